What follows belongs to an exercise in optimizing a design on an open flow for small area and a short achievable clock period; a production flow would make more cautious choices. RTL that was checked went through simulation tests only; none was proved equivalent to the original. Order is by start time. A run may have started before the one above it ended, and the first run may already hold edits. Not every run is shown, and edits may drop behaviour that the tests do not exercise. Function not checked in runs 2 to 5: the RTL went through the layout flow alone. Power is estimated from default activity; no workload was simulated.

### flow/config.mk
export PLATFORM = sky130hd
export DESIGN_NAME = sa_drain
export DESIGN_NICKNAME = sa_drain
export VERILOG_FILES = /design/flow/design.v
export SDC_FILE = /design/flow/constraint.sdc
export NUM_CORES = 4
export LEC_CHECK = 0
export CAP_MARGIN = 20
export CORE_MARGIN = 2
export CORE_UTILIZATION = 40
export PLACE_DENSITY = 0.6
export SLEW_MARGIN = 20
### flow/design.v
package sa_pkg;
  localparam int DW   = 16;
  localparam int FRAC = 13;
  typedef enum logic [1:0] {
    IDLE = 2'd0,
    RUN  = 2'd1,
    DONE = 2'd2
  } state_t;
endpackage
module sa_col_fifo #(
  parameter int DW    = 16,
  parameter int DEPTH = 8
) (
  input  logic                     clk,
  input  logic                     rst,
  input  logic                     flush,
  input  logic                     push,
  input  logic                     pop,
  input  logic [DW-1:0]            din,
  output logic [DW-1:0]            head,
  output logic [$clog2(DEPTH):0]   count,
  output logic                     full,
  output logic                     empty
);
  localparam int AW = $clog2(DEPTH);
  localparam int CW = AW + 1;
  logic [DW-1:0] mem [DEPTH];
  logic [AW-1:0] wr_ptr, rd_ptr;
  logic          do_push, do_pop;
  assign full    = (count == CW'(DEPTH));
  assign empty   = (count == '0);
  assign do_pop  = pop & ~empty;
  assign do_push = push & (~full | do_pop);
  assign head    = mem[rd_ptr];
  always_ff @(posedge clk) begin
    if (do_push && !rst && !flush) mem[wr_ptr] <= din;
  end
  always_ff @(posedge clk) begin
    if (rst || flush) begin
      wr_ptr <= '0;
      rd_ptr <= '0;
      count  <= '0;
    end else begin
      if (do_push) wr_ptr <= wr_ptr + 1'b1;
      if (do_pop)  rd_ptr <= rd_ptr + 1'b1;
      count <= count + CW'(do_push) - CW'(do_pop);
    end
  end
endmodule
module sa_drain #(
  parameter int N     = 8,
  parameter int DW    = sa_pkg::DW,
  parameter int DEPTH = 8
) (
  input  logic            I_CLK,
  input  logic            I_RST,
  input  logic            I_START,
  input  logic [7:0]      I_ROWS,
  input  logic [N-1:0]    I_COL_VLD,
  input  logic [N*DW-1:0] I_COL_D,
  output logic            O_VLD,
  input  logic            I_RDY,
  output logic [N*DW-1:0] O_ROW,
  output logic            O_LAST,
  output logic            O_DONE,
  output logic            O_AFULL,
  output logic            O_OVF
);
  localparam int CW = $clog2(DEPTH) + 1;
  sa_pkg::state_t state, state_nx;
  logic [7:0] rows_m1, row_cnt;
  logic [N-1:0][DW-1:0] col_d, col_head;
  logic [N-1:0][CW-1:0] col_cnt;
  logic [N-1:0] col_push, col_full, col_empty, col_ovf, col_af;
  logic run, hs, fin, load, flush;
  assign col_d  = I_COL_D;
  assign run    = (state == sa_pkg::RUN);
  assign hs     = O_VLD & I_RDY;
  assign O_LAST = O_VLD & (row_cnt == rows_m1);
  assign fin    = hs & O_LAST;
  assign load   = run & ~|col_empty & (~O_VLD | I_RDY) & ~fin;
  assign flush  = (state == sa_pkg::DONE);
  assign O_DONE = (state == sa_pkg::DONE);
  for (genvar j = 0; j < N; j++) begin : g_col
    assign col_push[j] = run & I_COL_VLD[j];
    assign col_ovf[j]  = col_push[j] & col_full[j] & ~load;
    assign col_af[j]   = (col_cnt[j] >= CW'(DEPTH - 1));
    sa_col_fifo #(.DW(DW), .DEPTH(DEPTH)) u_fifo (
      .clk   (I_CLK),
      .rst   (I_RST),
      .flush (flush),
      .push  (col_push[j]),
      .pop   (load),
      .din   (col_d[j]),
      .head  (col_head[j]),
      .count (col_cnt[j]),
      .full  (col_full[j]),
      .empty (col_empty[j])
    );
  end
  always_comb begin
    state_nx = state;
    case (state)
      sa_pkg::IDLE:    if (I_START) state_nx = sa_pkg::RUN;
      sa_pkg::RUN:     if (fin) state_nx = sa_pkg::DONE;
      sa_pkg::DONE:    state_nx = sa_pkg::IDLE;
      default: state_nx = sa_pkg::IDLE;
    endcase
  end
  always_ff @(posedge I_CLK) begin
    if (I_RST) begin
      state   <= sa_pkg::IDLE;
      rows_m1 <= '0;
      row_cnt <= '0;
      O_VLD   <= 1'b0;
      O_ROW   <= '0;
      O_AFULL <= 1'b0;
      O_OVF   <= 1'b0;
    end else begin
      state <= state_nx;
      if (state == sa_pkg::IDLE && I_START) begin
        rows_m1 <= I_ROWS - 8'd1;
        row_cnt <= '0;
      end else if (hs) begin
        row_cnt <= row_cnt + 8'd1;
      end
      if (load) begin
        O_VLD <= 1'b1;
        O_ROW <= col_head;
      end else if (hs) begin
        O_VLD <= 1'b0;
      end
      O_AFULL <= |col_af;
      if (|col_ovf) O_OVF <= 1'b1;
    end
  end
endmodule
### flow/run.sh
#!/bin/bash
# synth_recipe.tcl (not shown) runs the flow's synth.tcl, then flattens the netlist and writes it again
# the make line also repeats each setting of config.mk as NAME=value (left out here)
make -C /OpenROAD-flow-scripts/flow DESIGN_CONFIG=/design/flow/config.mk WORK_HOME=/design/flow/orfs CLKGATE_MAP_FILE= SYNTH_SCRIPT=/design/flow/synth_recipe.tcl finish
### flow/constraint.sdc
create_clock -name core_clock -period 4.5 [get_ports {I_CLK}]
set_input_delay 0.9000 -clock core_clock [delete_from_list [all_inputs] [get_ports {I_CLK}]]
set_output_delay 0.9000 -clock core_clock [all_outputs]
set_load 0.01 [all_outputs]
==> summary.txt, run 1 <==
Floorplanning
  – Number of core rows: 129
  – Chip height: 356 µm
  – Initial Util: 40.2%
  – Die Width: 356 µm
  – Die area: 127000 µm²
  – IO Pins: 281
  – Core footprint: 123000 µm²

Final layout
  – Final core occ: 48.1%
  – Ratio of cells with drive above 1 in the final layout: 24.6%
  – # nets final: 3275
  – Area added between synthesis and finish: 19.6%
  – Commonest non-fill, non-tap cell in the layout: edfxtp_1
  – Commonest non-fill, non-tap cells in the layout: edfxtp_1 (1024), clkdlybuf4s50_1 (279), mux4_2 (256)

Power
  – Reg power frac: 50.9%
  – Final Power: 25.0 mW
  – Combinational Power Share: 3.7%
  – Pwr Density: 423 nW/µm²
  – Switching portion of total power: 20.7%
  – P_sw: 5.18 mW
  – Clock power share: 45.3%
  – Internal power: 19.8 mW
  – Leakage power figure: 18.3 nW
  – Peak VDD IR: 0.453 mV

Synth
  – Top cell type's share of synthesized area: 62.2%
  – Cell Area, Synth: 49500 µm²
  – Synth async-reset ratio: 0%
  – Synth Warn #: 2
  – Syn_nets: 2905
  – Flops & latches, synth: 1253
  – Leading area contributor after synthesis: edfxtp_1
  – EDFF count, synth: 1024
  – Area contributors post-synth: edfxtp_1 (62%), mux4_2 (12%), dfxtp_1 (9.3%)
  – Sequential-to-total area share from yosys stat: 71.4%
  – Number of distinct library cells after synthesis: 53
  – Dominant synthesized flop cell: edfxtp_1
  – Synthesized area per cell: 18.5 µm²
  – Post-synthesis cell count: 2678

Critical path
  – Startpoint Class: flop
  – Worst EP required: 5090 ps
  – Critical path peak fanout: 10
  – Reg2reg start: row_cnt[4]
  – Critical Path End: g_col[3].u_fifo.count[2]
  – Critical R2R Capture: g_col[3].u_fifo.count[2]
  – Worst R2R Setup Slack: 810 ps
  – Reg2Reg Depth: 12
  – Crit end category: flop
  – Worst setup path startpoint: row_cnt[4]
  – Crit path DAT: 4280 ps
  – Crit Path Class: flop to flop

Global route
  – All-Layer GR Usage: 17.3%
  – First-pass GRT wire length: 164 mm
  – Pin count of the biggest net entering global routing: 103
  – Initial antenna violation count: 15
  – Grt ovf: 0
  – Vias in the first global route: 26400

Clock network
  – Bufs on Longest Clock Path: 3
  – Clock transition at path regs: 60 ps
  – Number of setup buffers added after CTS: 0
  – CTS tree: built
  – Later-pin clock latency in the skew report: 730 ps
  – Root Buffer Master: clkbuf_16
  – Clk sinks: 1253
  – H-tree Lvls: 4
  – CTS Hold Bufs: 0
  – Post-cts sizing count: 0
  – CTS Buf Count: 136

Detailed routing
  – Iteration count of the initial detailed-routing pass: 5
  – Wirelength per Cell: 22.6 µm
  – Final ANT Viol Nets: 0
  – Final wirelength: 108 mm
  – Initial DRC Count: 1562
  – DRC Markers: 0
  – Via Count: 25100
  – Vias per cell: 5.22

Hold path
  – Hold crit path type: flop to flop

Placement
  – Dpl hpwl: 65.5 mm
  – I/O Buffers: 280
  – Place WS: 674 ps
  – Routability congestion estimate: 0.770

Timing
  – Final worst setup slack: 812 ps
  – Finish-stage setup viols: 0
  – Worst-Margin Slew: 1020 ps
  – Final Cycle Share: 81.9%
  – Layout Skew: 28.5 ps
  – Final Hold Viols: 0
  – Slew headroom: 32.2%
  – Max frequency: 271 MHz
  – Min Tclk post-route: 3690 ps
  – Setup TNS: 0 ps
  – RSZ-0062 raised after global routing: no
  – Final count of pins violating max slew: 0

Outcome
  – Status: finished clean

Job
  – Max Cap Viol: 0
## critical path: stages (launching register included)
cell and delay [ps]:
dfxtp_1 400, xnor2_1 140, nand2_1 120, o41ai_4 830, a21o_2 510, buf_4 290, inv_1 80, ha_1 280
inv_1 50, ha_1 210, fa_1 410, xnor2_1 170, nor2_1 50
## how the worst min path moves through the flow
stage	startpoint	to	slack, ps	cells past startpoint
after floorplan	rows_m1[0]	rows_m1[0]	450	2
after global placement	O_OVF	O_OVF	460	2
after detailed placement	g_col[4].u_fifo.rd_ptr[1]	g_col[4].u_fifo.rd_ptr[1]	450	2
after CTS	g_col[4].u_fifo.rd_ptr[1]	g_col[4].u_fifo.rd_ptr[1]	460	2
after global routing	g_col[4].u_fifo.rd_ptr[1]	g_col[4].u_fifo.rd_ptr[1]	490	2
final	g_col[4].u_fifo.rd_ptr[1]	g_col[4].u_fifo.rd_ptr[1]	460	2
## power by group through the flow
stage	logic, mW	registers, mW	clock network [mW]
6_report	0.937	12.7	11.3
5_1_grt	1.03	12.7	12.1
4_1_cts	0.950	12.7	11.7
3_5_place_dp	0.943	13.0	0
3_3_place_gp	0.900	13.0	0
2_1_floorplan	0.475	13.0	0
## layer usage
| layer | vias to the layer above | share of wire [%] | global-route usage [%] | routed length, µm |
|---|---|---|---|---|
| li1 | 11400 | - | - | - |
| met1 | 12900 | 42 | 22.0 | 45800 |
| met2 | 566 | 50 | 29.0 | 53900 |
| met3 | 179 | 5.4 | 4.16 | 5890 |
| met4 | 22 | 2.5 | 5.52 | 2690 |
| met5 | - | 0.12 | 0 | 129 |
## metrics by stage
step	std cells	area, µm²	hold WS, ps
2_1_floorplan	2678	49500	446
3_3_place_gp	4547	54600	461
3_5_place_dp	4547	54600	451
4_1_cts	4798	59200	458
5_1_grt	4802	59200	488
6_report	4802	59200	456
## cells by family after synthesis
logic type                 after synthesis  share of synthesized area (%)
DFF                                   1253                           71.4
and+or+nand+nor                        459                           4.21
muxes                                  392                           14.4
AOI/OAI and AO/OA                      233                           4.91
buffers and inverters                  209                           1.99
adders and majority gates               79                           2.12
xor gates and xnor gates                53                          0.938
## cells in the mapped netlist, types with 9 or more instances
master	n
edfxtp_1	1024
mux4_2	256
nor2_1	254
dfxtp_1	229
mux2i_1	136
a211oi_2	128
clkbuf_1	85
ha_1	71
nand2_1	64
inv_1	59
xnor2_1	42
buf_2	37
a21oi_1	33
nand3_1	25
nor4_1	25
buf_6	20
nor3_1	14
and2_1	13
nand3b_1	13
nor3b_1	11
xor2_1	11
nand2b_1	10
a21o_1	9
## final cells by class
cell class,instances,area [µm²]
diodes,4,10.0
clock buffers,167,3700
clock inverters,84,918
fillers,10100,64000
inverters,60,241
multi-input cells,1216,13300
flip-flops and latches,1253,35400
well taps,1637,2050
repair buffers,381,3590
## flip-flops by register name, summed over array words and instances (netlist names)
register,cells
g_col.u_fifo.rd_ptr,24
O_VLD,1
row_cnt,8
O_ROW,128
g_col.u_fifo.wr_ptr,24
g_col.u_fifo.mem,1024
O_AFULL,1
g_col.u_fifo.count,32
rows_m1,8
state,2
O_OVF,1
==> inputs of run 2 (changes only) <==
==> flow/design.v (replaced) <==
package sa_pkg;
  localparam int DW   = 16;
  localparam int FRAC = 13;
  typedef enum logic [1:0] {
    IDLE = 2'd0,
    RUN  = 2'd1,
    DONE = 2'd2
  } state_t;
endpackage
module sa_col_fifo #(
  parameter int DW    = 16,
  parameter int DEPTH = 8
) (
  input  logic                     clk,
  input  logic                     rst,
  input  logic                     flush,
  input  logic                     vld,
  input  logic                     full_ok,    
  input  logic                     pop,
  input  logic [DW-1:0]            din,
  output logic [DW-1:0]            head,
  output logic                     nempty,
  output logic                     full,
  output logic                     afull
);
  localparam int AW = $clog2(DEPTH);
  localparam int CW = AW + 1;
  logic [DW-1:0] mem [DEPTH];
  logic [AW-1:0] wr_ptr, rd_ptr;
  logic [CW-1:0] count;
  logic          do_push;
  assign full    = count[AW];
  assign nempty  = |count;
  assign afull   = count[AW] | (&count[AW-1:0]);
  assign do_push = vld & full_ok;
  always_ff @(posedge clk) begin
    if (do_push) mem[wr_ptr] <= din;
  end
  always_comb begin
    head = '0;
    for (int k = 0; k < DEPTH; k++)
      head = head | (mem[k] & {DW{rd_ptr == AW'(k)}});
  end
  always_ff @(posedge clk) begin
    if (rst || flush) begin
      wr_ptr <= '0;
      rd_ptr <= '0;
      count  <= '0;
    end else begin
      if (do_push) wr_ptr <= wr_ptr + 1'b1;
      if (pop)     rd_ptr <= rd_ptr + 1'b1;
      count <= count + CW'(do_push) - CW'(pop);
    end
  end
endmodule
module sa_drain #(
  parameter int N     = 8,
  parameter int DW    = sa_pkg::DW,
  parameter int DEPTH = 8
) (
  input  logic            I_CLK,
  input  logic            I_RST,
  input  logic            I_START,
  input  logic [7:0]      I_ROWS,
  input  logic [N-1:0]    I_COL_VLD,
  input  logic [N*DW-1:0] I_COL_D,
  output logic            O_VLD,
  input  logic            I_RDY,
  output logic [N*DW-1:0] O_ROW,
  output logic            O_LAST,
  output logic            O_DONE,
  output logic            O_AFULL,
  output logic            O_OVF
);
  logic run;                  
  logic [7:0] rem;            
  logic [N-1:0][DW-1:0] col_head;
  logic [N-1:0] col_ne, col_full, col_af, col_ok, col_ovf;
  logic hs, fin, load, vld_nx;
  assign hs   = O_VLD & I_RDY;
  assign fin  = I_RDY & O_LAST;           
  assign load = run & (&col_ne) & (~O_VLD | (I_RDY & ~O_LAST));
  assign vld_nx = load | (O_VLD & ~I_RDY);
  for (genvar j = 0; j < N; j++) begin : g_col
    assign col_ok[j]  = ~col_full[j] | load;
    assign col_ovf[j] = run & I_COL_VLD[j] & col_full[j] & ~load;
    sa_col_fifo #(.DW(DW), .DEPTH(DEPTH)) u_fifo (
      .clk     (I_CLK),
      .rst     (I_RST),
      .flush   (O_DONE),
      .vld     (run & I_COL_VLD[j]),
      .full_ok (col_ok[j]),
      .pop     (load),
      .din     (I_COL_D[j*DW +: DW]),
      .head    (col_head[j]),
      .nempty  (col_ne[j]),
      .full    (col_full[j]),
      .afull   (col_af[j])
    );
  end
  always_ff @(posedge I_CLK) begin
    if (~O_VLD | I_RDY) O_ROW <= col_head;
  end
  always_ff @(posedge I_CLK) begin
    if (hs) rem <= rem - 8'd1;
    else if (~run & ~O_DONE & I_START) rem <= I_ROWS - 8'd1;
  end
  always_ff @(posedge I_CLK) begin
    if (I_RST) begin
      run     <= 1'b0;
      O_DONE  <= 1'b0;
      O_VLD   <= 1'b0;
      O_LAST  <= 1'b0;
      O_AFULL <= 1'b0;
      O_OVF   <= 1'b0;
    end else begin
      run     <= run ? ~fin : (~O_DONE & I_START);
      O_DONE  <= run & fin;
      O_VLD   <= vld_nx;
      O_LAST  <= vld_nx & (hs ? (rem == 8'd1) : (rem == 8'd0));
      O_AFULL <= |col_af;
      if (|col_ovf) O_OVF <= 1'b1;
    end
  end
endmodule
==> run 2 against run 1 <==
Die area is 4.1% lower. Core utilization up 0.21 points. First-iteration DRC count grew 70%. Critical path type unchanged.
==> summary.txt, run 2 <==
Outcome
  – Status: finished clean

Synth
  – Top cell type's share of synthesized area: 73.5%
  – Sequential-to-total area share from yosys stat: 77.1%
  – Most common cell in the netlist: edfxtp_1
  – Synth async-reset ratio: 0%
  – Synthesized area per cell: 17.9 µm²
  – Synth Warn #: 2
  – List of most frequent post-synthesis cells: edfxtp_1 (1160), a222oi_1 (192), mux2_2 (160), nand2_1 (113), clkbuf_1 (101)
  – Post-synthesis cell count: 2651
  – Syn_nets: 2906
  – Cell Area, Synth: 47400 µm²
  – Area contributors post-synth: edfxtp_1 (73%), a222oi_1 (4.1%), mux2_2 (3.8%)
  – EDFF count, synth: 1160
  – Number of distinct library cells after synthesis: 47
  – Dominant synthesized flop cell: edfxtp_1
  – Flops & latches, synth: 1246
  – Leading area contributor after synthesis: edfxtp_1

Detailed routing
  – Vias per cell: 5.53
  – DRC Markers: 0
  – Final ANT Viol Nets: 0
  – Iteration count of the initial detailed-routing pass: 10
  – Final wirelength: 109 mm
  – Initial DRC Count: 2658
  – Via Count: 25700
  – Wirelength per Cell: 23.4 µm

Job
  – Max Cap Viol: 0

Power
  – Peak VDD IR: 0.366 mV
  – Leakage power figure: 19.1 nW
  – Clock power share: 42.6%
  – Pwr Density: 433 nW/µm²
  – Combinational Power Share: 4.5%
  – Internal power: 19.4 mW
  – Reg power frac: 52.9%
  – P_sw: 5.18 mW
  – Switching portion of total power: 21.0%

Global route
  – First-pass GRT wire length: 163 mm
  – GR Layer Usage met1: 22.1%
  – Most Crowded Layer GR: met2
  – Grt ovf: 0
  – Vias in the first global route: 27100
  – GR Util met3: 3.96%
  – Pin count of the biggest net entering global routing: 72
  – All-Layer GR Usage: 17.7%
  – Met2 GRT Util: 30.7%
  – Initial antenna violation count: 11

Critical path
  – Reg2Reg Depth: 12
  – Crit path DAT: 3970 ps
  – Crit Path Class: flop to flop
  – CP max-delay cell: buf_4
  – Startpoint Class: flop
  – Worst R2R Setup Slack: 1130 ps
  – Critical path, cell by cell: buf_4 > inv_2 > a31oi_1 > and3_2 > buf_4 > a21oi_2 > inv_1 > ha_1 > inv_1 > fa_1 > xor2_1 > nor2_1
  – Worst EP required: 5100 ps
  – Delay of the slowest critical-path stage: 490 ps
  – Critical R2R Capture: g_col[4].u_fifo.count[2]
  – Critical path peak fanout: 30
  – Crit end category: flop
  – Reg2reg start: run

Hold path
  – Hold Crit Start: O_LAST
  – Hold crit path type: flop to flop
  – Hold depth: 2
  – WHS Endpoint: O_DONE

Final layout
  – Regs by FF count: g_col.u_fifo.mem x1024, O_ROW x128, g_col.u_fifo.count x32
  – Max reg flops: 1024
  – # nets final: 3265
  – Top reg by flops: g_col.u_fifo.mem
  – Layout Cells excl Fill: 4650
  – Ratio of cells with drive above 1 in the final layout: 16.9%
  – Commonest non-fill, non-tap cell in the layout: edfxtp_1
  – Commonest non-fill, non-tap cells in the layout: edfxtp_1 (1160), clkdlybuf4s50_1 (280), a222oi_1 (192)
  – Area added between synthesis and finish: 19.9%
  – Total of fill cells in the finished design: 9636
  – Final core occ: 48.3%
  – Area of the multi-input gates: 10200 µm²
  – Register Area: 36600 µm²

Timing
  – Layout Skew: 28.2 ps
  – Final Cycle Share: 74.9%
  – Finish-stage setup viols: 0
  – Min Tclk post-route: 3370 ps
  – Final hold slack: 484 ps
  – Max frequency: 297 MHz
  – Final count of pins violating max slew: 0
  – Slew headroom: 32.5%
  – RSZ-0062 raised after global routing: no
  – Setup TNS: 0 ps
  – Final Hold Viols: 0
  – Worst-Margin Slew: 1010 ps

Placement
  – Routability congestion estimate: 0.771
  – I/O Buffers: 280
  – Placed Cells: 4410
  – Dpl hpwl: 65.2 mm

Clock network
  – Post-cts sizing count: 0
  – Bufs on Longest Clock Path: 3
  – Clk sinks: 1246
  – H-tree Lvls: 4
  – Root Buffer Master: clkbuf_16
  – CTS Buf Count: 134
  – Later-pin clock latency in the skew report: 740 ps
  – Clock transition at path regs: 60 ps
  – CTS tree: built
  – Number of setup buffers added after CTS: 0
  – CTS Hold Bufs: 0

Floorplanning
  – Core footprint: 118000 µm²
  – Chip height: 348 µm
  – Die area: 121000 µm²
  – Die Width: 348 µm
  – Initial Util: 40.2%
  – IO Pins: 281
  – Number of core rows: 126
## run 2: cell types whose count changed after synthesis, sizes merged, moves of 122 or more
cell	delta
dfxtp	-143
mux4	-256
a222oi	+192
mux2	+160
edfxtp	+136
nor2	-211
a211oi	-122
## run 2: worst max path at each step
stage / startpoint / slack (ps) / end
floorplan: I_RDY / 540 / g_col[0].u_fifo.mem[4][0]
global placement: I_RDY / 750 / g_col[7].u_fifo.count[2]
detailed placement: I_RDY / 650 / g_col[7].u_fifo.count[2]
CTS: run / 1120 / g_col[4].u_fifo.count[2]
global route: run / 930 / g_col[1].u_fifo.count[2]
finish: run / 1130 / g_col[4].u_fifo.count[2]
## run 2: critical path: cells and delay by family (launching register included)
kind	cells	cell delay [ps]
buffers and inverters	5	1190
AND/OR/NAND/NOR	2	320
adder cells (fa/ha/maj)	2	620
AO/OA/AOI/OAI	2	610
flip-flops	1	310
XOR/XNOR	1	180
## run 2: power groups by stage
stage	combinational (mW)	sequential (mW)	clock (mW)
finish	1.11	13.0	10.5
global route	1.22	13.0	11.2
global placement	1.08	13.3	0
floorplan	0.468	13.3	0
CTS	1.13	13.0	10.8
detailed placement	1.12	13.3	0
## run 2: metrics by stage
step / setup slack (ps) / cell area (µm²) / total power [mW]
after detailed placement: 649 / 52600 / 14.4
after global routing: 927 / 56800 / 25.5
after floorplan: 541 / 47400 / 13.7
final: 1130 / 56800 / 24.6
after CTS: 1120 / 56800 / 24.9
after global placement: 750 / 52600 / 14.3
## run 2: cell families (layout without fill, tap and decap cells)
family	after synthesis	count (layout)	share of synthesized area, %
other cells	0	2	0
buf+inv	253	714	2.11
flops	1246	1246	77.1
xor+xnor	27	27	0.499
fa+ha+maj	107	107	2.95
compound gates	459	459	8.43
mux	252	252	5.74
simple gates	307	307	3.14
## run 2: area by class of cell
type / count / share of cell area (%)
multi-input combinational: 1152 / 18.0
timing repair buffer: 372 / 6.19
clock buffer: 161 / 6.15
antenna: 2 / 0.00880
sequential: 1246 / 64.3
inverter: 104 / 0.687
tap: 1536 / 3.38
clock inverter: 77 / 1.25
## run 2: routing by layer
layer	part of all wire (%)	up-vias
met3	6.4	175
li1	-	11600
met2	51	728
met5	0.091	-
met1	41	13200
met4	2.1	16
==> inputs of run 3 (changes only) <==
==> flow/design.v (replaced) <==
package sa_pkg;
  localparam int DW   = 16;
  localparam int FRAC = 13;
  typedef enum logic [1:0] {
    IDLE = 2'd0,
    RUN  = 2'd1,
    DONE = 2'd2
  } state_t;
endpackage
module sa_col_fifo #(
  parameter int DW    = 16,
  parameter int DEPTH = 8
) (
  input  logic                     clk,
  input  logic                     rst,
  input  logic                     flush,
  input  logic                     run,
  input  logic                     vld,
  input  logic                     pop,
  input  logic [$clog2(DEPTH)-1:0] rd_ptr,
  input  logic [DEPTH-1:0]         rd_sel,
  input  logic [DW-1:0]            din,
  output logic [DW-1:0]            head,
  output logic                     nempty,
  output logic                     full,
  output logic                     afull,
  output logic                     ovf
);
  localparam int AW = $clog2(DEPTH);
  localparam int CW = AW + 1;
  logic [DW-1:0] mem [DEPTH];
  logic [CW-1:0] count;
  logic [AW-1:0] wr_ptr;
  logic          we, inc;
  assign full   = count[AW];
  assign nempty = |count;
  assign afull  = count[AW] | (&count[AW-1:0]);
  assign wr_ptr = rd_ptr + count[AW-1:0];
  assign we     = vld & (~full | pop);
  assign inc    = run & we;
  assign ovf    = run & vld & full & ~pop;
  always_ff @(posedge clk) begin
    for (int k = 0; k < DEPTH; k++)
      if (we && wr_ptr == AW'(k)) mem[k] <= din;
  end
  always_comb begin
    head = '0;
    for (int k = 0; k < DEPTH; k++)
      head = head | (mem[k] & {DW{rd_sel[k]}});
  end
  always_ff @(posedge clk) begin
    if (rst || flush)      count <= '0;
    else if (inc && !pop)  count <= count + 1'b1;
    else if (pop && !inc)  count <= count - 1'b1;
  end
endmodule
module sa_drain #(
  parameter int N     = 8,
  parameter int DW    = sa_pkg::DW,
  parameter int DEPTH = 8
) (
  input  logic            I_CLK,
  input  logic            I_RST,
  input  logic            I_START,
  input  logic [7:0]      I_ROWS,
  input  logic [N-1:0]    I_COL_VLD,
  input  logic [N*DW-1:0] I_COL_D,
  output logic            O_VLD,
  input  logic            I_RDY,
  output logic [N*DW-1:0] O_ROW,
  output logic            O_LAST,
  output logic            O_DONE,
  output logic            O_AFULL,
  output logic            O_OVF
);
  localparam int AW = $clog2(DEPTH);
  logic run;                  
  logic [7:0] rem;            
  logic [AW-1:0] rd_ptr;      
  logic [DEPTH-1:0] rd_sel;
  logic [N-1:0][DW-1:0] col_head;
  logic [N-1:0] col_ne, col_full, col_af, col_ovf;
  logic hs, fin, load, vld_nx;
  assign hs   = O_VLD & I_RDY;
  assign fin  = I_RDY & O_LAST;           
  assign load = run & (&col_ne) & (~O_VLD | (I_RDY & ~O_LAST));
  assign vld_nx = load | (O_VLD & ~I_RDY);
  for (genvar k = 0; k < DEPTH; k++) begin : g_sel
    assign rd_sel[k] = (rd_ptr == AW'(k));
  end
  for (genvar j = 0; j < N; j++) begin : g_col
    sa_col_fifo #(.DW(DW), .DEPTH(DEPTH)) u_fifo (
      .clk    (I_CLK),
      .rst    (I_RST),
      .flush  (O_DONE),
      .run    (run),
      .vld    (I_COL_VLD[j]),
      .pop    (load),
      .rd_ptr (rd_ptr),
      .rd_sel (rd_sel),
      .din    (I_COL_D[j*DW +: DW]),
      .head   (col_head[j]),
      .nempty (col_ne[j]),
      .full   (col_full[j]),
      .afull  (col_af[j]),
      .ovf    (col_ovf[j])
    );
  end
  always_ff @(posedge I_CLK) begin
    if (~O_VLD | I_RDY) O_ROW <= col_head;
  end
  always_ff @(posedge I_CLK) begin
    if (hs) rem <= rem - 8'd1;
    else if (~run & ~O_DONE & I_START) rem <= I_ROWS - 8'd1;
  end
  always_ff @(posedge I_CLK) begin
    if (I_RST) rd_ptr <= '0;
    else if (load) rd_ptr <= rd_ptr + 1'b1;
  end
  always_ff @(posedge I_CLK) begin
    if (I_RST) begin
      run     <= 1'b0;
      O_DONE  <= 1'b0;
      O_VLD   <= 1'b0;
      O_LAST  <= 1'b0;
      O_AFULL <= 1'b0;
      O_OVF   <= 1'b0;
    end else begin
      run     <= run ? ~fin : (~O_DONE & I_START);
      O_DONE  <= run & fin;
      O_VLD   <= vld_nx;
      O_LAST  <= vld_nx & (hs ? (rem == 8'd1) : (rem == 8'd0));
      O_AFULL <= |col_af;
      if (|col_ovf) O_OVF <= 1'b1;
    end
  end
endmodule
--- a/flow/config.mk
+++ b/flow/config.mk
@@ -5,8 +5,10 @@
 export SDC_FILE = /design/flow/constraint.sdc
 export NUM_CORES = 4
 export LEC_CHECK = 0
+export ABC_CLOCK_PERIOD_IN_PS = 2000
 export CAP_MARGIN = 20
 export CORE_MARGIN = 2
 export CORE_UTILIZATION = 40
 export PLACE_DENSITY = 0.6
+export SETUP_SLACK_MARGIN = 2.2
 export SLEW_MARGIN = 20
==> run 3 against run 2 <==
Synthesized area shrank 5.8%. Via count rose by 0.86%. Sequential power about the same. Still clean.
==> summary.txt, run 3 <==
Critical path
  – Critical Path End: g_col[7].u_fifo.count[3]
  – Worst EP required: 5130 ps
  – Cell family with most CP delay: simple AND/OR/NAND/NOR gates
  – Worst R2R Setup Slack: 1650 ps
  – Critical path peak fanout: 7
  – Startpoint Class: flop
  – Crit Path Class: flop to flop
  – Critical path buffers and inverters: 3
  – Critical path, cell by cell: nor4_4 > nor4_2 > buf_6 > and3_4 > clkinvlp_4 > ha_2 > inv_2 > ha_4 > a21o_1 > a21oi_2 > mux2i_2 > mux2i_1
  – Reg2reg start: g_col[0].u_fifo.count[2]
  – CP max-delay cell: dfxtp_4
  – Delay of the slowest critical-path stage: 360 ps
  – Worst setup path startpoint: g_col[0].u_fifo.count[2]
  – Crit end category: flop
  – Critical R2R Capture: g_col[7].u_fifo.count[3]
  – CP Depth: 12
  – Crit path DAT: 3480 ps
  – Reg2Reg Depth: 12

Synth
  – EDFF count, synth: 1160
  – Flops & latches, synth: 1201
  – Synth Warn #: 3
  – Top cell type's share of synthesized area: 78.0%
  – Synthesized area per cell: 19.3 µm²
  – Cell Area, Synth: 44600 µm²
  – Leading area contributor after synthesis: edfxtp_1
  – Area contributors post-synth: edfxtp_1 (78%), a222oi_1 (5.7%), mux2i_1 (3.5%)
  – Synth async-reset ratio: 0%
  – Number of distinct library cells after synthesis: 42
  – Sequential-to-total area share from yosys stat: 79.9%
  – List of most frequent post-synthesis cells: edfxtp_1 (1160), a222oi_1 (256), mux2i_1 (157), a221o_1 (128), clkbuf_1 (114)
  – Syn_nets: 2522
  – Post-synthesis cell count: 2317
  – Dominant synthesized flop cell: edfxtp_1
  – Most common cell in the netlist: edfxtp_1

Floorplanning
  – Number of core rows: 122
  – IO Pins: 281
  – Core footprint: 111000 µm²
  – Initial Util: 40.3%
  – Die Width: 338 µm
  – Die area: 114000 µm²
  – Chip height: 338 µm

Final layout
  – Register Area: 35800 µm²
  – Area added between synthesis and finish: 33.5%
  – Total of fill cells in the finished design: 8477
  – Area of the multi-input gates: 10100 µm²
  – Regs by FF count: g_col.u_fifo.mem x1024, O_ROW x128, g_col.u_fifo.count x32
  – Commonest non-fill, non-tap cell in the layout: edfxtp_1
  – # nets final: 3162
  – Ratio of cells with drive above 1 in the final layout: 27.1%
  – Top reg by flops: g_col.u_fifo.mem
  – Commonest non-fill, non-tap cells in the layout: edfxtp_1 (1160), a222oi_1 (256), buf_6 (169)
  – Max reg flops: 1024

Detailed routing
  – Iteration count of the initial detailed-routing pass: 9
  – Final ANT Viol Nets: 0
  – Vias per cell: 5.69
  – Wirelength per Cell: 27.7 µm
  – Initial DRC Count: 2821
  – DRC Markers: 0
  – Via Count: 25900
  – Final wirelength: 126 mm

Global route
  – GR Layer Usage met1: 26.8%
  – Grt ovf: 0
  – Most Crowded Layer GR: met2
  – Met2 GRT Util: 36.8%
  – Vias in the first global route: 26300
  – All-Layer GR Usage: 21.1%
  – Initial antenna violation count: 15
  – GR Util met3: 3.68%
  – Pin count of the biggest net entering global routing: 79
  – First-pass GRT wire length: 174 mm

Clock network
  – Clk sinks: 1201
  – Root Buffer Master: clkbuf_16
  – Clock transition at path regs: 70 ps
  – CTS tree: built
  – Bufs on Longest Clock Path: 3
  – H-tree Lvls: 3
  – Later-pin clock latency in the skew report: 710 ps
  – CTS Buf Count: 121

Placement
  – Routability congestion estimate: 0.769
  – I/O Buffers: 280
  – Dpl hpwl: 60.8 mm

Timing
  – Slew headroom: 44.6%
  – Final count of pins violating max slew: 0
  – Worst-Margin Slew: 831 ps
  – Layout Skew: 26.5 ps
  – Setup TNS: 0 ps
  – Final Cycle Share: 63.3%
  – Max frequency: 351 MHz
  – Finish-stage setup viols: 0
  – Min Tclk post-route: 2850 ps
  – Final Hold Viols: 0
  – RSZ-0062 raised after global routing: yes

Power
  – Final Power: 24.8 mW
  – Peak VDD IR: 0.364 mV
  – Pwr Density: 416 nW/µm²
  – Leakage power figure: 20.7 nW

Hold path
  – Hold crit path type: flop to flop
  – Hold depth: 2

Outcome
  – Status: finished clean

Job
  – Max Cap Viol: 0
run 3: worst min path at each step:
stage,from,endpoint
6_report,O_OVF,O_OVF
5_1_grt,O_OVF,O_OVF
4_1_cts,O_OVF,O_OVF
3_5_place_dp,O_OVF,O_OVF
3_3_place_gp,O_OVF,O_OVF
2_1_floorplan,g_col[5].u_fifo.count[3],g_col[5].u_fifo.count[3]
run 3: stage by stage:
stage          hold WS [ps]  instances  setup WS (ps)  utilization (%)  cell area [µm²]
6_report                482       4554           1650             53.8            59600
3_5_place_dp            461       4036            569             45.3            50100
3_3_place_gp            468       4035            719             45.3            50100
2_1_floorplan           475       2317           1540                -            45100
5_1_grt                 484       4551           1500             53.8            59600
4_1_cts                 476       4475           1780             52.6            58200
run 3: power breakdown:
part / switching (mW) / internal (mW) / leakage (nW) / total [mW]
Combinational: 1.03 / 0.942 / 7.74 / 1.97
Sequential: 0.144 / 12.7 / 11.1 / 12.9
Clock: 4.12 / 5.81 / 1.92 / 9.93
run 3: area by class of cell:
class | count | area share, %
antenna | 7 | 0.0294
multi-input combinational | 944 | 17.0
sequential | 1201 | 60.1
clock inverter | 80 | 1.33
timing repair buffer | 663 | 12.9
tap | 1488 | 3.12
clock buffer | 145 | 5.27
inverter | 26 | 0.225
run 3: kinds of logic after synthesis:
group	after synthesis	share of synthesized area, %
buf+inv	172	1.54
simple gates	244	2.62
mux	159	3.57
xor+xnor	51	1.00
flops	1201	79.9
compound gates	433	9.52
fa+ha+maj	57	1.87
run 3: layer usage:
metal  up-vias  routed length (µm)
met5         -                  72
met4        12                2870
met3       191                9180
met2      1027               64700
met1     13400               49600
li1      11300                   -
run 3: worst reg2reg max path: cells and delay by family, from the launching register on:
kind / cells / cell delay, ps
adders and majority gates: 2 / 480
DFF: 1 / 360
and+or+nand+nor: 3 / 630
buffers and inverters: 3 / 480
AOI/OAI and AO/OA: 2 / 350
muxes: 2 / 490
run 3: what timing repair did:
| item | 4_1_cts | 5_1_grt |
|---|---|---|
| setup buffers | 156 | 50 |
| pin swaps | 136 | 71 |
| setup endpoints to repair | 1349 | 1205 |
| resized for setup | 789 | 165 |
| hold buffers | 0 | 0 |
| cloned | 58 | 22 |
==> inputs of run 4 (changes only) <==
==> flow/config.mk (replaced) <==
export PLATFORM = sky130hd
export DESIGN_NAME = sa_drain
export DESIGN_NICKNAME = sa_drain
export VERILOG_FILES = /design/flow/design.v
export SDC_FILE = /design/flow/constraint.sdc
export NUM_CORES = 4
export LEC_CHECK = 0
export CAP_MARGIN = 20
export CORE_MARGIN = 2
export CORE_UTILIZATION = 40
export PLACE_DENSITY = 0.6
export SLEW_MARGIN = 20
==> run 4 against run 3 <==
Critical path depth fell by 1. Register-to-register slack got worse by 740 ps. Synthesized area did not move. Count of clock-buffer cells in the layout did not move. Critical endpoint is now g_col[6].u_fifo.count[3].
==> summary.txt, run 4 <==
Clock network
  – H-tree Lvls: 3
  – CTS Hold Bufs: 0
  – Post-cts sizing count: 0
  – Number of setup buffers added after CTS: 0
  – CTS Buf Count: 117
  – Root Buffer Master: clkbuf_16
  – CTS tree: built
  – Clk sinks: 1201
  – Bufs on Longest Clock Path: 3
  – Later-pin clock latency in the skew report: 700 ps
  – Clock transition at path regs: 60 ps

Floorplanning
  – Initial Util: 40.3%
  – Die Width: 338 µm
  – Chip height: 338 µm
  – Die area: 114000 µm²
  – IO Pins: 281
  – Core footprint: 111000 µm²
  – Number of core rows: 122

Timing
  – Finish-stage setup viols: 0
  – Setup TNS: 0 ps
  – Max frequency: 279 MHz
  – Min Tclk post-route: 3590 ps
  – Final count of pins violating max slew: 0
  – Worst-Margin Slew: 1040 ps
  – RSZ-0062 raised after global routing: no
  – Final Cycle Share: 79.8%
  – Final hold slack: 518 ps
  – Slew headroom: 30.4%
  – Layout Skew: 28.1 ps
  – Final Hold Viols: 0

Job
  – Max Cap Viol: 0

Synth
  – Top cell type's share of synthesized area: 78.0%
  – Synth async-reset ratio: 0%
  – Cell Area, Synth: 44600 µm²
  – EDFF count, synth: 1160
  – Leading area contributor after synthesis: edfxtp_1
  – Syn_nets: 2522
  – Synth Warn #: 3
  – Number of distinct library cells after synthesis: 42
  – Synthesized area per cell: 19.3 µm²
  – Sequential-to-total area share from yosys stat: 79.9%
  – List of most frequent post-synthesis cells: edfxtp_1 (1160), a222oi_1 (256), mux2i_1 (157), a221o_1 (128), clkbuf_1 (114)
  – Post-synthesis cell count: 2317
  – Area contributors post-synth: edfxtp_1 (78%), a222oi_1 (5.7%), mux2i_1 (3.5%)
  – Flops & latches, synth: 1201
  – Most common cell in the netlist: edfxtp_1
  – Dominant synthesized flop cell: edfxtp_1

Placement
  – I/O Buffers: 280
  – Dpl hpwl: 59.7 mm
  – Routability congestion estimate: 0.776

Power
  – Pwr Density: 442 nW/µm²
  – Peak VDD IR: 0.368 mV
  – Leakage power figure: 18.3 nW
  – Final Power: 23.7 mW

Final layout
  – Commonest non-fill, non-tap cell in the layout: edfxtp_1
  – Ratio of cells with drive above 1 in the final layout: 12.6%
  – Top reg by flops: g_col.u_fifo.mem
  – Max reg flops: 1024
  – Regs by FF count: g_col.u_fifo.mem x1024, O_ROW x128, g_col.u_fifo.count x32
  – # nets final: 2873
  – Total of fill cells in the finished design: 8971
  – Final core occ: 48.5%
  – Area added between synthesis and finish: 20.3%
  – Commonest non-fill, non-tap cells in the layout: edfxtp_1 (1160), clkdlybuf4s50_1 (280), a222oi_1 (256)

Critical path
  – Critical path peak fanout: 10
  – Crit Path Class: flop to flop
  – Critical path, cell by cell: nor4_1 > nor4_2 > and3_2 > inv_1 > ha_1 > inv_1 > ha_1 > a21o_1 > a21oi_1 > mux2i_1 > mux2i_1
  – Critical R2R Capture: g_col[6].u_fifo.count[3]
  – Reg2reg start: g_col[6].u_fifo.count[1]
  – CP max-delay cell: nor4_2
  – Delay of the slowest critical-path stage: 760 ps
  – Crit end category: flop
  – Worst R2R Setup Slack: 910 ps
  – Startpoint Class: flop
  – Worst EP required: 5110 ps
  – Crit path DAT: 4200 ps
  – Reg2Reg Depth: 11

Hold path
  – Hold crit path type: flop to flop
  – Hold Crit Start: g_col[5].u_fifo.count[3]
  – WHS Endpoint: g_col[5].u_fifo.count[3]
  – Hold depth: 2

Detailed routing
  – Final ANT Viol Nets: 0
  – Vias per cell: 5.60
  – Iteration count of the initial detailed-routing pass: 9
  – Via Count: 23800
  – Wirelength per Cell: 24.3 µm
  – DRC Markers: 0
  – Final wirelength: 104 mm
  – Initial DRC Count: 2715

Global route
  – Pin count of the biggest net entering global routing: 107
  – Grt ovf: 0
  – All-Layer GR Usage: 17.8%
  – Vias in the first global route: 24500
  – Initial antenna violation count: 13
  – First-pass GRT wire length: 152 mm

Outcome
  – Status: finished clean
==> run 4: cell counts after synthesis <==
Identical to the previous run, type by type.
==> run 4: report_power, final <==
part           internal, mW  leakage (nW)  total [mW]  switching, mW
logic                 0.699          5.51        1.49          0.793
clock network          5.33          1.78        9.35           4.01
registers              12.7          11.1        12.9          0.157
==> run 4: logic make-up after synthesis <==
kind of cell    Yosys count  share of synthesized area [%]
compound gates          433                           9.52
fa+ha+maj                57                           1.87
simple gates            244                           2.62
xor+xnor                 51                           1.00
buf+inv                 172                           1.54
mux                     159                           3.57
flops                  1201                           79.9
==> run 4: worst max path at each step <==
stage	startpoint	endpoint	slack (ps)	depth (start not counted)
floorplan	I_RDY	g_col[1].u_fifo.mem[0][0]	840	5
global placement	I_RDY	g_col[5].u_fifo.count[3]	630	13
detailed placement	I_RDY	g_col[5].u_fifo.count[3]	510	13
CTS	g_col[6].u_fifo.count[1]	g_col[1].u_fifo.count[3]	920	11
global route	g_col[6].u_fifo.count[1]	g_col[6].u_fifo.count[3]	620	11
finish	g_col[6].u_fifo.count[1]	g_col[6].u_fifo.count[3]	910	11
==> run 4: layout make-up <==
type | instances | area (µm²) | share of cell area [%]
Antenna cell | 1 | 2.50 | 0.00466
Clock buffer | 145 | 3100 | 5.77
Clock inverter | 73 | 604 | 1.13
Inverter | 26 | 105 | 0.196
Multi-Input combinational cell | 944 | 8710 | 16.2
Sequential cell | 1201 | 35700 | 66.4
Tap cell | 1488 | 1860 | 3.47
Timing Repair Buffer | 378 | 3660 | 6.82
==> run 4: routing by layer <==
layer	up-vias	GRT usage [%]	part of all wire, %
li1	10600	-	-
met1	12300	22.4	40
met5	-	0	0.087
met3	154	3.27	6.2
met4	14	4.96	2.0
met2	751	31.6	51
==> run 4: metrics by stage <==
stage	setup WS (ps)	cell area (µm²)	cells
floorplan	844	44600	2317
global placement	627	50000	4037
detailed placement	514	50000	4037
CTS	923	53700	4255
global route	619	53700	4256
finish	911	53700	4256
==> run 4: worst max-delay path: cells and delay by family (launching register included) <==
kind                     cells  cell delay (ps)
flip-flops                   1              490
AND/OR/NAND/NOR              3             1280
adder cells (fa/ha/maj)      2              570
AO/OA/AOI/OAI                2              360
multiplexers                 2              450
buffers and inverters        2              370
==> inputs of run 5 (changes only) <==
--- a/flow/design.v
+++ b/flow/design.v
@@ -18,9 +18,8 @@
   input  logic                     vld,
   input  logic                     pop,
   input  logic [$clog2(DEPTH)-1:0] rd_ptr,
-  input  logic [DEPTH-1:0]         rd_sel,
   input  logic [DW-1:0]            din,
-  output logic [DW-1:0]            head,
+  output logic [DEPTH-1:0][DW-1:0] mem_q,
   output logic                     nempty,
   output logic                     full,
   output logic                     afull,
@@ -43,10 +42,8 @@
     for (int k = 0; k < DEPTH; k++)
       if (we && wr_ptr == AW'(k)) mem[k] <= din;
   end
-  always_comb begin
-    head = '0;
-    for (int k = 0; k < DEPTH; k++)
-      head = head | (mem[k] & {DW{rd_sel[k]}});
+  for (genvar k = 0; k < DEPTH; k++) begin : g_q
+    assign mem_q[k] = mem[k];
   end
   always_ff @(posedge clk) begin
     if (rst || flush)      count <= '0;
@@ -78,16 +75,13 @@
   logic [7:0] rem;            
   logic [AW-1:0] rd_ptr;      
   logic [DEPTH-1:0] rd_sel;
-  logic [N-1:0][DW-1:0] col_head;
+  logic [N-1:0][DEPTH-1:0][DW-1:0] col_mem;
   logic [N-1:0] col_ne, col_full, col_af, col_ovf;
   logic hs, fin, load, vld_nx;
   assign hs   = O_VLD & I_RDY;
   assign fin  = I_RDY & O_LAST;           
   assign load = run & (&col_ne) & (~O_VLD | (I_RDY & ~O_LAST));
   assign vld_nx = load | (O_VLD & ~I_RDY);
-  for (genvar k = 0; k < DEPTH; k++) begin : g_sel
-    assign rd_sel[k] = (rd_ptr == AW'(k));
-  end
   for (genvar j = 0; j < N; j++) begin : g_col
     sa_col_fifo #(.DW(DW), .DEPTH(DEPTH)) u_fifo (
       .clk    (I_CLK),
@@ -97,25 +91,39 @@
       .vld    (I_COL_VLD[j]),
       .pop    (load),
       .rd_ptr (rd_ptr),
-      .rd_sel (rd_sel),
       .din    (I_COL_D[j*DW +: DW]),
-      .head   (col_head[j]),
+      .mem_q  (col_mem[j]),
       .nempty (col_ne[j]),
       .full   (col_full[j]),
       .afull  (col_af[j]),
       .ovf    (col_ovf[j])
     );
   end
-  always_ff @(posedge I_CLK) begin
-    if (~O_VLD | I_RDY) O_ROW <= col_head;
+  logic row_en;
+  logic [DEPTH-1:0] row_sel;
+  logic [N*DW-1:0] row_nx;
+  assign row_en  = ~O_VLD | I_RDY;
+  assign row_sel = rd_sel & {DEPTH{row_en}};
+  for (genvar j = 0; j < N; j++) begin : g_row
+    assign row_nx[j*DW +: DW] = (O_ROW[j*DW +: DW] & {DW{~row_en}})
+                              | (col_mem[j][0] & {DW{row_sel[0]}}) | (col_mem[j][1] & {DW{row_sel[1]}})
+                              | (col_mem[j][2] & {DW{row_sel[2]}}) | (col_mem[j][3] & {DW{row_sel[3]}})
+                              | (col_mem[j][4] & {DW{row_sel[4]}}) | (col_mem[j][5] & {DW{row_sel[5]}})
+                              | (col_mem[j][6] & {DW{row_sel[6]}}) | (col_mem[j][7] & {DW{row_sel[7]}});
   end
+  always_ff @(posedge I_CLK) O_ROW <= row_nx;
   always_ff @(posedge I_CLK) begin
     if (hs) rem <= rem - 8'd1;
     else if (~run & ~O_DONE & I_START) rem <= I_ROWS - 8'd1;
   end
   always_ff @(posedge I_CLK) begin
-    if (I_RST) rd_ptr <= '0;
-    else if (load) rd_ptr <= rd_ptr + 1'b1;
+    if (I_RST) begin
+      rd_ptr <= '0;
+      rd_sel <= DEPTH'(1);
+    end else if (load) begin
+      rd_ptr <= rd_ptr + 1'b1;
+      rd_sel <= {rd_sel[DEPTH-2:0], rd_sel[DEPTH-1]};
+    end
   end
   always_ff @(posedge I_CLK) begin
     if (I_RST) begin
--- a/flow/config.mk
+++ b/flow/config.mk
@@ -8,5 +8,6 @@
 export CAP_MARGIN = 20
 export CORE_MARGIN = 2
 export CORE_UTILIZATION = 40
+export CTS_BUF_LIST = sky130_fd_sc_hd__clkbuf_8
 export PLACE_DENSITY = 0.6
 export SLEW_MARGIN = 20
==> run 5 against run 4 <==
Still clean. Core utilization up 0.30 points. Count of clock-buffer cells in the layout up 67. Sequential share of layout area down 1.5 points. Global-route usage up 2.2 points. Combinational power up 13%. Synthesized cell count up 12%. Fmax down 4.9%. Setup slack worse by 190 ps. Largest cell class unchanged.
==> summary.txt, run 5 <==
Clock network
  – Number of setup buffers added after CTS: 0
  – Root Buffer Master: clkbuf_8
  – Later-pin clock latency in the skew report: 870 ps
  – Bufs on Longest Clock Path: 3
  – CTS Hold Bufs: 0
  – CTS tree: built
  – Clock transition at path regs: 60 ps
  – Post-cts sizing count: 0
  – Clk sinks: 1209
  – H-tree Lvls: 4
  – CTS Buf Count: 190

Placement
  – Placed inst area: 49500 µm²
  – Place WS: 390 ps
  – Dpl hpwl: 64.2 mm
  – Routability congestion estimate: 0.798
  – I/O Buffers: 280
  – Placed Cells: 4305

Synth
  – Number of distinct library cells after synthesis: 48
  – Synth async-reset ratio: 0%
  – Sequential-to-total area share from yosys stat: 78.1%
  – Synthesized area per cell: 17.0 µm²
  – Synth Warn #: 3
  – Area contributors post-synth: edfxtp_1 (70%), dfxtp_1 (8.0%), a221oi_1 (5.1%)
  – Compound-Gate Fraction of Synth Area: 12.8%
  – Dominant synthesized flop cell: edfxtp_1
  – Syn_nets: 2806
  – Flops & latches, synth: 1209
  – Post-synthesis cell count: 2606
  – Simple-gate portion of the synthesized area: 3.77%
  – List of most frequent post-synthesis cells: edfxtp_1 (1032), a221oi_1 (256), a22o_1 (256), nor2_1 (198), dfxtp_1 (177)
  – Adder-Cell Fraction of Synth Area: 1.74%
  – EDFF count, synth: 1032
  – Most common cell in the netlist: edfxtp_1
  – Largest family of logic cells by synthesized area: compound AO/OA/AOI/OAI gates
  – Top cell type's share of synthesized area: 70.1%
  – Cell Area, Synth: 44200 µm²
  – Xor and xnor area share after synthesis: 0.991%
  – Mux share of post-synthesis cell area: 0.954%
  – Leading area contributor after synthesis: edfxtp_1

Detailed routing
  – Iteration count of the initial detailed-routing pass: 6
  – Vias per cell: 5.57
  – Final ANT Viol Nets: 0
  – DRC Markers: 0
  – Via Count: 26000
  – Final wirelength: 115 mm
  – Wirelength per Cell: 24.6 µm
  – Initial DRC Count: 2120

Final layout
  – Top reg by flops: g_col.u_fifo.mem
  – Commonest non-fill, non-tap cells in the layout: edfxtp_1 (1032), clkdlybuf4s50_1 (280), a22o_1 (256), a221oi_1 (256), clkbuf_8 (212)
  – Final instance area: 53300 µm²
  – Regs by FF count: g_col.u_fifo.mem x1024, O_ROW x128, g_col.u_fifo.count x32
  – Total of fill cells in the finished design: 9005
  – Commonest non-fill, non-tap cell in the layout: edfxtp_1
  – Ratio of cells with drive above 1 in the final layout: 13.5%
  – Layout Cells excl Fill: 4667
  – Max reg flops: 1024
  – # nets final: 3222
  – Area added between synthesis and finish: 20.6%

Outcome
  – Status: finished clean

Global route
  – Initial antenna violation count: 17
  – Grt ovf: 0
  – Pin count of the biggest net entering global routing: 65
  – Vias in the first global route: 26700
  – First-pass GRT wire length: 168 mm
  – All-Layer GR Usage: 20.0%

Critical path
  – Worst EP required: 5280 ps
  – Startpoint Class: flop
  – Worst R2R Setup Slack: 730 ps
  – Crit Path Class: flop to flop
  – Crit end category: flop
  – Crit path DAT: 4550 ps
  – Critical path peak fanout: 20

Timing
  – Final count of pins violating max slew: 0
  – Final worst setup slack: 725 ps
  – Layout Skew: 51.7 ps
  – Worst-Margin Slew: 1030 ps
  – Max frequency: 265 MHz
  – Min Tclk post-route: 3770 ps
  – Slew headroom: 31.1%
  – Finish-stage setup viols: 0
  – RSZ-0062 raised after global routing: no
  – Final Hold Viols: 0
  – Final Cycle Share: 83.9%

Floorplanning
  – Initial Util: 40.5%
  – IO Pins: 281
  – Die Width: 336 µm
  – Die area: 113000 µm²
  – Number of core rows: 121
  – Core footprint: 109000 µm²
  – Chip height: 336 µm

Power
  – Leakage power figure: 18.0 nW
  – Peak VDD IR: 0.230 mV
  – Final Power: 23.6 mW
  – Pwr Density: 443 nW/µm²

Job
  – Max Cap Viol: 0

Hold path
  – Hold crit path type: flop to flop
## run 5: cell types whose count changed after synthesis, moves of 128 or more
cell,previous run,this run
a221o_1,128,0
nor2_1,65,198
a22o_1,0,256
a221oi_1,0,256
edfxtp_1,1160,1032
a222oi_1,256,0
dfxtp_1,41,177
## run 5: worst max-delay path: stages (launching register included)
cell and delay (ps):
dfxtp_1 700, inv_1 190, nor2_1 550, and4_1 320, inv_2 230, a21oi_1 240, ha_1 190, inv_1 100
ha_1 300, a21o_1 190, a21oi_1 220, mux2i_1 270, mux2i_1 200
## run 5: final cells by class
cell class                      count  area (µm²)  share of cell area [%]
Antenna cell                        5        12.5                  0.0235
Clock buffer                      212        2920                    5.48
Clock inverter                    144         820                    1.54
Inverter                           25        93.8                   0.176
Multi-Input combinational cell   1211        9300                    17.4
Sequential cell                  1209       34600                    64.9
Tap cell                         1476        1850                    3.47
Timing Repair Buffer              385        3740                    7.02
## run 5: kinds of logic (layout without fill, tap and decap cells)
| group | count (synthesis) | count (layout) |
|---|---|---|
| and+or+nand+nor | 372 | 372 |
| buffers and inverters | 186 | 766 |
| xor gates and xnor gates | 50 | 50 |
| DFF | 1209 | 1209 |
| other | 0 | 5 |
| muxes | 42 | 42 |
| AOI/OAI and AO/OA | 695 | 695 |
| adders and majority gates | 52 | 52 |
## run 5: final timing paths
kind                                                 end   from  cells after the start
worst min-delay path                               O_OVF  O_OVF                      1
worst min register to register                     O_OVF  O_OVF                      1
worst max-delay path            g_col[4].u_fifo.count[3]    run                     12
worst max register to register  g_col[4].u_fifo.count[3]    run                     12
## run 5: layer usage
metal,GRT usage (%),wire (µm),vias up
met5,0,154,-
li1,-,-,11600
met2,33.9,57000,878
met4,6.38,2390,24
met1,25.4,46800,13300
met3,4.82,8220,206
## run 5: where the power goes
part | internal [mW] | switching (mW)
clock network | 4.69 | 4.24
registers | 12.8 | 0.247
logic | 0.747 | 0.946
## run 5: stage by stage
step	hold slack (ps)	util [%]	setup TNS [ps]
after floorplan	476	-	-17550
after global placement	459	45.4	0
after detailed placement	454	45.4	0
after CTS	476	48.8	0
after global routing	485	48.8	0
final	474	48.8	0
==> inputs of run 6 (changes only) <==
==> flow/design.v (replaced) <==
package sa_pkg;
  localparam int DW   = 16;
  localparam int FRAC = 13;
  typedef enum logic [1:0] {
    IDLE = 2'd0,
    RUN  = 2'd1,
    DONE = 2'd2
  } state_t;
endpackage
module sa_col_fifo #(
  parameter int DW    = 16,
  parameter int DEPTH = 8
) (
  input  logic                     clk,
  input  logic                     clr,       
  input  logic                     run,
  input  logic                     vld,
  input  logic                     load,      
  input  logic [DW-1:0]            din,
  output logic [DEPTH-1:0][DW-1:0] mem_q,
  output logic                     ne,        
  output logic                     ne_nx,     
  output logic                     full,
  output logic                     afull,     
  output logic                     vld_full   
);
  localparam int AW = $clog2(DEPTH);
  localparam int CW = AW + 1;
  logic [DW-1:0] mem [DEPTH];
  logic [CW-1:0] count;
  logic [AW-1:0] wr_ptr;
  logic          ok, vr, gt1;
  logic [CW-1:0] cnt_up, cnt_dn;
  assign cnt_up = {count[3] ^ (&count[2:0]), count[2] ^ (&count[1:0]), count[1] ^ count[0], ~count[0]};
  assign cnt_dn = {count[3] ^ ~(|count[2:0]), count[2] ^ ~(|count[1:0]), count[1] ^ ~count[0], ~count[0]};
  assign full     = count[AW];
  assign ne       = |count;
  assign gt1      = count[AW] | (|count[AW-1:1]);
  assign afull    = count[AW] | (&count[AW-1:0]);
  assign vr       = run & vld;
  assign ne_nx    = load ? (vr | gt1) : (vr | ne);
  assign vld_full = vld & full;
  assign ok       = ~full | load;
  for (genvar k = 0; k < DEPTH; k++) begin : g_w
    always_ff @(posedge clk) begin
      if (vld && ok && wr_ptr == AW'(k)) mem[k] <= din;
    end
    assign mem_q[k] = mem[k];
  end
  always_ff @(posedge clk) begin
    if (clr) begin
      count  <= '0;
      wr_ptr <= '0;
    end else begin
      count <= load ? (vr ? count : cnt_dn) : ((vr && !full) ? cnt_up : count);
      if (vr && ok) wr_ptr <= wr_ptr + 1'b1;
    end
  end
endmodule
module sa_drain #(
  parameter int N     = 8,
  parameter int DW    = sa_pkg::DW,
  parameter int DEPTH = 8
) (
  input  logic            I_CLK,
  input  logic            I_RST,
  input  logic            I_START,
  input  logic [7:0]      I_ROWS,
  input  logic [N-1:0]    I_COL_VLD,
  input  logic [N*DW-1:0] I_COL_D,
  output logic            O_VLD,
  input  logic            I_RDY,
  output logic [N*DW-1:0] O_ROW,
  output logic            O_LAST,
  output logic            O_DONE,
  output logic            O_AFULL,
  output logic            O_OVF
);
  localparam int AW = $clog2(DEPTH);
  logic run;                  
  logic allne;                
  logic [7:0] rem;            
  logic [DEPTH-1:0] rd_sel;   
  logic [N-1:0][DEPTH-1:0][DW-1:0] col_mem;
  logic [N-1:0] col_ne, col_ne_nx, col_full, col_af, col_vf;
  logic clr, hs, fin, load, vld_nx;
  assign clr  = I_RST | O_DONE;
  assign hs   = O_VLD & I_RDY;
  assign fin  = I_RDY & O_LAST;           
  assign load = allne & (~O_VLD | (I_RDY & ~O_LAST));
  assign vld_nx = load | (O_VLD & ~I_RDY);
  for (genvar j = 0; j < N; j++) begin : g_col
    sa_col_fifo #(.DW(DW), .DEPTH(DEPTH)) u_fifo (
      .clk      (I_CLK),
      .clr      (clr),
      .run      (run),
      .vld      (I_COL_VLD[j]),
      .load     (load),
      .din      (I_COL_D[j*DW +: DW]),
      .mem_q    (col_mem[j]),
      .ne       (col_ne[j]),
      .ne_nx    (col_ne_nx[j]),
      .full     (col_full[j]),
      .afull    (col_af[j]),
      .vld_full (col_vf[j])
    );
  end
  logic row_en;
  logic [DEPTH-1:0] row_sel;
  logic [N*DW-1:0] row_nx;
  assign row_en  = ~O_VLD | I_RDY;
  assign row_sel = rd_sel & {DEPTH{row_en}};
  for (genvar j = 0; j < N; j++) begin : g_row
    assign row_nx[j*DW +: DW] = (O_ROW[j*DW +: DW] & {DW{~row_en}})
                              | (col_mem[j][0] & {DW{row_sel[0]}}) | (col_mem[j][1] & {DW{row_sel[1]}})
                              | (col_mem[j][2] & {DW{row_sel[2]}}) | (col_mem[j][3] & {DW{row_sel[3]}})
                              | (col_mem[j][4] & {DW{row_sel[4]}}) | (col_mem[j][5] & {DW{row_sel[5]}})
                              | (col_mem[j][6] & {DW{row_sel[6]}}) | (col_mem[j][7] & {DW{row_sel[7]}});
  end
  always_ff @(posedge I_CLK) O_ROW <= row_nx;
  always_ff @(posedge I_CLK) begin
    if (hs) rem <= rem - 8'd1;
    else if (~run & ~O_DONE & I_START) rem <= I_ROWS - 8'd1;
  end
  always_ff @(posedge I_CLK) begin
    if (clr) rd_sel <= DEPTH'(1);
    else if (load) rd_sel <= {rd_sel[DEPTH-2:0], rd_sel[DEPTH-1]};
  end
  always_ff @(posedge I_CLK) begin
    if (I_RST) begin
      run     <= 1'b0;
      allne   <= 1'b0;
      O_DONE  <= 1'b0;
      O_VLD   <= 1'b0;
      O_LAST  <= 1'b0;
      O_AFULL <= 1'b0;
      O_OVF   <= 1'b0;
    end else begin
      run     <= run ? ~fin : (~O_DONE & I_START);
      allne   <= ~O_DONE & ~fin & (&col_ne_nx);
      O_DONE  <= run & fin;
      O_VLD   <= vld_nx;
      O_LAST  <= vld_nx & (hs ? (rem == 8'd1) : (rem == 8'd0));
      O_AFULL <= |col_af;
      if (run & ~load & (|col_vf)) O_OVF <= 1'b1;
    end
  end
endmodule
--- a/flow/config.mk
+++ b/flow/config.mk
@@ -8,6 +8,6 @@
 export CAP_MARGIN = 20
 export CORE_MARGIN = 2
 export CORE_UTILIZATION = 40
-export CTS_BUF_LIST = sky130_fd_sc_hd__clkbuf_8
 export PLACE_DENSITY = 0.6
+export SETUP_SLACK_MARGIN = 2.5
 export SLEW_MARGIN = 20
==> run 6 against run 5 <==
Sequential power barely moved. Highest routed layer unchanged. Register-to-register slack improved by 1800 ps. Clock skew fell by 29 ps. Final area rose by 3.8%. Largest cell class unchanged. First-iteration DRC count rose by 19%. Clock power rose by 12%. Combinational power fell by 28%. Sequential share of layout area fell by 1.2 points. Critical path depth fell by 11. Die area rose by 1.3%.
==> summary.txt, run 6 <==
Critical path
  – CP max-delay cell: dfxtp_4
  – Delay of the slowest critical-path stage: 430 ps
  – Worst EP required: 3600 ps
  – Reg2Reg Depth: 4
  – Critical path buffers and inverters: 1
  – Critical path peak fanout: 2
  – Critical path, cell by cell: buf_6
  – Reg2reg start: rd_sel[6]
  – Crit Path Class: flop to primary output
  – Critical R2R Capture: O_ROW[31]
  – Cell family with most CP delay: flip-flops
  – Crit path DAT: 1270 ps
  – Crit end category: primary output
  – Startpoint Class: flop
  – Worst R2R Setup Slack: 2510 ps

Timing
  – Min Tclk post-route: 2170 ps
  – Worst-Margin Slew: 884 ps
  – Max frequency: 462 MHz
  – Slew headroom: 41.1%
  – RSZ-0062 raised after global routing: yes
  – Final count of pins violating max slew: 0
  – Setup TNS: 0 ps
  – Final Cycle Share: 48.1%
  – Final Hold Viols: 0
  – Final worst setup slack: 2330 ps
  – Layout Skew: 22.2 ps
  – Finish-stage setup viols: 0

Final layout
  – Top reg by flops: g_col.u_fifo.mem
  – # nets final: 3245
  – Regs by FF count: g_col.u_fifo.mem x1024, O_ROW x128, g_col.u_fifo.count x32
  – Ratio of cells with drive above 1 in the final layout: 22.3%
  – Final core occ: 49.9%
  – Commonest non-fill, non-tap cell in the layout: edfxtp_1
  – Commonest non-fill, non-tap cells in the layout: edfxtp_1 (1032), a22o_1 (256), a221oi_1 (240)
  – Area added between synthesis and finish: 23.5%
  – Max reg flops: 1024
  – Final instance area: 55300 µm²

Clock network
  – CTS tree: built
  – Clock transition at path regs: 60 ps
  – Bufs on Longest Clock Path: 3
  – CTS Buf Count: 120
  – CTS Hold Bufs: 0
  – H-tree Lvls: 3
  – Clk sinks: 1231
  – Later-pin clock latency in the skew report: 710 ps
  – Root Buffer Master: clkbuf_16

Placement
  – Placed inst area: 49400 µm²
  – Routability congestion estimate: 0.779
  – I/O Buffers: 280
  – Place WS: 1160 ps
  – Dpl hpwl: 68.8 mm

Hold path
  – Hold Crit Start: rem[7]
  – WHS Endpoint: O_LAST
  – Hold depth: 1
  – Hold crit path type: flop to flop

Detailed routing
  – Via Count: 26400
  – Initial DRC Count: 2532
  – Iteration count of the initial detailed-routing pass: 6
  – DRC Markers: 0
  – Final ANT Viol Nets: 0
  – Final wirelength: 119 mm
  – Vias per cell: 5.69
  – Wirelength per Cell: 25.7 µm

Floorplanning
  – Core footprint: 111000 µm²
  – Chip height: 339 µm
  – Number of core rows: 122
  – IO Pins: 281
  – Die Width: 339 µm
  – Die area: 115000 µm²
  – Initial Util: 40.4%

Outcome
  – Status: finished clean

Synth
  – Leading area contributor after synthesis: edfxtp_1
  – Synth async-reset ratio: 0%
  – Cell Area, Synth: 44800 µm²
  – Synthesized area per cell: 16.7 µm²
  – Number of distinct library cells after synthesis: 46
  – Flops & latches, synth: 1231
  – Sequential-to-total area share from yosys stat: 78.1%
  – EDFF count, synth: 1032
  – Most common cell in the netlist: edfxtp_1
  – Syn_nets: 2888
  – Dominant synthesized flop cell: edfxtp_1
  – Post-synthesis cell count: 2689
  – Synth Warn #: 3
  – Top cell type's share of synthesized area: 69.2%
  – Area contributors post-synth: edfxtp_1 (69%), dfxtp_1 (8.9%), a221oi_1 (5.0%)
  – List of most frequent post-synthesis cells: edfxtp_1 (1032), a221oi_1 (257), a22o_1 (256), dfxtp_1 (199), nor2_1 (186)

Power
  – Clock power share: 41.6%
  – Peak VDD IR: 0.320 mV
  – P_sw: 5.07 mW
  – Internal power: 19.1 mW
  – Combinational Power Share: 5.0%
  – Pwr Density: 436 nW/µm²
  – Reg power frac: 53.4%
  – Switching portion of total power: 21.0%
  – Leakage power figure: 18.4 nW

Global route
  – Vias in the first global route: 26500
  – All-Layer GR Usage: 19.7%
  – First-pass GRT wire length: 171 mm
  – Initial antenna violation count: 12
  – Grt ovf: 0
  – Pin count of the biggest net entering global routing: 152

Job
  – Max Cap Viol: 0
run 6: cell types whose count changed in the layout (fill, tap and decap cells not counted), sizes merged, moves of 55 or more:
| cell | delta |
|---|---|
| clkdlybuf4s50 | -142 |
| buf | +124 |
| inv | -72 |
| clkbuf | -55 |
| and3 | +92 |
run 6: final cells by class:
type                       instances  area, µm²
antenna                            5       12.5
clock buffer                     154       3170
clock inverter                    69        776
fill                            9118      55500
inverter                          33        124
multi-input combinational       1282       9900
sequential                      1231      35200
tap                             1488       1860
timing repair buffer             378       4250
run 6: kinds of logic (layout without fill, tap and decap cells):
family / Yosys count / count (layout) / synth area share [%]
AOI/OAI and AO/OA: 722 / 722 / 13.0
xor gates and xnor gates: 39 / 39 / 0.762
adders and majority gates: 51 / 51 / 1.42
buffers and inverters: 207 / 634 / 1.80
DFF: 1231 / 1231 / 78.1
muxes: 19 / 19 / 0.425
other: 0 / 5 / 0
and+or+nand+nor: 420 / 451 / 4.48
run 6: stage by stage:
stage	power, mW	hold slack [ps]	std cells
finish	24.1	481	4640
global route	24.9	495	4640
CTS	24.3	475	4592
detailed placement	14.2	466	4302
global placement	14.1	462	4301
floorplan	13.5	442	2689
run 6: power by group through the flow:
stage	registers, mW	logic (mW)	clock network, mW
3_5_place_dp	13.1	1.09	0
4_1_cts	12.9	1.18	10.2
6_report	12.9	1.21	10.0
3_3_place_gp	13.1	1.06	0
2_1_floorplan	13.1	0.415	0
5_1_grt	12.9	1.29	10.6
run 6: repair_timing:
item	4_1_cts	5_1_grt
setup endpoints to repair	1350	832
pin swaps	3	8
cloned	9	24
gates resized for setup	880	42
setup buffers	58	19
run 6: worst max-delay path by stage:
stage	depth (start not counted)	startpoint	endpoint
after global placement	6	I_RDY	g_col[6].u_fifo.mem[3][4]
final	1	O_ROW[117]	O_ROW[117]
after CTS	1	O_ROW[117]	O_ROW[117]
after detailed placement	6	I_RDY	g_col[7].u_fifo.mem[3][3]
after global routing	1	O_ROW[117]	O_ROW[117]
after floorplan	7	I_RDY	g_col[7].u_fifo.mem[4][0]
run 6: layer usage:
layer | track usage, % | wire, µm | vias to the layer above
li1 | - | - | 11800
met1 | 25.8 | 49900 | 13500
met2 | 33.5 | 58900 | 963
met3 | 3.32 | 7500 | 184
met5 | 0 | 65 | -
met4 | 6.27 | 3140 | 10
==> inputs of run 7 (changes only) <==
--- a/flow/config.mk
+++ b/flow/config.mk
@@ -9,5 +9,5 @@
 export CORE_MARGIN = 2
 export CORE_UTILIZATION = 40
 export PLACE_DENSITY = 0.6
-export SETUP_SLACK_MARGIN = 2.5
+export SETUP_SLACK_MARGIN = 2.3
 export SLEW_MARGIN = 20
==> run 7 against run 6 <==
Critical path depth unchanged. Critical endpoint is now O_ROW[20]. Final area is 2.6% lower. Global-route usage decreased by 0.43 points. Sequential power hardly changed. Synthesized area unchanged.
==> summary.txt, run 7 <==
Floorplanning
  – Die area: 115000 µm²
  – Chip height: 339 µm
  – Initial Util: 40.4%
  – Die Width: 339 µm
  – IO Pins: 281
  – Number of core rows: 122
  – Core footprint: 111000 µm²

Power
  – P_sw: 4.95 mW
  – Clock power share: 42.2%
  – Final Power: 24.0 mW
  – Reg power frac: 53.5%
  – Internal power: 19.1 mW
  – Switching portion of total power: 20.6%
  – Pwr Density: 446 nW/µm²
  – Peak VDD IR: 0.330 mV
  – Leakage power figure: 17.9 nW
  – Combinational Power Share: 4.3%

Critical path
  – CP max-delay cell: dfxtp_2
  – Crit path DAT: 1270 ps
  – Cell family with most CP delay: flip-flops
  – Delay of the slowest critical-path stage: 340 ps
  – Crit Path Class: flop to primary output
  – Critical path peak fanout: 2
  – Critical path buffers and inverters: 1
  – Crit end category: primary output
  – Startpoint Class: flop
  – Critical path, cell by cell: clkdlybuf4s15_2
  – Worst EP required: 3600 ps

Final layout
  – Top reg by flops: g_col.u_fifo.mem
  – Commonest non-fill, non-tap cell in the layout: edfxtp_1
  – Area added between synthesis and finish: 20.2%
  – Regs by FF count: g_col.u_fifo.mem x1024, O_ROW x128, g_col.u_fifo.count x32
  – Final instance area: 53900 µm²
  – Final core occ: 48.6%
  – Ratio of cells with drive above 1 in the final layout: 18.1%
  – Commonest non-fill, non-tap cells in the layout: edfxtp_1 (1032), a221oi_1 (257), a22o_1 (256)
  – # nets final: 3202
  – Layout Cells excl Fill: 4599
  – Max reg flops: 1024

Synth
  – Synth async-reset ratio: 0%
  – Post-synthesis cell count: 2689
  – Area contributors post-synth: edfxtp_1 (69%), dfxtp_1 (8.9%), a221oi_1 (5.0%)
  – Top cell type's share of synthesized area: 69.2%
  – Cell Area, Synth: 44800 µm²
  – Sequential-to-total area share from yosys stat: 78.1%
  – Syn_nets: 2888
  – Number of distinct library cells after synthesis: 46
  – Dominant synthesized flop cell: edfxtp_1
  – List of most frequent post-synthesis cells: edfxtp_1 (1032), a221oi_1 (257), a22o_1 (256), dfxtp_1 (199), nor2_1 (186)
  – Flops & latches, synth: 1231
  – Synth Warn #: 3
  – Synthesized area per cell: 16.7 µm²
  – Leading area contributor after synthesis: edfxtp_1
  – Most common cell in the netlist: edfxtp_1
  – EDFF count, synth: 1032

Clock network
  – Root Buffer Master: clkbuf_16
  – Clk sinks: 1231
  – Bufs on Longest Clock Path: 3
  – H-tree Lvls: 3
  – CTS tree: built
  – CTS Hold Bufs: 0
  – Clock transition at path regs: 60 ps
  – CTS Buf Count: 120
  – Later-pin clock latency in the skew report: 720 ps

Timing
  – Final Cycle Share: 48.1%
  – Layout Skew: 32.8 ps
  – Worst-Margin Slew: 1100 ps
  – Slew headroom: 26.7%
  – Final count of pins violating max slew: 0
  – Final Hold Viols: 0
  – Finish-stage setup viols: 0
  – Setup TNS: 0 ps
  – Max frequency: 462 MHz
  – RSZ-0062 raised after global routing: yes
  – Min Tclk post-route: 2170 ps

Global route
  – GR Layer Usage met1: 25.2%
  – All-Layer GR Usage: 19.3%
  – Initial antenna violation count: 11
  – Met2 GRT Util: 32.9%
  – Grt ovf: 0
  – GR Util met3: 3.40%
  – First-pass GRT wire length: 168 mm
  – Most Crowded Layer GR: met2
  – Vias in the first global route: 26300
  – Pin count of the biggest net entering global routing: 71

Detailed routing
  – Initial DRC Count: 2173
  – Via Count: 26000
  – Final wirelength: 114 mm
  – Final ANT Viol Nets: 0
  – DRC Markers: 0
  – Iteration count of the initial detailed-routing pass: 6
  – Vias per cell: 5.64
  – Wirelength per Cell: 24.9 µm

Outcome
  – Status: finished clean

Placement
  – Placed inst area: 49400 µm²
  – Placed Cells: 4316
  – Routability congestion estimate: 0.767
  – I/O Buffers: 280
  – Dpl hpwl: 66.6 mm

Job
  – Max Cap Viol: 0

Hold path
  – Hold crit path type: flop to flop
run 7: metrics by stage:
stage | setup slack [ps] | hold WS (ps)
2_1_floorplan | 2230 | 442
3_3_place_gp | 1100 | 461
3_5_place_dp | 1080 | 461
4_1_cts | 2210 | 462
5_1_grt | 2220 | 483
6_report | 2330 | 460
run 7: final cells by class:
| cell class | count | area, µm² |
|---|---|---|
| flip-flops and latches | 1231 | 35100 |
| clock buffers | 166 | 3270 |
| well taps | 1488 | 1860 |
| inverters | 33 | 124 |
| repair buffers | 359 | 3290 |
| fillers | 9273 | 57000 |
| diodes | 2 | 5.00 |
| multi-input cells | 1258 | 9430 |
| clock inverters | 62 | 746 |
run 7: per-layer routing:
metal  wire length, µm  vias to the layer above
met4              2580                        8
li1                  -                    11700
met1             48400                    13300
met5                54                        -
met2             56500                      856
met3              6810                      174
run 7: power groups by stage:
stage / clock [mW] / combinational [mW] / sequential, mW
floorplan: 0 / 0.410 / 13.1
global placement: 0 / 1.04 / 13.1
detailed placement: 0 / 1.06 / 13.1
CTS: 10.3 / 1.02 / 12.9
global route: 10.8 / 1.12 / 12.9
finish: 10.1 / 1.03 / 12.9
run 7: worst register-to-register path: stages, from the launching register on:
cell	delay, ps
dfxtp_4	340
buf_4	160
nand2b_4	190
a21o_4	290
buf_6	160
nand2_4	70
and2_4	190
and3_4	280
clkbuf_16	180
run 7: final timing paths:
path	from	endpoint	slack (ps)	cells past startpoint
max	O_ROW[20]	O_ROW[20]	2330	1
min reg2reg	rem[7]	O_LAST	460	1
min	rem[7]	O_LAST	460	1
max reg2reg	O_LAST	g_col[1].u_fifo.mem[4][6]	2330	8
run 7: cells by family after synthesis:
group / synth area share (%)
buffers and inverters: 1.80
XOR/XNOR: 0.762
multiplexers: 0.425
AND/OR/NAND/NOR: 4.48
flip-flops: 78.1
adder cells (fa/ha/maj): 1.42
AO/OA/AOI/OAI: 13.0
run 7: timing repair:
item,4_1_cts,5_1_grt
setup endpoints to repair,1298,688
setup buffers,30,15
gates cloned,4,4
resized for setup,598,30
pin swaps,5,4
==> inputs of run 8 (changes only) <==
==> flow/flow/run.sh (new file) <==
#!/bin/bash
# The standard layout (standard.sh: standard synthesis, ORFS floorplan to finish) with three
# changes made through ORFS's own variables:
#  - port buffers are buf_1 cells instead of the default delay buffers,
#  - CTS inserts no dummy loads,
#  - CTS clusters up to 22 sinks within 80 um under each leaf buffer.
# Each ORFS step writes its full log under orfs/logs/; make's own output goes to standard.log.
set -euo pipefail
export BUFFER_PORTS_ARGS="-buffer_cell sky130_fd_sc_hd__buf_1"
export CTS_ARGS="-sink_clustering_enable -repair_clock_nets -dont_use_dummy_load -sink_clustering_size 22 -sink_clustering_max_diameter 80"
bash standard.sh > standard.log 2>&1
==> flow/standard.sh (new file) <==
#!/bin/bash
# synth_recipe.tcl (not shown) runs the flow's synth.tcl, then flattens the netlist and writes it again
# the make line also repeats each setting of config.mk as NAME=value (left out here)
make -C /OpenROAD-flow-scripts/flow DESIGN_CONFIG=/design/flow/config.mk WORK_HOME=/design/flow/orfs CLKGATE_MAP_FILE= SYNTH_SCRIPT=/design/flow/synth_recipe.tcl "${@:-finish}"
--- a/flow/config.mk
+++ b/flow/config.mk
@@ -7,7 +7,7 @@
 export LEC_CHECK = 0
 export CAP_MARGIN = 20
 export CORE_MARGIN = 2
-export CORE_UTILIZATION = 40
-export PLACE_DENSITY = 0.6
-export SETUP_SLACK_MARGIN = 2.3
+export CORE_UTILIZATION = 65
+export PLACE_DENSITY = 0.75
+export SETUP_SLACK_MARGIN = 2.5
 export SLEW_MARGIN = 20
removed: flow/run.sh
==> run 8 against run 7 <==
Sequential share of layout area rose by 3.6 points. Register-to-register slack improved by 150 ps. Largest cell class unchanged. Final area fell by 5.2%. Synthesized cell count did not move. Non-clock buffer count rose by 18.
==> summary.txt, run 8 <==
Global route
  – First-pass GRT wire length: 159 mm
  – All-Layer GR Usage: 30.1%
  – Vias in the first global route: 26100
  – Initial antenna violation count: 4
  – Grt ovf: 0
  – Pin count of the biggest net entering global routing: 81

Final layout
  – # nets final: 3201
  – Regs by FF count: g_col.u_fifo.mem x1024, O_ROW x128, g_col.u_fifo.count x32
  – Top reg by flops: g_col.u_fifo.mem
  – Total of fill cells in the finished design: 3933
  – Final instance area: 51100 µm²
  – Commonest non-fill, non-tap cell in the layout: edfxtp_1
  – Area added between synthesis and finish: 14.0%
  – Max reg flops: 1024
  – Antenna diodes: 0
  – Commonest non-fill, non-tap cells in the layout: edfxtp_1 (1032), a22o_1 (256), a221oi_1 (255)
  – Ratio of cells with drive above 1 in the final layout: 19.1%

Critical path
  – Crit Path Class: flop to primary output
  – Worst EP required: 3600 ps
  – CP max-delay cell: dfxtp_2
  – Worst R2R Setup Slack: 2480 ps
  – Startpoint Class: flop
  – Critical path, cell by cell: buf_12 > buf_6
  – Crit path DAT: 1160 ps
  – Crit end category: primary output
  – Critical path peak fanout: 2
  – Delay of the slowest critical-path stage: 330 ps

Power
  – P_sw: 4.09 mW
  – Final Power: 19.8 mW
  – Clock power share: 29.8%
  – Leakage power figure: 16.8 nW
  – Peak VDD IR: 0.455 mV
  – Combinational Power Share: 5.5%
  – Reg power frac: 64.8%
  – Pwr Density: 389 nW/µm²
  – Internal power: 15.8 mW
  – Switching portion of total power: 20.6%

Timing
  – Layout Skew: 48.6 ps
  – RSZ-0062 raised after global routing: yes
  – Final count of pins violating max slew: 0
  – Max frequency: 486 MHz
  – Final Hold Viols: 0
  – Worst-Margin Slew: 783 ps
  – Finish-stage setup viols: 0
  – Setup TNS: 0 ps
  – Min Tclk post-route: 2060 ps
  – Slew headroom: 47.8%
  – Final Cycle Share: 45.7%

Floorplanning
  – Number of core rows: 96
  – Die area: 71000 µm²
  – Core footprint: 68500 µm²
  – Chip height: 267 µm
  – Initial Util: 65.4%
  – IO Pins: 281
  – Die Width: 267 µm

Synth
  – Sequential-to-total area share from yosys stat: 78.1%
  – Synthesized area per cell: 16.7 µm²
  – Dominant synthesized flop cell: edfxtp_1
  – Compound-Gate Fraction of Synth Area: 13.0%
  – Syn_nets: 2888
  – Number of distinct library cells after synthesis: 46
  – Mux share of post-synthesis cell area: 0.425%
  – Flops & latches, synth: 1231
  – Leading area contributor after synthesis: edfxtp_1
  – Xor and xnor area share after synthesis: 0.762%
  – Largest family of logic cells by synthesized area: compound AO/OA/AOI/OAI gates
  – List of most frequent post-synthesis cells: edfxtp_1 (1032), a221oi_1 (257), a22o_1 (256), dfxtp_1 (199), nor2_1 (186)
  – Top cell type's share of synthesized area: 69.2%
  – Synth async-reset ratio: 0%
  – Cell Area, Synth: 44800 µm²
  – Area contributors post-synth: edfxtp_1 (69%), dfxtp_1 (8.9%), a221oi_1 (5.0%)
  – EDFF count, synth: 1032
  – Adder-Cell Fraction of Synth Area: 1.42%
  – Simple-gate portion of the synthesized area: 4.48%
  – Synth Warn #: 3
  – Post-synthesis cell count: 2689
  – Most common cell in the netlist: edfxtp_1

Placement
  – Dpl hpwl: 61.1 mm
  – I/O Buffers: 280
  – Routability congestion estimate: 0.813
  – Placed inst area: 46900 µm²

Detailed routing
  – Initial DRC Count: 3132
  – Final wirelength: 112 mm
  – Iteration count of the initial detailed-routing pass: 6
  – DRC Markers: 0
  – Vias per cell: 6.93
  – Via Count: 26900
  – Wirelength per Cell: 28.9 µm
  – Final ANT Viol Nets: 0

Clock network
  – CTS Hold Bufs: 0
  – Bufs on Longest Clock Path: 3
  – CTS Buf Count: 66
  – Clock transition at path regs: 80 ps
  – Later-pin clock latency in the skew report: 640 ps
  – H-tree Lvls: 3
  – Clk sinks: 1231
  – Root Buffer Master: clkbuf_16
  – CTS tree: built

Job
  – Max Cap Viol: 0

Outcome
  – Status: finished clean

Hold path
  – Hold crit path type: flop to flop
==> run 8: final cells by class <==
cell class	instances	area, µm²	area share [%]
Sequential cell	1231	35200	68.9
Multi-Input combinational cell	1293	9960	19.5
Clock buffer	66	1650	3.23
Timing Repair Buffer	377	3060	5.99
Tap cell	882	1100	2.16
Inverter	33	124	0.243
==> run 8: worst max-delay path: cells and delay by family (launching register included) <==
family	cells	cell delay, ps
flip-flops	1	330
buffers and inverters	2	230
==> run 8: cell families (layout without fill, tap and decap cells) <==
kind of cell    Yosys count  after routing
flops                  1231           1231
compound gates          722            723
simple gates            420            461
buf+inv                 207            476
fa+ha+maj                51             51
xor+xnor                 39             39
mux                      19             19
==> run 8: power groups by stage <==
stage	Sequential, mW	Combinational, mW	Clock (mW)
floorplan	13.1	0.415	0
global placement	13.1	0.826	0
global route	12.9	1.15	6.35
detailed placement	13.1	0.861	0
CTS	12.8	0.998	5.97
finish	12.9	1.08	5.91
==> run 8: worst paths after layout <==
kind,start,to,depth (start not counted)
worst max-delay path,O_VLD,O_VLD,2
worst min register to register,O_ROW[43],O_ROW[43],2
worst min-delay path,O_ROW[43],O_ROW[43],2
worst max register to register,O_VLD,g_col[2].u_fifo.mem[1][7],8
==> run 8: routing by layer <==
metal | vias to the layer above | GRT usage [%] | part of all wire [%]
met5 | - | 0 | 0.042
li1 | 11600 | - | -
met3 | 204 | 4.82 | 8.8
met4 | 8 | 9.90 | 2.8
met2 | 1416 | 51.5 | 51
met1 | 13700 | 39.8 | 38
==> run 8: through the flow <==
stage | setup WS [ps] | cells | hold WS (ps) | utilization, %
final | 2440 | 3882 | 483 | 74.6
after global routing | 2420 | 3882 | 501 | 74.6
after floorplan | 2300 | 2689 | 442 | -
after global placement | 1390 | 3698 | 457 | 68.5
after detailed placement | 1390 | 3699 | 463 | 68.6
after CTS | 2420 | 3828 | 473 | 73.3
==> run 8: timing repair <==
| item | CTS | global route |
|---|---|---|
| setup buffers | 46 | 26 |
| gates cloned | 17 | 28 |
| setup endpoints to repair | 1324 | 981 |
| pin swaps | 1 | 5 |
| resized for setup | 353 | 84 |
==> inputs of run 9 (changes only) <==
==> flow/run.sh (new file) <==
#!/bin/bash
# synth_recipe.tcl (not shown) runs the flow's synth.tcl, then flattens the netlist and writes it again
# the make line also repeats each setting of config.mk as NAME=value (left out here)
make -C /OpenROAD-flow-scripts/flow DESIGN_CONFIG=/design/flow/config.mk WORK_HOME=/design/flow/orfs CLKGATE_MAP_FILE= SYNTH_SCRIPT=/design/flow/synth_recipe.tcl finish
--- a/flow/config.mk
+++ b/flow/config.mk
@@ -8,6 +8,8 @@
 export CAP_MARGIN = 20
 export CORE_MARGIN = 2
 export CORE_UTILIZATION = 65
+export CTS_CLUSTER_DIAMETER = 80
+export CTS_CLUSTER_SIZE = 22
 export PLACE_DENSITY = 0.75
 export SETUP_SLACK_MARGIN = 2.5
 export SLEW_MARGIN = 20
removed: flow/flow/run.sh
removed: flow/standard.sh
==> run 9 against run 8 <==
Non-clock buffer count down 12. Sequential power about the same. Core utilization up 1.4 points. Synthesized area unchanged. Sequential cell count unchanged. Final cell count up 0.59%. Sequential share of layout area down 1.2 points. Setup slack worse by 100 ps. Critical path depth unchanged.
==> summary.txt, run 9 <==
Detailed routing
  – Final wirelength: 109 mm
  – Iteration count of the initial detailed-routing pass: 5
  – Final ANT Viol Nets: 0
  – Initial DRC Count: 2779
  – Via Count: 26400
  – Vias per cell: 6.76
  – Wirelength per Cell: 28.0 µm
  – DRC Markers: 0

Critical path
  – Crit end category: primary output
  – Crit path DAT: 1260 ps
  – Critical Path End: O_VLD
  – Startpoint Class: flop
  – Crit Path Class: flop to primary output
  – Critical path peak fanout: 2
  – Reg2reg start: rd_sel[5]
  – Delay of the slowest critical-path stage: 360 ps
  – Worst EP required: 3600 ps
  – Critical R2R Capture: O_ROW[96]
  – Critical path, cell by cell: buf_12 > buf_6
  – Reg2Reg Depth: 4
  – Worst setup path startpoint: O_VLD
  – Worst R2R Setup Slack: 2470 ps
  – CP max-delay cell: dfxtp_4

Power
  – Pwr Density: 386 nW/µm²
  – Peak VDD IR: 0.384 mV
  – Leakage power figure: 17.2 nW

Final layout
  – Final instance area: 52100 µm²
  – Ratio of cells with drive above 1 in the final layout: 18.5%
  – # nets final: 3167
  – Commonest non-fill, non-tap cells in the layout: edfxtp_1 (1032), a22o_1 (256), a221oi_1 (253)
  – Area added between synthesis and finish: 16.2%
  – Top reg by flops: g_col.u_fifo.mem
  – Layout Cells excl Fill: 3905
  – Max reg flops: 1024
  – Commonest non-fill, non-tap cell in the layout: edfxtp_1
  – Regs by FF count: g_col.u_fifo.mem x1024, O_ROW x128, g_col.u_fifo.count x32

Clock network
  – Later-pin clock latency in the skew report: 670 ps
  – CTS Buf Count: 61
  – Bufs on Longest Clock Path: 3
  – Clock transition at path regs: 90 ps
  – CTS tree: built
  – Root Buffer Master: clkbuf_16
  – Clk sinks: 1231
  – H-tree Lvls: 2

Floorplanning
  – IO Pins: 281
  – Chip height: 267 µm
  – Die area: 71000 µm²
  – Number of core rows: 96
  – Core footprint: 68500 µm²
  – Initial Util: 65.4%
  – Die Width: 267 µm

Synth
  – Dominant synthesized flop cell: edfxtp_1
  – Area contributors post-synth: edfxtp_1 (69%), dfxtp_1 (8.9%), a221oi_1 (5.0%)
  – List of most frequent post-synthesis cells: edfxtp_1 (1032), a221oi_1 (257), a22o_1 (256), dfxtp_1 (199), nor2_1 (186)
  – Cell Area, Synth: 44800 µm²
  – Synth Warn #: 3
  – Number of distinct library cells after synthesis: 46
  – Most common cell in the netlist: edfxtp_1
  – Leading area contributor after synthesis: edfxtp_1
  – Top cell type's share of synthesized area: 69.2%
  – Synth async-reset ratio: 0%
  – Sequential-to-total area share from yosys stat: 78.1%
  – Synthesized area per cell: 16.7 µm²
  – Flops & latches, synth: 1231
  – Syn_nets: 2888
  – EDFF count, synth: 1032
  – Post-synthesis cell count: 2689

Timing
  – Setup TNS: 0 ps
  – Layout Skew: 26.3 ps
  – Final count of pins violating max slew: 0
  – Min Tclk post-route: 2160 ps
  – Max frequency: 463 MHz
  – Finish-stage setup viols: 0
  – Worst-Margin Slew: 792 ps
  – Slew headroom: 47.2%
  – RSZ-0062 raised after global routing: yes
  – Final Cycle Share: 48.0%
  – Final hold slack: 469 ps
  – Final worst setup slack: 2340 ps
  – Final Hold Viols: 0

Global route
  – Initial antenna violation count: 7
  – Vias in the first global route: 25900
  – First-pass GRT wire length: 158 mm
  – All-Layer GR Usage: 29.9%
  – Grt ovf: 0
  – Pin count of the biggest net entering global routing: 78

Hold path
  – Hold crit path type: flop to flop

Placement
  – Placed Cells: 3695
  – Routability congestion estimate: 0.815
  – Dpl hpwl: 60.0 mm
  – Place WS: 1070 ps
  – I/O Buffers: 280
  – Placed inst area: 48700 µm²

Outcome
  – Status: finished clean

Job
  – Max Cap Viol: 0
run 9: cell types whose count changed in the layout (fill, tap and decap cells not counted), moves of 4 or more:
cell	delta
and2_1	-4
buf_6	+38
clkbuf_16	-5
dlygate4sd2_1	+5
buf_1	-146
dfxtp_1	-9
and3_2	+5
buf_2	-43
clkbuf_1	+51
clkdlybuf4s50_1	+138
buf_12	-6
and2_2	+6
dfxtp_4	+9
and3_4	-24
run 9: worst min-delay path by stage:
stage,from,to,slack [ps],cells after the start
final,rem[7],O_LAST,470,1
after floorplan,rem[7],O_LAST,440,1
after detailed placement,rem[7],O_LAST,470,1
after global routing,rem[7],O_LAST,480,1
after CTS,rem[7],O_LAST,470,1
after global placement,rem[7],O_LAST,460,1
run 9: per-stage QoR:
step | util (%) | power, mW
after floorplan | - | 13.5
after global placement | 71.1 | 14.1
after detailed placement | 71.1 | 14.1
after CTS | 75.5 | 20.1
after global routing | 76.0 | 20.6
final | 76.0 | 20.1
run 9: area by class of cell:
cell class                 count  area (µm²)
sequential                  1231       35200
fill                        3811       16400
multi-input combinational   1276        9750
timing repair buffer         365        4070
clock buffer                 114        1770
tap                          882        1100
inverter                      33         126
clock inverter                 2        26.3
antenna                        2        5.00
run 9: report_power, final:
group | total, mW | switching (mW) | internal, mW | leakage (nW)
clock network | 6.04 | 3.36 | 2.68 | 0.854
registers | 12.9 | 0.185 | 12.7 | 11.0
logic | 1.17 | 0.602 | 0.572 | 5.32
total | 20.1 | 4.14 | 15.9 | 17.2
run 9: cell families (layout without fill, tap and decap cells):
| kind of cell | count (synthesis) | after routing | synth area share [%] |
|---|---|---|---|
| AOI/OAI and AO/OA | 722 | 723 | 13.0 |
| DFF | 1231 | 1231 | 78.1 |
| muxes | 19 | 19 | 0.425 |
| other | 0 | 2 | 0 |
| xor gates and xnor gates | 39 | 39 | 0.762 |
| and+or+nand+nor | 420 | 444 | 4.48 |
| buffers and inverters | 207 | 514 | 1.80 |
| adders and majority gates | 51 | 51 | 1.42 |
run 9: worst max-delay path, delay by kind of cell, from the launching register on:
kind                   cells  cell delay, ps
DFF                        1             360
buffers and inverters      2             230
run 9: what timing repair did:
action | CTS | global route
endpoints found under the setup margin | 1350 | 980
hold buffers | 0 | 0
setup buffers | 52 | 14
gates resized for setup | 858 | 37
pin swaps | 3 | 6
cloned | 9 | 17
run 9: metal layers:
metal / part of all wire, % / up-vias / track usage [%] / wire, µm
met5: 0.055 / - / 0 / 60
met4: 2.5 / 10 / 8.18 / 2760
met3: 8.8 / 171 / 4.96 / 9590
met2: 51 / 1251 / 51.5 / 55600
met1: 38 / 13400 / 40.0 / 41500
li1: - / 11500 / - / -
==> inputs of run 10 (changes only) <==
--- a/flow/design.v
+++ b/flow/design.v
@@ -120,7 +120,7 @@
   always_ff @(posedge I_CLK) O_ROW <= row_nx;
   always_ff @(posedge I_CLK) begin
     if (hs) rem <= rem - 8'd1;
-    else if (~run & ~O_DONE & I_START) rem <= I_ROWS - 8'd1;
+    else if (~run & ~O_DONE & I_START) rem <= I_ROWS;
   end
   always_ff @(posedge I_CLK) begin
     if (clr) rd_sel <= DEPTH'(1);
@@ -140,7 +140,7 @@
       allne   <= ~O_DONE & ~fin & (&col_ne_nx);
       O_DONE  <= run & fin;
       O_VLD   <= vld_nx;
-      O_LAST  <= vld_nx & (hs ? (rem == 8'd1) : (rem == 8'd0));
+      O_LAST  <= vld_nx & (hs ? (rem == 8'd2) : (rem == 8'd1));
       O_AFULL <= |col_af;
       if (run & ~load & (|col_vf)) O_OVF <= 1'b1;
     end
==> flow/flow/run.sh (new file) <==
#!/bin/bash
# The standard layout (standard.sh: standard synthesis, ORFS floorplan to finish) with three
# changes made through ORFS's own variables:
#  - port buffers are buf_1 cells instead of the default delay buffers,
#  - CTS inserts no dummy loads,
#  - CTS clusters up to 22 sinks within 80 um under each leaf buffer.
# Each ORFS step writes its full log under orfs/logs/; make's own output goes to standard.log.
set -euo pipefail
export BUFFER_PORTS_ARGS="-buffer_cell sky130_fd_sc_hd__buf_1"
export CTS_ARGS="-sink_clustering_enable -repair_clock_nets -dont_use_dummy_load -sink_clustering_size 22 -sink_clustering_max_diameter 80"
bash standard.sh > standard.log 2>&1
==> flow/standard.sh (new file) <==
#!/bin/bash
# synth_recipe.tcl (not shown) runs the flow's synth.tcl, then flattens the netlist and writes it again
# the make line also repeats each setting of config.mk as NAME=value (left out here)
make -C /OpenROAD-flow-scripts/flow DESIGN_CONFIG=/design/flow/config.mk WORK_HOME=/design/flow/orfs CLKGATE_MAP_FILE= SYNTH_SCRIPT=/design/flow/synth_recipe.tcl "${@:-finish}"
--- a/flow/config.mk
+++ b/flow/config.mk
@@ -8,8 +8,6 @@
 export CAP_MARGIN = 20
 export CORE_MARGIN = 2
 export CORE_UTILIZATION = 65
-export CTS_CLUSTER_DIAMETER = 80
-export CTS_CLUSTER_SIZE = 22
 export PLACE_DENSITY = 0.75
-export SETUP_SLACK_MARGIN = 2.5
+export SETUP_SLACK_MARGIN = 2.45
 export SLEW_MARGIN = 20
removed: flow/run.sh
==> run 10 against run 9 <==
Clock power shrank 2%. Die area down 0.13%. Sequential share of layout area rose by 2.4 points. First-iteration DRC count up 18%. Largest cell class unchanged. Critical path depth increased by 5. Combinational power is 21% lower. Final area decreased by 3.7%. Clock skew increased by 21 ps. Count of clock-buffer cells in the layout shrank 48. Sequential cell count unchanged. Hold slack improved by 2.5 ps. Largest power group unchanged. Synthesized cell count decreased by 0.30%.
==> summary.txt, run 10 <==
Outcome
  – Status: finished clean

Synth
  – Largest family of logic cells by synthesized area: compound AO/OA/AOI/OAI gates
  – Adder-Cell Fraction of Synth Area: 1.43%
  – Dominant synthesized flop cell: edfxtp_1
  – Synth Warn #: 3
  – Simple-gate portion of the synthesized area: 4.36%
  – Leading area contributor after synthesis: edfxtp_1
  – Sequential-to-total area share from yosys stat: 78.2%
  – Number of distinct library cells after synthesis: 50
  – Cell Area, Synth: 44700 µm²
  – Syn_nets: 2880
  – Mux share of post-synthesis cell area: 0.470%
  – Most common cell in the netlist: edfxtp_1
  – Synth async-reset ratio: 0%
  – Area contributors post-synth: edfxtp_1 (69%), dfxtp_1 (8.9%), a221oi_1 (5.0%)
  – Synthesized area per cell: 16.7 µm²
  – Top cell type's share of synthesized area: 69.3%
  – Compound-Gate Fraction of Synth Area: 13.1%
  – EDFF count, synth: 1032
  – Post-synthesis cell count: 2681
  – Xor and xnor area share after synthesis: 0.724%
  – List of most frequent post-synthesis cells: edfxtp_1 (1032), a221oi_1 (256), a22o_1 (256), dfxtp_1 (199), nor2_1 (198)
  – Flops & latches, synth: 1231

Detailed routing
  – Vias per cell: 6.82
  – Final wirelength: 108 mm
  – Via Count: 26200
  – Iteration count of the initial detailed-routing pass: 7
  – DRC Markers: 0
  – Final ANT Viol Nets: 0
  – Initial DRC Count: 3278
  – Wirelength per Cell: 28.0 µm

Critical path
  – Critical path peak fanout: 16
  – Worst EP required: 4780 ps
  – Crit Path Class: input port to flop
  – Startpoint Class: input port
  – Crit end category: flop
  – Crit path DAT: 2370 ps

Timing
  – Final Hold Viols: 0
  – Final hold slack: 471 ps
  – Max frequency: 479 MHz
  – Layout Skew: 47.2 ps
  – Worst-Margin Slew: 886 ps
  – Finish-stage setup viols: 0
  – Slew headroom: 40.9%
  – Min Tclk post-route: 2090 ps
  – Setup TNS: 0 ps
  – Final Cycle Share: 46.4%
  – Final count of pins violating max slew: 0
  – RSZ-0062 raised after global routing: yes

Final layout
  – Top reg by flops: g_col.u_fifo.mem
  – Regs by FF count: g_col.u_fifo.mem x1024, O_ROW x128, g_col.u_fifo.count x32
  – Final core occ: 73.4%
  – Ratio of cells with drive above 1 in the final layout: 16.0%
  – # nets final: 3162
  – Area added between synthesis and finish: 12.1%
  – Layout Cells excl Fill: 3846
  – Commonest non-fill, non-tap cells in the layout: edfxtp_1 (1032), a22o_1 (256), a221oi_1 (248)
  – Commonest non-fill, non-tap cell in the layout: edfxtp_1
  – Max reg flops: 1024

Hold path
  – Hold crit path type: flop to flop

Clock network
  – CTS tree: built
  – CTS Buf Count: 66
  – Clk sinks: 1231
  – Bufs on Longest Clock Path: 3
  – H-tree Lvls: 3
  – Later-pin clock latency in the skew report: 630 ps
  – Clock transition at path regs: 80 ps
  – Root Buffer Master: clkbuf_16

Placement
  – Dpl hpwl: 60.2 mm
  – Placed Cells: 3695
  – I/O Buffers: 280
  – Routability congestion estimate: 0.831

Global route
  – First-pass GRT wire length: 156 mm
  – Met2 GRT Util: 50.0%
  – Pin count of the biggest net entering global routing: 74
  – All-Layer GR Usage: 29.7%
  – Grt ovf: 0
  – Initial antenna violation count: 9
  – Vias in the first global route: 25500
  – GR Util met3: 4.13%
  – GR Layer Usage met1: 41.3%
  – Most Crowded Layer GR: met2

Floorplanning
  – IO Pins: 281
  – Chip height: 266 µm
  – Initial Util: 65.5%
  – Number of core rows: 96
  – Die area: 70900 µm²
  – Core footprint: 68300 µm²
  – Die Width: 266 µm

Power
  – Pwr Density: 392 nW/µm²
  – Leakage power figure: 16.5 nW
  – Peak VDD IR: 0.455 mV
  – Final Power: 19.6 mW

Job
  – Max Cap Viol: 0
## run 10: cell types whose count changed after synthesis, moves of 6 or more
cell	change
clkbuf_1	-13
a21oi_2	+6
buf_2	+10
nand2_1	+6
nor3_1	-13
a21oi_1	-9
o21ai_0	+7
nor2_1	+12
or4_1	-6
## run 10: per-stage QoR
step           instance area [µm²]  worst slack [ps]
3_5_place_dp                 46800              1090
5_1_grt                      50100              2400
4_1_cts                      49500              2430
6_report                     50100              2410
2_1_floorplan                45000              2330
3_3_place_gp                 46800              1140
## run 10: final timing paths
path	start	end	slack [ps]	depth (start not counted)
worst min register to register	rem[7]	O_LAST	470	1
worst min-delay path	rem[7]	O_LAST	470	1
worst max-delay path	I_RDY	g_col[2].u_fifo.mem[2][2]	2410	7
worst max register to register	O_LAST	g_col[2].u_fifo.mem[2][2]	2450	7
## run 10: per-layer routing
layer / vias to the layer above / share of wire (%)
li1: 11400 / -
met2: 1330 / 50
met3: 174 / 8.3
met4: 12 / 2.2
met1: 13300 / 39
met5: - / 0.073
## run 10: final cells by class
cell class | count | area [µm²]
antenna | 3 | 7.51
clock buffer | 66 | 1650
fill | 4029 | 18200
inverter | 31 | 116
multi-input combinational | 1270 | 9610
sequential | 1231 | 35100
tap | 882 | 1100
timing repair buffer | 363 | 2520
## run 10: repair_timing
item                        CTS  global route
cloned                       14            10
setup buffers                29            29
gates resized for setup     201            80
pin swaps                     8             1
hold buffers                  0             0
setup endpoints to repair  1273           857
## run 10: report_power, final
part	switching, mW	internal [mW]
registers	0.161	12.7
logic	0.553	0.375
clock network	3.27	2.62
total	3.98	15.7
## run 10: logic make-up after synthesis
logic type	Yosys count
compound gates	721
buf+inv	204
mux	21
simple gates	416
xor+xnor	37
flops	1231
fa+ha+maj	51
## run 10: critical path, stage by stage
cell	delay (ps)
clkbuf_4	170
nor2b_4	260
o21ai_4	120
buf_4	210
nand2_2	110
and2_4	200
and3_4	380
==> inputs of run 11 (changes only) <==
--- a/flow/config.mk
+++ b/flow/config.mk
@@ -9,5 +9,5 @@
 export CORE_MARGIN = 2
 export CORE_UTILIZATION = 65
 export PLACE_DENSITY = 0.75
-export SETUP_SLACK_MARGIN = 2.45
+export SETUP_SLACK_MARGIN = 2.4
 export SLEW_MARGIN = 20
==> run 11 against run 10 <==
First-iteration DRC count shrank 21%. Critical path depth down 1. Die area unchanged. Fmax grew 0.29%. Synthesized area unchanged. Power fell by 0.62%. Final area fell by 2.1%. Clock power about the same. Clock skew rose by 0.98 ps. Critical path type unchanged. Largest power group unchanged.
==> summary.txt, run 11 <==
Global route
  – GR Util met3: 5.01%
  – Most Crowded Layer GR: met2
  – GR Layer Usage met1: 38.4%
  – Grt ovf: 0
  – Pin count of the biggest net entering global routing: 155
  – Initial antenna violation count: 10
  – Met2 GRT Util: 48.0%
  – Vias in the first global route: 25200
  – First-pass GRT wire length: 152 mm
  – All-Layer GR Usage: 28.6%

Synth
  – Largest family of logic cells by synthesized area: compound AO/OA/AOI/OAI gates
  – Xor and xnor area share after synthesis: 0.724%
  – Sequential-to-total area share from yosys stat: 78.2%
  – Leading area contributor after synthesis: edfxtp_1
  – EDFF count, synth: 1032
  – Number of distinct library cells after synthesis: 50
  – Post-synthesis cell count: 2681
  – Cell Area, Synth: 44700 µm²
  – Flops & latches, synth: 1231
  – Compound-Gate Fraction of Synth Area: 13.1%
  – Synthesized area per cell: 16.7 µm²
  – Most common cell in the netlist: edfxtp_1
  – List of most frequent post-synthesis cells: edfxtp_1 (1032), a221oi_1 (256), a22o_1 (256), dfxtp_1 (199), nor2_1 (198)
  – Simple-gate portion of the synthesized area: 4.36%
  – Synth Warn #: 3
  – Area contributors post-synth: edfxtp_1 (69%), dfxtp_1 (8.9%), a221oi_1 (5.0%)
  – Synth async-reset ratio: 0%
  – Adder-Cell Fraction of Synth Area: 1.43%
  – Syn_nets: 2880
  – Mux share of post-synthesis cell area: 0.470%
  – Dominant synthesized flop cell: edfxtp_1
  – Top cell type's share of synthesized area: 69.3%

Clock network
  – Clock transition at path regs: 90 ps
  – Root Buffer Master: clkbuf_16
  – CTS Buf Count: 66
  – Clk sinks: 1231
  – Bufs on Longest Clock Path: 3
  – Later-pin clock latency in the skew report: 630 ps
  – H-tree Lvls: 3
  – CTS tree: built

Placement
  – Dpl hpwl: 60.5 mm
  – I/O Buffers: 280
  – Routability congestion estimate: 0.821

Final layout
  – Area added between synthesis and finish: 9.76%
  – Commonest non-fill, non-tap cells in the layout: edfxtp_1 (1032), a22o_1 (256), a221oi_1 (255)
  – # nets final: 3107
  – Area of the multi-input gates: 9340 µm²
  – Regs by FF count: g_col.u_fifo.mem x1024, O_ROW x128, g_col.u_fifo.count x32
  – Ratio of cells with drive above 1 in the final layout: 9.74%
  – Commonest non-fill, non-tap cell in the layout: edfxtp_1
  – Max reg flops: 1024
  – Total of fill cells in the finished design: 4175
  – Top reg by flops: g_col.u_fifo.mem
  – Final core occ: 71.9%
  – Register Area: 35100 µm²

Power
  – Pwr Density: 397 nW/µm²
  – Switching portion of total power: 20.2%
  – Internal power: 15.6 mW
  – Clock power share: 30.1%
  – Reg power frac: 65.6%
  – Leakage power figure: 15.9 nW
  – Combinational Power Share: 4.3%
  – Peak VDD IR: 0.391 mV
  – P_sw: 3.94 mW

Detailed routing
  – Final wirelength: 104 mm
  – DRC Markers: 0
  – Initial DRC Count: 2595
  – Iteration count of the initial detailed-routing pass: 6
  – Vias per cell: 6.77
  – Wirelength per Cell: 27.5 µm
  – Via Count: 25700
  – Final ANT Viol Nets: 0

Timing
  – Setup TNS: 0 ps
  – Final Hold Viols: 0
  – Finish-stage setup viols: 0
  – Slew headroom: 48.2%
  – Worst-Margin Slew: 777 ps
  – Final Cycle Share: 46.3%
  – RSZ-0062 raised after global routing: yes
  – Final count of pins violating max slew: 0
  – Layout Skew: 48.2 ps
  – Min Tclk post-route: 2080 ps
  – Max frequency: 480 MHz

Critical path
  – Worst R2R Setup Slack: 2440 ps
  – Critical path peak fanout: 36
  – Startpoint Class: input port
  – Crit Path Class: input port to flop
  – Crit end category: flop
  – Worst EP required: 4740 ps
  – Crit path DAT: 2320 ps

Floorplanning
  – Initial Util: 65.5%
  – Core footprint: 68300 µm²
  – Number of core rows: 96
  – Die Width: 266 µm
  – IO Pins: 281
  – Chip height: 266 µm
  – Die area: 70900 µm²

Hold path
  – Hold crit path type: flop to flop

Job
  – Max Cap Viol: 0

Outcome
  – Status: finished clean
run 11: timing repair:
item / in CTS / in global routing
setup buffers: 12 / 16
pin swaps: 5 / 5
gates cloned: 2 / 5
hold buffers: 0 / 0
endpoints found under the setup margin: 1179 / 819
gates resized for setup: 63 / 41
run 11: final timing paths:
| path | from | cells after the start | to |
|---|---|---|---|
| setup / recovery | I_RDY | 6 | g_col[2].u_fifo.mem[3][10] |
| hold / removal | rem[7] | 1 | O_LAST |
| setup reg to reg | rd_sel[0] | 4 | O_ROW[10] |
| hold reg to reg | rem[7] | 1 | O_LAST |
run 11: power by group through the flow:
stage / Combinational (mW) / Clock, mW / Sequential (mW)
finish: 0.836 / 5.88 / 12.8
floorplan: 0.383 / 0 / 13.1
CTS: 0.816 / 5.92 / 12.8
global route: 0.913 / 6.28 / 12.8
global placement: 0.761 / 0 / 13.0
detailed placement: 0.793 / 0 / 13.1
run 11: critical path, cell delays in order:
cell and delay [ps]:
buf_2 190, nor2b_4 240, o21ai_4 120, buf_12 200, nand2_2 100, and3_2 540
run 11: cell families after synthesis:
logic type,Yosys count
DFF,1231
AOI/OAI and AO/OA,721
and+or+nand+nor,416
buffers and inverters,204
adders and majority gates,51
xor gates and xnor gates,37
muxes,21
run 11: final cells by class:
type	count	area share [%]
tap	882	2.25
multi-input combinational	1253	19.0
sequential	1231	71.4
timing repair buffer	325	3.73
antenna	5	0.0255
clock buffer	66	3.36
inverter	31	0.237
run 11: per-layer routing:
layer | vias up | share of wire [%]
li1 | 11300 | -
met1 | 13100 | 39
met2 | 1124 | 50
met3 | 187 | 7.9
met4 | 8 | 3.0
met5 | - | 0.046
run 11: per-stage QoR:
| stage | area (µm²) | worst slack [ps] | hold WS (ps) | total power, mW | std cells |
|---|---|---|---|---|---|
| final | 49100 | 2420 | 471 | 19.5 | 3793 |
| after floorplan | 45000 | 2330 | 442 | 13.4 | 2681 |
| after global placement | 46700 | 1390 | 464 | 13.8 | 3686 |
| after detailed placement | 46700 | 1340 | 473 | 13.9 | 3686 |
| after CTS | 48700 | 2400 | 478 | 19.5 | 3766 |
| after global routing | 49100 | 2390 | 492 | 20.0 | 3793 |
==> inputs of run 12 (changes only) <==
--- a/flow/config.mk
+++ b/flow/config.mk
@@ -7,7 +7,7 @@
 export LEC_CHECK = 0
 export CAP_MARGIN = 20
 export CORE_MARGIN = 2
-export CORE_UTILIZATION = 65
-export PLACE_DENSITY = 0.75
+export CORE_UTILIZATION = 75
+export PLACE_DENSITY = 0.85
 export SETUP_SLACK_MARGIN = 2.4
 export SLEW_MARGIN = 20
==> run 12 against run 11 <==
Count of clock-buffer cells in the layout down 5. First-iteration DRC count up 26%. Register-to-register slack worse by 30 ps. Via count up 5.2%. Combinational power up 5.6%. Clock power down 4.3%. Clock skew up 4.9 ps. Synthesized cell count unchanged. Final area up 0.17%. Non-clock buffer count up 13. Largest cell class unchanged. Largest power group unchanged. Die area down 13%.
==> summary.txt, run 12 <==
Outcome
  – Status: finished clean

Timing
  – Layout Skew: 53.1 ps
  – Setup TNS: 0 ps
  – Min Tclk post-route: 2110 ps
  – Slew headroom: 31.2%
  – Finish-stage setup viols: 0
  – Final count of pins violating max slew: 0
  – Final hold slack: 475 ps
  – Final Cycle Share: 46.9%
  – Max frequency: 474 MHz
  – RSZ-0062 raised after global routing: no
  – Final Hold Viols: 0
  – Worst-Margin Slew: 1030 ps

Critical path
  – Critical path peak fanout: 12
  – Critical path, cell by cell: buf_2 > nor2b_4 > o21ai_4 > buf_12 > buf_12 > nand2_2 > and2_4 > and3_2
  – Critical path buffers and inverters: 3
  – CP Depth: 8
  – Delay of the slowest critical-path stage: 400 ps
  – Critical R2R Capture: O_ROW[61]
  – Most numerous cell on the critical path: buf_12
  – Crit path DAT: 2440 ps
  – Reg2Reg Depth: 3
  – Crit Path Class: input port to flop
  – Worst R2R Setup Slack: 2410 ps
  – Reg2reg start: rd_sel[4]
  – Crit end category: flop
  – Worst EP required: 4840 ps
  – Cell family with most CP delay: simple AND/OR/NAND/NOR gates
  – CP max-delay cell: and3_2
  – Startpoint Class: input port

Synth
  – Number of distinct library cells after synthesis: 50
  – Most common cell in the netlist: edfxtp_1
  – Synthesized area per cell: 16.7 µm²
  – Cell Area, Synth: 44700 µm²
  – Flops & latches, synth: 1231
  – EDFF count, synth: 1032
  – Synth Warn #: 3
  – Leading area contributor after synthesis: edfxtp_1
  – Syn_nets: 2880
  – Synth async-reset ratio: 0%
  – Dominant synthesized flop cell: edfxtp_1
  – Sequential-to-total area share from yosys stat: 78.2%
  – Top cell type's share of synthesized area: 69.3%
  – List of most frequent post-synthesis cells: edfxtp_1 (1032), a221oi_1 (256), a22o_1 (256), dfxtp_1 (199), nor2_1 (198)
  – Area contributors post-synth: edfxtp_1 (69%), dfxtp_1 (8.9%), a221oi_1 (5.0%)
  – Post-synthesis cell count: 2681

Floorplanning
  – Initial Util: 75.8%
  – Number of core rows: 89
  – Die area: 61600 µm²
  – Chip height: 248 µm
  – IO Pins: 281
  – Die Width: 248 µm
  – Core footprint: 59000 µm²

Final layout
  – Ratio of cells with drive above 1 in the final layout: 12.7%
  – Commonest non-fill, non-tap cell in the layout: edfxtp_1
  – Regs by FF count: g_col.u_fifo.mem x1024, O_ROW x128, g_col.u_fifo.count x32
  – Area added between synthesis and finish: 9.95%
  – Layout Cells excl Fill: 3698
  – Final instance area: 49200 µm²
  – Commonest non-fill, non-tap cells in the layout: edfxtp_1 (1032), a22o_1 (256), a221oi_1 (256)
  – Final core occ: 83.3%
  – # nets final: 3122
  – Max reg flops: 1024
  – Top reg by flops: g_col.u_fifo.mem

Job
  – Max Cap Viol: 0

Placement
  – Placed Cells: 3586
  – I/O Buffers: 280
  – Dpl hpwl: 63.3 mm
  – Placed inst area: 46600 µm²
  – Routability congestion estimate: 0.843

Global route
  – Pin count of the biggest net entering global routing: 78
  – Initial antenna violation count: 12
  – First-pass GRT wire length: 160 mm
  – All-Layer GR Usage: 35.2%
  – Grt ovf: 0
  – Vias in the first global route: 26600

Power
  – Pwr Density: 393 nW/µm²
  – Peak VDD IR: 0.437 mV
  – Leakage power figure: 16.1 nW

Detailed routing
  – Final ANT Viol Nets: 0
  – Vias per cell: 7.30
  – Final wirelength: 112 mm
  – Via Count: 27000
  – Wirelength per Cell: 30.2 µm
  – Initial DRC Count: 3272
  – Iteration count of the initial detailed-routing pass: 6
  – DRC Markers: 0

Clock network
  – CTS Buf Count: 61
  – H-tree Lvls: 2
  – Later-pin clock latency in the skew report: 670 ps
  – Bufs on Longest Clock Path: 3
  – Clock transition at path regs: 80 ps
  – CTS Hold Bufs: 0
  – Clk sinks: 1231
  – Root Buffer Master: clkbuf_16
  – CTS tree: built

Hold path
  – WHS Endpoint: O_LAST
  – Hold crit path type: flop to flop
  – Hold Crit Start: rem[7]
  – Hold depth: 1
[run 12: cell counts after synthesis]
No cell type changed its count.
[run 12: cell families after synthesis]
kind of cell             synth area share [%]
multiplexers                            0.470
buffers and inverters                    1.77
flip-flops                               78.2
adder cells (fa/ha/maj)                  1.43
AO/OA/AOI/OAI                            13.1
XOR/XNOR                                0.724
AND/OR/NAND/NOR                          4.36
[run 12: power by group]
group | switching, mW | total (mW) | internal (mW)
clock | 3.23 | 5.63 | 2.40
combinational | 0.560 | 0.883 | 0.323
sequential | 0.163 | 12.8 | 12.7
[run 12: final cells by class]
type	count	area (µm²)
Antenna cell	4	10.0
Tap cell	773	967
Timing Repair Buffer	338	2080
Multi-Input combinational cell	1260	9420
Inverter	31	120
Clock buffer	61	1530
Fill cell	2668	9830
Sequential cell	1231	35100
[run 12: what timing repair did]
item	in CTS	in global routing
setup endpoints to repair	1264	750
gates resized for setup	138	60
setup buffers	19	13
cloned	12	3
pin swaps	4	3
[run 12: metal layers]
| metal | up-vias | share of wire [%] | routed length, µm | track usage (%) |
|---|---|---|---|---|
| met4 | 16 | 4.0 | 4480 | 12.9 |
| met5 | - | 0.10 | 115 | 0 |
| met2 | 1907 | 50 | 56100 | 59.7 |
| met3 | 335 | 11 | 12500 | 6.40 |
| met1 | 13400 | 35 | 38600 | 46.4 |
| li1 | 11400 | - | - | - |
[run 12: per-stage QoR]
step | worst slack [ps] | power [mW]
3_5_place_dp | 1400 | 13.9
4_1_cts | 2360 | 19.3
5_1_grt | 2390 | 19.8
3_3_place_gp | 1470 | 13.8
2_1_floorplan | 2330 | 13.4
6_report | 2390 | 19.3
[run 12: how the worst max path moves through the flow]
stage	start	to	slack, ps
floorplan	I_RDY	g_col[3].u_fifo.mem[4][0]	2330
global placement	I_RDY	g_col[4].u_fifo.mem[0][4]	1470
detailed placement	I_RDY	g_col[2].u_fifo.mem[3][4]	1400
CTS	O_VLD	g_col[2].u_fifo.mem[4][6]	2360
global route	O_VLD	g_col[0].u_fifo.mem[2][2]	2390
finish	I_RDY	g_col[3].u_fifo.mem[1][7]	2390
==> inputs of run 13 (changes only) <==
==> flow/flow/run.sh (replaced) <==
#!/bin/bash
# The standard layout (standard.sh: standard synthesis, ORFS floorplan to finish) with three
# changes made through ORFS's own variables:
#  - port buffers are buf_1 cells instead of the default delay buffers,
#  - CTS inserts no dummy loads,
#  - CTS clusters up to 18 sinks within 70 um under each leaf buffer.
# Each ORFS step writes its full log under orfs/logs/; make's own output goes to standard.log.
set -euo pipefail
export BUFFER_PORTS_ARGS="-buffer_cell sky130_fd_sc_hd__buf_1"
export CTS_ARGS="-sink_clustering_enable -repair_clock_nets -dont_use_dummy_load -sink_clustering_size 18 -sink_clustering_max_diameter 70"
bash standard.sh > standard.log 2>&1
--- a/flow/config.mk
+++ b/flow/config.mk
@@ -7,7 +7,7 @@
 export LEC_CHECK = 0
 export CAP_MARGIN = 20
 export CORE_MARGIN = 2
-export CORE_UTILIZATION = 75
-export PLACE_DENSITY = 0.85
+export CORE_UTILIZATION = 65
+export PLACE_DENSITY = 0.75
 export SETUP_SLACK_MARGIN = 2.4
 export SLEW_MARGIN = 20
==> run 13 against run 12 <==
Hold slack worse by 8.5 ps. Clock power up 15%. Via count is 4.4% lower. Power up 4.0%. Synthesized cell count stayed put. Largest cell class unchanged. Highest routed layer unchanged.
==> summary.txt, run 13 <==
Placement
  – Routability congestion estimate: 0.821
  – Dpl hpwl: 60.5 mm
  – Place WS: 1340 ps
  – I/O Buffers: 280

Timing
  – Final Hold Viols: 0
  – Layout Skew: 41.7 ps
  – Final hold slack: 467 ps
  – Max frequency: 483 MHz
  – Final worst setup slack: 2430 ps
  – Finish-stage setup viols: 0
  – Worst-Margin Slew: 1120 ps
  – RSZ-0062 raised after global routing: yes
  – Slew headroom: 25.6%
  – Final Cycle Share: 46.0%
  – Min Tclk post-route: 2070 ps
  – Final count of pins violating max slew: 0
  – Setup TNS: 0 ps

Floorplanning
  – Core footprint: 68300 µm²
  – Die area: 70900 µm²
  – Chip height: 266 µm
  – Die Width: 266 µm
  – Initial Util: 65.5%
  – Number of core rows: 96
  – IO Pins: 281

Synth
  – Dominant synthesized flop cell: edfxtp_1
  – Cell Area, Synth: 44700 µm²
  – Area contributors post-synth: edfxtp_1 (69%), dfxtp_1 (8.9%), a221oi_1 (5.0%)
  – Post-synthesis cell count: 2681
  – Sequential-to-total area share from yosys stat: 78.2%
  – Synth async-reset ratio: 0%
  – Synth Warn #: 3
  – Synthesized area per cell: 16.7 µm²
  – Leading area contributor after synthesis: edfxtp_1
  – Top cell type's share of synthesized area: 69.3%
  – Syn_nets: 2880
  – Number of distinct library cells after synthesis: 50
  – EDFF count, synth: 1032
  – Most common cell in the netlist: edfxtp_1
  – Flops & latches, synth: 1231
  – List of most frequent post-synthesis cells: edfxtp_1 (1032), a221oi_1 (256), a22o_1 (256), dfxtp_1 (199), nor2_1 (198)

Critical path
  – Crit end category: primary output
  – Delay of the slowest critical-path stage: 360 ps
  – Crit Path Class: flop to primary output
  – Cell family with most CP delay: flip-flops
  – Worst EP required: 3600 ps
  – CP max-delay cell: dfxtp_1
  – Startpoint Class: flop
  – Crit path DAT: 1170 ps
  – Critical path, cell by cell: buf_1
  – Critical path peak fanout: 2
  – Critical path buffers and inverters: 1

Global route
  – Vias in the first global route: 25200
  – All-Layer GR Usage: 28.6%
  – Pin count of the biggest net entering global routing: 155
  – Grt ovf: 0
  – Initial antenna violation count: 6
  – First-pass GRT wire length: 152 mm

Final layout
  – Regs by FF count: g_col.u_fifo.mem x1024, O_ROW x128, g_col.u_fifo.count x32
  – Area added between synthesis and finish: 10.3%
  – Ratio of cells with drive above 1 in the final layout: 9.59%
  – Final core occ: 72.2%
  – Commonest non-fill, non-tap cells in the layout: edfxtp_1 (1032), a22o_1 (256), a221oi_1 (256)
  – Max reg flops: 1024
  – Commonest non-fill, non-tap cell in the layout: edfxtp_1
  – # nets final: 3120
  – Top reg by flops: g_col.u_fifo.mem

Clock network
  – Root Buffer Master: clkbuf_16
  – Clock transition at path regs: 70 ps
  – Bufs on Longest Clock Path: 3
  – H-tree Lvls: 3
  – CTS Buf Count: 79
  – Later-pin clock latency in the skew report: 620 ps
  – CTS tree: built
  – Clk sinks: 1231

Hold path
  – Hold crit path type: flop to flop

Job
  – Max Cap Viol: 0

Detailed routing
  – Iteration count of the initial detailed-routing pass: 5
  – Vias per cell: 6.79
  – Wirelength per Cell: 27.3 µm
  – Final ANT Viol Nets: 0
  – Initial DRC Count: 2798
  – Via Count: 25800
  – Final wirelength: 104 mm
  – DRC Markers: 0

Power
  – Leakage power figure: 16.0 nW
  – Pwr Density: 408 nW/µm²
  – Peak VDD IR: 0.320 mV

Outcome
  – Status: finished clean
## run 13: worst register-to-register path, cell delays in order (launching register included)
cell and delay [ps]:
dfxtp_4 1050, buf_12 430, a22o_1 200, a221oi_1 50, a31oi_1 220
## run 13: report_power, final
part	internal (mW)	switching [mW]
combinational	0.301	0.536
clock	3.11	3.36
sequential	12.7	0.151
## run 13: metal layers
metal | GRT usage [%] | wire [µm]
met1 | 39.2 | 40600
met2 | 48.4 | 52700
met3 | 3.92 | 8070
met5 | 0 | 47
met4 | 8.62 | 2490
## run 13: timing repair
item	4_1_cts	5_1_grt
endpoints found under the hold margin	0	0
endpoints found under the setup margin	1175	748
setup buffers	10	19
resized for setup	73	11
hold buffers	0	0
pin swaps	4	5
gates cloned	3	3
## run 13: final cells by class
| type | count | area, µm² |
|---|---|---|
| sequential | 1231 | 35000 |
| clock buffer | 79 | 1980 |
| inverter | 31 | 116 |
| timing repair buffer | 326 | 1770 |
| antenna | 1 | 2.50 |
| tap | 882 | 1100 |
| fill | 4186 | 19000 |
| multi-input combinational | 1252 | 9330 |
## run 13: cell families (layout without fill, tap and decap cells)
| logic type | count (synthesis) | in the layout | synth area share, % |
|---|---|---|---|
| xor+xnor | 37 | 37 | 0.724 |
| mux | 21 | 21 | 0.470 |
| simple gates | 416 | 422 | 4.36 |
| compound gates | 721 | 721 | 13.1 |
| flops | 1231 | 1231 | 78.2 |
| other cells | 0 | 1 | 0 |
| buf+inv | 204 | 436 | 1.77 |
| fa+ha+maj | 51 | 51 | 1.43 |
## run 13: path summary, 6_finish.rpt
kind	from	to	slack [ps]	cells past startpoint
setup / recovery	O_ROW[116]	O_ROW[116]	2430	1
hold reg to reg	rem[7]	O_LAST	470	1
setup reg to reg	rd_sel[4]	O_ROW[70]	2480	4
hold / removal	rem[7]	O_LAST	470	1
## run 13: metrics by stage
step	total power, mW	cells	cell area, µm²
2_1_floorplan	13.4	2681	45000
3_3_place_gp	13.8	3686	46700
3_5_place_dp	13.9	3686	46700
4_1_cts	20.2	3778	49000
5_1_grt	20.7	3802	49300
6_report	20.1	3802	49300

[port drivers added, routing unchanged]
The results above use ideal ports. As a check the final layouts listed here were re-extracted and re-timed, cells and wires unchanged. Step 1 assumes that a clkbuf_16 drives the clock port and a buf_2 every other input. Step 2, shift: input delay + t, output delay - t, t = (earliest + latest rising clock arrival at the registers) / 2. This alone moves slack from input paths to output paths. Slacks: no drivers / after step 1 / after step 2; pairs: no drivers / after step 1.
run	t, ns	setup WS [ns]	cell pins on the clock port's net
run 1	0.791	0.812 / 0.812 / 0.622	1
run 2	0.796	1.128 / 1.128 / 0.590	1
run 3	0.769	1.650 / 1.650 / 0.979	1
run 4	0.758	0.911 / 0.911 / 0.392	1
run 5	0.906	0.725 / 0.725 / 0.275	1
run 6	0.768	2.333 / 2.263 / 1.793	1
run 7	0.774	2.335 / 2.265 / 1.601	1
run 8	0.681	2.442 / 2.376 / 1.822	1
run 9	0.728	2.338 / 2.268 / 1.840	1
run 10	0.678	2.412 / 2.401 / 1.775	1
run 11	0.671	2.418 / 2.370 / 1.787	1
run 12	0.711	2.391 / 2.350 / 1.721	1
run 13	0.668	2.431 / 2.366 / 1.814	1
After both steps setup and hold are still met in every run listed. For run 7, which loses most, drivers alone change the setup slack by -0.070 ns; drivers and shift together by -0.734 ns.
